This design comes from an exercise in tuning for small area on the open sky130 flow, not from production work.
Only simulation tests tie the RTL to the original design; equivalence was not proved.
Runs are listed by start time; runs that overlapped did not see each other's results, and the first one shown may already differ from the original design.
The series may have gaps, and a smaller design here may also do less where the tests do not look.
Power and IR drop assume default switching activity.

File: flow/config.mk
export PLATFORM = sky130hd
export DESIGN_NAME = two_stack_integer_vm
export DESIGN_NICKNAME = two_stack_integer_vm
export VERILOG_FILES = /design/flow/design.v
export SDC_FILE = /design/flow/constraint.sdc
export NUM_CORES = 4
export LEC_CHECK = 0
export CAP_MARGIN = 20
export CORE_MARGIN = 2
export CORE_UTILIZATION = 40
export SLEW_MARGIN = 20
File: flow/constraint.sdc
create_clock -name core_clock -period 10.0 [get_ports {clk_i}]
set_input_delay 2.0000 -clock core_clock [delete_from_list [all_inputs] [get_ports {clk_i}]]
set_output_delay 2.0000 -clock core_clock [all_outputs]
set_load 0.01 [all_outputs]
File: flow/design.v
`default_nettype none
package tsvm_pkg;
  localparam int StackDepth = 16;
  localparam int DataWidth  = 32;
  localparam int AddrW      = $clog2(StackDepth);
  localparam int CntW       = $clog2(StackDepth + 1);
  localparam int CmdQDepth  = 2;
  localparam int CmdW       = 4 + DataWidth;
  typedef logic [DataWidth-1:0] data_t;
  typedef logic [CntW-1:0]      cnt_t;
  localparam logic [3:0] KindPush   = 4'd0;
  localparam logic [3:0] KindIstore = 4'd1;
  localparam logic [3:0] KindPrint  = 4'd2;
  localparam logic [3:0] KindNot    = 4'd3;
  localparam logic [3:0] KindLt     = 4'd4;
  localparam logic [3:0] KindGt     = 4'd5;
  localparam logic [3:0] KindAdd    = 4'd6;
  localparam logic [3:0] KindSub    = 4'd7;
  localparam logic [3:0] KindMul    = 4'd8;
  localparam logic [3:0] KindDiv    = 4'd9;
  localparam logic [3:0] KindOr     = 4'd10;
  localparam logic [3:0] KindEq     = 4'd11;
  localparam logic [3:0] KindAnd    = 4'd12;
  typedef enum logic [3:0] {
    OpPush, OpIstore, OpPrint, OpNot,
    OpLt, OpGt, OpAdd, OpSub, OpMul, OpDiv, OpOr, OpEq, OpAnd
  } op_e;
  typedef enum logic [1:0] {
    StOk      = 2'd0,
    StUnder   = 2'd1,
    StOver    = 2'd2,
    StDivZero = 2'd3
  } status_e;
  typedef enum logic [1:0] {
    BkIdle, BkRead, BkDiv, BkCommit
  } bk_state_e;
  typedef struct packed {
    op_e   op;
    data_t imm;
  } cmd_t;
endpackage
`default_nettype wire
`default_nettype none
import tsvm_pkg::*;
module tsvm_front (
  input  wire logic                  accept_i,
  input  wire logic [3:0]            kind_i,
  input  wire logic [31:0]           immediate_i,
  output tsvm_pkg::cmd_t             cmd_o,
  output logic                       cmd_valid_o
);
  logic known;
  always_comb begin
    known     = 1'b1;
    cmd_o.imm = immediate_i;
    cmd_o.op  = OpPush;
    case (kind_i)
      KindPush:   cmd_o.op = OpPush;
      KindIstore: cmd_o.op = OpIstore;
      KindPrint:  cmd_o.op = OpPrint;
      KindNot:    cmd_o.op = OpNot;
      KindLt:     cmd_o.op = OpLt;
      KindGt:     cmd_o.op = OpGt;
      KindAdd:    cmd_o.op = OpAdd;
      KindSub:    cmd_o.op = OpSub;
      KindMul:    cmd_o.op = OpMul;
      KindDiv:    cmd_o.op = OpDiv;
      KindOr:     cmd_o.op = OpOr;
      KindEq:     cmd_o.op = OpEq;
      KindAnd:    cmd_o.op = OpAnd;
      default:    known = 1'b0;
    endcase
    cmd_valid_o = accept_i & known;
  end
endmodule
`default_nettype wire
`default_nettype none
import tsvm_pkg::*;
module tsvm_cmd_q (
  input  wire logic           clk_i,
  input  wire logic           rst_ni,
  input  wire logic           push_i,
  input  wire tsvm_pkg::cmd_t cmd_i,
  output logic                full_o,
  input  wire logic           pop_i,
  output tsvm_pkg::cmd_t      cmd_o,
  output logic                empty_o
);
  localparam int PtrW = $clog2(CmdQDepth);
  localparam int QCntW = $clog2(CmdQDepth + 1);
  logic [CmdW-1:0]  entry_q [CmdQDepth];
  logic [PtrW-1:0]  wr_ptr_q, rd_ptr_q;
  logic [QCntW-1:0] count_q;
  logic             do_push, do_pop;
  assign full_o  = (count_q == QCntW'(CmdQDepth));
  assign empty_o = (count_q == '0);
  assign do_push = push_i & ~full_o;
  assign do_pop  = pop_i & ~empty_o;
  assign cmd_o   = entry_q[rd_ptr_q];
  always_ff @(posedge clk_i) begin
    if (do_push) entry_q[wr_ptr_q] <= cmd_i;
  end
  always_ff @(posedge clk_i or negedge rst_ni) begin
    if (!rst_ni) begin
      wr_ptr_q <= '0;
      rd_ptr_q <= '0;
      count_q  <= '0;
    end else begin
      if (do_push) wr_ptr_q <= (wr_ptr_q == PtrW'(CmdQDepth - 1)) ? '0 : wr_ptr_q + 1'b1;
      if (do_pop)  rd_ptr_q <= (rd_ptr_q == PtrW'(CmdQDepth - 1)) ? '0 : rd_ptr_q + 1'b1;
      if (do_push && !do_pop)      count_q <= count_q + 1'b1;
      else if (do_pop && !do_push) count_q <= count_q - 1'b1;
    end
  end
endmodule
`default_nettype wire
`default_nettype none
import tsvm_pkg::*;
module tsvm_div (
  input  wire logic            clk_i,
  input  wire logic            rst_ni,
  input  wire logic            start_i,
  input  wire tsvm_pkg::data_t dividend_i,
  input  wire tsvm_pkg::data_t divisor_i,
  output logic                 done_o,
  output tsvm_pkg::data_t      quotient_o
);
  localparam int DivCntW = $clog2(DataWidth);
  logic               busy_q, fin_q, neg_q;
  logic [DivCntW-1:0] cnt_q;
  logic [DataWidth:0] rem_q, rem_sh, trial;
  tsvm_pkg::data_t              quo_q, mag_q;
  assign rem_sh     = {rem_q[DataWidth-1:0], quo_q[DataWidth-1]};
  assign trial      = rem_sh - {1'b0, mag_q};
  assign done_o     = fin_q;
  assign quotient_o = neg_q ? (~quo_q + 1'b1) : quo_q;
  always_ff @(posedge clk_i) begin
    if (start_i) begin
      neg_q <= dividend_i[DataWidth-1] ^ divisor_i[DataWidth-1];
      quo_q <= dividend_i[DataWidth-1] ? (~dividend_i + 1'b1) : dividend_i;
      mag_q <= divisor_i[DataWidth-1] ? (~divisor_i + 1'b1) : divisor_i;
      rem_q <= '0;
    end else if (busy_q) begin
      rem_q <= trial[DataWidth] ? rem_sh : trial;
      quo_q <= {quo_q[DataWidth-2:0], ~trial[DataWidth]};
    end
  end
  always_ff @(posedge clk_i or negedge rst_ni) begin
    if (!rst_ni) begin
      busy_q <= 1'b0;
      fin_q  <= 1'b0;
      cnt_q  <= '0;
    end else begin
      fin_q <= 1'b0;
      if (start_i) begin
        busy_q <= 1'b1;
        cnt_q  <= '0;
      end else if (busy_q) begin
        cnt_q <= cnt_q + 1'b1;
        if (cnt_q == DivCntW'(DataWidth - 1)) begin
          busy_q <= 1'b0;
          fin_q  <= 1'b1;
        end
      end
    end
  end
endmodule
`default_nettype wire
`default_nettype none
import tsvm_pkg::*;
module tsvm_back (
  input  wire logic              clk_i,
  input  wire logic              rst_ni,
  input  wire tsvm_pkg::cmd_t    cmd_i,
  input  wire logic              cmd_valid_i,
  output logic                   cmd_pop_o,
  output logic                   res_valid_o,
  output tsvm_pkg::data_t        res_value_o,
  output logic [1:0]             res_status_o,
  input  wire logic              res_pop_i
);
  tsvm_pkg::bk_state_e state_q, state_d;
  logic [DataWidth-1:0] opnd_mem [StackDepth];
  logic [DataWidth-1:0] rslt_mem [StackDepth];
  tsvm_pkg::op_e     op_q;
  tsvm_pkg::data_t   imm_q;
  tsvm_pkg::cnt_t    oc_q, rc_q, oc_m1, oc_m2, rc_m1;
  tsvm_pkg::data_t   rd_a_q, rd_b_q, rd_r_q;
  logic    err_q, emit_q;
  tsvm_pkg::status_e st_q;
  tsvm_pkg::data_t   res_q;
  logic    out_valid_q;
  tsvm_pkg::data_t   out_value_q;
  tsvm_pkg::status_e out_status_q;
  logic    rd_en, div_start, div_done, commit_go, out_free;
  logic    chk_err, is_binary;
  tsvm_pkg::status_e chk_st;
  tsvm_pkg::data_t   alu_res, div_q;
  logic    opnd_we, rslt_we;
  logic [AddrW-1:0] opnd_waddr;
  logic    bool_l, bool_r;
  assign oc_m1    = oc_q - 1'b1;
  assign oc_m2    = oc_q - 2'd2;
  assign rc_m1    = rc_q - 1'b1;
  assign out_free = ~out_valid_q | res_pop_i;
  assign is_binary = (op_q >= OpLt) && (op_q <= OpAnd);
  assign res_valid_o  = out_valid_q;
  assign res_value_o  = out_value_q;
  assign res_status_o = out_status_q;
  tsvm_div u_div (
    .clk_i      (clk_i),
    .rst_ni     (rst_ni),
    .start_i    (div_start),
    .dividend_i (rd_b_q),
    .divisor_i  (rd_a_q),
    .done_o     (div_done),
    .quotient_o (div_q)
  );
  always_comb begin
    chk_err = 1'b0;
    chk_st  = StOk;
    case (op_q)
      OpPush: begin
        if (oc_q == CntW'(StackDepth)) begin chk_err = 1'b1; chk_st = StOver; end
      end
      OpIstore: begin
        if (rc_q == '0) begin chk_err = 1'b1; chk_st = StUnder; end
        else if (oc_q == CntW'(StackDepth)) begin chk_err = 1'b1; chk_st = StOver; end
      end
      OpPrint, OpNot: begin
        if (oc_q == '0) begin chk_err = 1'b1; chk_st = StUnder; end
      end
      default: begin
        if (oc_q < CntW'(2)) begin chk_err = 1'b1; chk_st = StUnder; end
        else if (rc_q == CntW'(StackDepth)) begin chk_err = 1'b1; chk_st = StOver; end
        else if (op_q == OpDiv && rd_a_q == '0) begin
          chk_err = 1'b1;
          chk_st  = StDivZero;
        end
      end
    endcase
  end
  always_comb begin
    bool_l  = |rd_b_q;
    bool_r  = |rd_a_q;
    alu_res = '0;
    case (op_q)
      OpPush:   alu_res = imm_q;
      OpIstore: alu_res = rd_r_q;
      OpPrint:  alu_res = rd_a_q;
      OpNot:    alu_res = {{(DataWidth-1){1'b0}}, !bool_r};
      OpLt:     alu_res = {{(DataWidth-1){1'b0}}, $signed(rd_b_q) < $signed(rd_a_q)};
      OpGt:     alu_res = {{(DataWidth-1){1'b0}}, $signed(rd_b_q) > $signed(rd_a_q)};
      OpAdd:    alu_res = rd_b_q + rd_a_q;
      OpSub:    alu_res = rd_b_q - rd_a_q;
      OpMul:    alu_res = rd_b_q * rd_a_q;
      OpOr:     alu_res = {{(DataWidth-1){1'b0}}, bool_l | bool_r};
      OpEq:     alu_res = {{(DataWidth-1){1'b0}}, bool_l == bool_r};
      OpAnd:    alu_res = {{(DataWidth-1){1'b0}}, bool_l & bool_r};
      default:  alu_res = '0;
    endcase
  end
  always_comb begin
    state_d   = state_q;
    cmd_pop_o = 1'b0;
    rd_en     = 1'b0;
    div_start = 1'b0;
    commit_go = 1'b0;
    case (state_q)
      BkIdle: begin
        if (cmd_valid_i) begin
          cmd_pop_o = 1'b1;
          rd_en     = 1'b1;
          state_d   = BkRead;
        end
      end
      BkRead: begin
        if (!chk_err && op_q == OpDiv) begin
          div_start = 1'b1;
          state_d   = BkDiv;
        end else begin
          state_d = BkCommit;
        end
      end
      BkDiv: begin
        if (div_done) state_d = BkCommit;
      end
      BkCommit: begin
        if (!emit_q || out_free) begin
          commit_go = 1'b1;
          state_d   = BkIdle;
        end
      end
      default: state_d = BkIdle;
    endcase
  end
  assign opnd_we    = commit_go & ~err_q &
                      (op_q == OpPush || op_q == OpIstore || op_q == OpNot);
  assign opnd_waddr = (op_q == OpNot) ? oc_m1[AddrW-1:0] : oc_q[AddrW-1:0];
  assign rslt_we    = commit_go & ~err_q & is_binary;
  always_ff @(posedge clk_i) begin
    if (opnd_we) opnd_mem[opnd_waddr] <= res_q;
    if (rd_en) begin
      rd_a_q <= opnd_mem[oc_m1[AddrW-1:0]];
      rd_b_q <= opnd_mem[oc_m2[AddrW-1:0]];
    end
  end
  always_ff @(posedge clk_i) begin
    if (rslt_we) rslt_mem[rc_q[AddrW-1:0]] <= res_q;
    if (rd_en) rd_r_q <= rslt_mem[rc_m1[AddrW-1:0]];
  end
  always_ff @(posedge clk_i) begin
    if (cmd_pop_o) begin
      op_q  <= cmd_i.op;
      imm_q <= cmd_i.imm;
    end
    if (state_q == BkRead) begin
      err_q  <= chk_err;
      st_q   <= chk_st;
      emit_q <= chk_err | (op_q == OpPrint);
      res_q  <= alu_res;
    end else if (state_q == BkDiv && div_done) begin
      res_q <= div_q;
    end
    if (commit_go && emit_q) begin
      out_value_q  <= err_q ? '0 : res_q;
      out_status_q <= st_q;
    end
  end
  always_ff @(posedge clk_i or negedge rst_ni) begin
    if (!rst_ni) begin
      state_q     <= BkIdle;
      oc_q        <= '0;
      rc_q        <= '0;
      out_valid_q <= 1'b0;
    end else begin
      state_q <= state_d;
      if (commit_go && emit_q)  out_valid_q <= 1'b1;
      else if (res_pop_i)       out_valid_q <= 1'b0;
      if (commit_go && !err_q) begin
        case (op_q)
          OpPush:   oc_q <= oc_q + 1'b1;
          OpIstore: begin
            oc_q <= oc_q + 1'b1;
            rc_q <= rc_m1;
          end
          OpPrint:  oc_q <= oc_m1;
          OpNot:    oc_q <= oc_q;
          default: begin
            oc_q <= oc_m2;
            rc_q <= rc_q + 1'b1;
          end
        endcase
      end
    end
  end
endmodule
`default_nettype wire
`default_nettype none
import tsvm_pkg::*;
module two_stack_integer_vm (
  input  wire logic               clk_i,
  input  wire logic               rst_ni,
  input  wire logic               push,
  output logic                    full,
  input  wire logic [3:0]         kind_i,
  input  wire logic signed [31:0] immediate_i,
  output logic                    empty,
  input  wire logic               pop,
  output logic signed [31:0]      value_o,
  output logic [1:0]              status_o
);
  tsvm_pkg::cmd_t  fe_cmd, q_cmd;
  logic  fe_valid, q_full, q_empty, q_pop;
  logic  res_valid;
  tsvm_pkg::data_t res_value;
  tsvm_front u_front (
    .accept_i    (push & ~q_full),
    .kind_i      (kind_i),
    .immediate_i (immediate_i),
    .cmd_o       (fe_cmd),
    .cmd_valid_o (fe_valid)
  );
  tsvm_cmd_q u_cmd_q (
    .clk_i   (clk_i),
    .rst_ni  (rst_ni),
    .push_i  (fe_valid),
    .cmd_i   (fe_cmd),
    .full_o  (q_full),
    .pop_i   (q_pop),
    .cmd_o   (q_cmd),
    .empty_o (q_empty)
  );
  tsvm_back u_back (
    .clk_i        (clk_i),
    .rst_ni       (rst_ni),
    .cmd_i        (q_cmd),
    .cmd_valid_i  (~q_empty),
    .cmd_pop_o    (q_pop),
    .res_valid_o  (res_valid),
    .res_value_o  (res_value),
    .res_status_o (status_o),
    .res_pop_i    (pop)
  );
  assign full    = q_full;
  assign empty   = ~res_valid;
  assign value_o = $signed(res_value);
endmodule
`default_nettype wire
File: flow/run.sh
#!/bin/bash
# synth_recipe.tcl (not shown) runs the flow's synth.tcl, then flattens the netlist and writes it again
# the make line also repeats each setting of config.mk as NAME=value (left out here)
make -C /OpenROAD-flow-scripts/flow DESIGN_CONFIG=/design/flow/config.mk WORK_HOME=/design/flow/orfs CLKGATE_MAP_FILE= SYNTH_SCRIPT=/design/flow/synth_recipe.tcl finish
==> impl_metrics.toml, run 1 <==
[clocking]
cts_resized = 0
hold_buffers = 0
numCtsBuffers = 154
cts_buffer_depth = 3
cts.sinks = 1419
cts_tree = "done"
clk_latency_ns = 0.80
h-tree-depth = 4
root_buffer = "clkbuf_16"
path_clk_slew_ns = 0.06
postCtsSetupBuffers = 0

[place]
dp_hpwl_um = 162000
io_buffer_count = 75
place_ws_ns = 1.33
place_congestion = 1.00

[setup_path]
ff2ff_setup_slack_ns = 1.15
cp-end-kind = "flop"
cp.arrival_ns = 9.30
critPathRequiredTime_ns = 10.46
r2r_start = "u_back.rd_b_q[8]"
reg2regPathDepth = 22
cp_cell_sequence = "buf_4 > and2_1 > fa_1 > inv_1 > fa_1 > fa_1 > fa_1 > inv_1 > ha_1 > ha_1 > fa_1 > fa_1 > ha_1 > a21oi_1 > nand2_1 > a32o_1 > a31oi_1 > o21ai_0 > a2111oi_0 > nor3_1 > a211oi_1 > o22ai_1"
crit_fanout = 17
cpMostUsedCell = "fa_1"
rr_endpoint = "u_back.res_q[25]"
start_kind = "flop"
crit_type = "flop to flop"
slowest_delay_ns = 0.94
crit_path_top_delay_cell = "edfxtp_1"

[hold_path]
hp-class = "flop to flop"
whs_path_depth = 0
worstHoldStart = "u_back.st_q[1]"
holdPathEnd = "u_back.out_status_q[1]"

[drt]
first_pass_iters = 9
drt_iter0_markers = 6405
ant_nets = 0
wl_um = 245000
avgRoutedWirePerCell_um = 29.0
viasPerCell = 5.90
num_vias = 49800
drc_errors = 0

[global_route]
grt.overflow.total = 0
track_usage_pct = 23.9
grt_pass1_vias = 50300
antenna_found_initial = 12
grt_first_pass_wirelength_um = 355000
grt_max_degree = 141

[yosys]
synth_edf_count = 1363
avgSynthCellArea_um2 = 14.5
synth_cells = 5570
synth-async-reset-ratio_pct = 1.69
ys_ff_latch = 1419
synth_cell_types = 76
synthTopCellsByArea = "edfxtp_1 (51%), mux4_2 (13%), fa_1 (10%)"
ys.flop_type = "edfxtp_1"
synth_warnings = 4
ys_seq_area_share_pct = 52.3
synthesis.area_um2 = 80600
synth.top_cell.area_share_pct = 50.8
yosys.area.top_type = "edfxtp_1"

[finish]
final_util_pct = 45.2
areaGrowthSynthToFinish_pct = 12.3
final_nets = 6341
drive_above_1_share_pct = 17.4
fill_cells = 17500

[timing]
hold_violations = 0
max_freq_mhz = 113
worst_slack_ns = 1.15
worst_pin_slew_ns = 1.14
slew_headroom_pct = 23.4
worst_clock_skew_ns = 0.0764
period_share_pct = 88.5
setup-violations-final = 0
drv_slew = 0
finalSetupTns_ns = 0
rsz0062_at_grt = "false"
period_needed_ns = 8.85

[die]
fp.dieH_um = 453
start_util_pct = 40.3
die_w_um = 453
dieArea_um2 = 205000
io-pin-count = 76
coreArea_um2 = 200000
rows = 164

[flow_run]
maxCapViolCount = 0

[status]
status = "timing/DRC/antenna clean"
## critical path: cells and delay by family, from the launching register on
kind	cells	cell delay, ns
adders and majority gates	9	3.69
AOI/OAI and AO/OA	7	2.78
DFF	1	0.94
and+or+nand+nor	3	0.55
buffers and inverters	3	0.51
## cells by family after synthesis
| kind of cell | count (synthesis) | share of synthesized area, % |
|---|---|---|
| buffers and inverters | 846 | 3.94 |
| multiplexers | 583 | 14.7 |
| XOR/XNOR | 231 | 2.51 |
| adder cells (fa/ha/maj) | 652 | 13.9 |
| flip-flops | 1419 | 52.3 |
| AND/OR/NAND/NOR | 1138 | 6.92 |
| AO/OA/AOI/OAI | 701 | 5.63 |
## per-stage QoR
step | cell area [um^2] | hold WS, ns | instances
2_1_floorplan | 80600 | 0.400 | 5570
3_3_place_gp | 85100 | 0.421 | 8133
3_5_place_dp | 85100 | 0.412 | 8137
4_1_cts | 90300 | 0.426 | 8423
5_1_grt | 90500 | 0.447 | 8436
6_report | 90500 | 0.423 | 8440
## placed cells by master, fill, tap and decap left out, types with 52 or more instances in the layout
master           synthesis  layout
a21oi_1                164     164
and2_1                 262     262
buf_4                    0     164
clkbuf_16                0     156
clkdlybuf4s50_1          0      75
edfxtp_1              1363    1363
fa_1                   411     411
ha_1                   241     238
inv_1                  509     507
mux2i_1                 65      65
mux4_2                 480     480
nand2_1                388     388
nand3_1                 52      52
nor2_1                 209     176
o21ai_0                185     184
xnor2_1                141     136
xor2_1                  90      89
## sequential cells by signal (all words and copies together), names as in the netlist, 2 cells and up
signal               flops
u_back.st_q              2
u_back.imm_q            32
u_back.rd_a_q           32
u_back.u_div.rem_q      32
u_back.u_div.mag_q      32
u_back.out_value_q      32
u_back.oc_q              5
u_cmd_q.entry_q         72
u_back.u_div.cnt_q       5
u_back.rd_b_q           32
u_back.out_status_q      2
u_back.state_q           2
u_back.rc_q              5
u_back.opnd_mem        512
u_back.rd_r_q           32
u_back.u_div.quo_q      32
u_cmd_q.count_q          2
u_back.rslt_mem        512
u_back.res_q            32
u_back.op_q              4
## per-layer routing
| layer | vias to the layer above | global-route usage, % | routed length [um] |
|---|---|---|---|
| li1 | 20800 | - | - |
| met1 | 26300 | 33.5 | 101000 |
| met2 | 2290 | 37.0 | 113000 |
| met3 | 448 | 4.08 | 20300 |
| met4 | 0 | 9.73 | 10900 |
| met5 | - | 0 | 0 |
## cell type report
| cell class | instances | area (um^2) | area share [%] |
|---|---|---|---|
| clock buffers | 185 | 4020 | 4.44 |
| flip-flops and latches | 1419 | 42200 | 46.6 |
| multi-input cells | 3305 | 35600 | 39.4 |
| well taps | 2656 | 3320 | 3.67 |
| repair buffers | 256 | 2290 | 2.53 |
| diodes | 5 | 12.5 | 0.0138 |
| clock inverters | 101 | 1110 | 1.23 |
| inverters | 513 | 1930 | 2.13 |
## synthesized netlist by cell type (all sizes together), types with 22 or more instances
master	number
edfxtp	1363
inv	510
mux4	480
fa	411
nand2	388
clkbuf	283
and2	262
ha	241
nor2	210
o21ai	185
a21oi	164
xnor2	141
xor2	90
mux2i	65
nand3	52
buf	50
nor2b	50
nor3	42
o31ai	41
o22ai	39
mux2	38
dfxtp	32
a21o	27
a31oi	25
dfrtp	24
nand2b	24
o221ai	22
## worst max-delay path by stage
stage	from	endpoint	slack [ns]	depth (start not counted)
after floorplan	u_back.rd_a_q[3]	u_back.res_q[31]	2.88	26
after global placement	u_back.rd_a_q[7]	u_back.res_q[25]	1.35	20
after detailed placement	u_back.rd_b_q[8]	u_back.res_q[25]	1.33	22
after CTS	u_back.rd_b_q[8]	u_back.res_q[25]	1.26	22
after global routing	u_back.rd_b_q[8]	u_back.res_q[25]	0.88	22
final	u_back.rd_b_q[8]	u_back.res_q[25]	1.15	22
Power of run 1 is not shown: default switching activity piles up to over one toggle a cycle in this logic, so the estimate is an artifact.
==> run 2, diff against run 1 <==
==> flow/design.v (replaced) <==
`default_nettype none
package tsvm_pkg;
  localparam int StackDepth = 16;
  localparam int DataWidth  = 32;
  localparam logic [3:0] KindPush   = 4'd0;
  localparam logic [3:0] KindIstore = 4'd1;
  localparam logic [3:0] KindPrint  = 4'd2;
  localparam logic [3:0] KindNot    = 4'd3;
  localparam logic [3:0] KindLt     = 4'd4;
  localparam logic [3:0] KindGt     = 4'd5;
  localparam logic [3:0] KindAdd    = 4'd6;
  localparam logic [3:0] KindSub    = 4'd7;
  localparam logic [3:0] KindMul    = 4'd8;
  localparam logic [3:0] KindDiv    = 4'd9;
  localparam logic [3:0] KindOr     = 4'd10;
  localparam logic [3:0] KindEq     = 4'd11;
  localparam logic [3:0] KindAnd    = 4'd12;
  localparam logic [1:0] StOk      = 2'd0;
  localparam logic [1:0] StUnder   = 2'd1;
  localparam logic [1:0] StOver    = 2'd2;
  localparam logic [1:0] StDivZero = 2'd3;
endpackage
`default_nettype wire
`default_nettype none
import tsvm_pkg::*;
module two_stack_integer_vm (
  input  wire logic               clk_i,
  input  wire logic               rst_ni,
  input  wire logic               push,
  output logic                    full,
  input  wire logic [3:0]         kind_i,
  input  wire logic signed [31:0] immediate_i,
  output logic                    empty,
  input  wire logic               pop,
  output logic signed [31:0]      value_o,
  output logic [1:0]              status_o
);
  logic [31:0] os [StackDepth];    
  logic [31:0] rs [StackDepth];    
  logic       owe, rwe;
  logic [3:0] owa, rwa, rra;
  logic [1:0] owd, rwd;
  logic [1:0] rdA, rdB, rdR;
  for (genvar j = 0; j < StackDepth; j++) begin : g_ent
    always_ff @(posedge clk_i) begin
      os[j] <= {(owe && owa == j) ? owd : os[j][1:0], os[j][31:2]};
      rs[j] <= {(rwe && rwa == j) ? rwd : rs[j][1:0], rs[j][31:2]};
    end
  end
  logic [3:0]  ph;           
  logic [5:0]  c;            
  logic        act;          
  logic        ov;           
  logic [1:0]  st_q;
  logic [31:0] ob;           
  logic [4:0]  oc, rc;       
  logic        cy;           
  logic        shR, shB;     
  logic        zl, zr;       
  logic        sl, sr;       
  logic        sg;           
  logic        bq;           
  logic [3:0] oc_m1, oc_m2, rc_m1;
  assign oc_m1 = oc[3:0] - 4'd1;
  assign oc_m2 = oc[3:0] - 4'd2;
  assign rc_m1 = rc[3:0] - 4'd1;
  logic k_push, k_ist, k_prt, k_not, k_lt, k_gt, k_add, k_sub, k_mul, k_div;
  logic k_or, k_eq, k_and, k_bin;
  assign k_push = kind_i == KindPush;
  assign k_ist  = kind_i == KindIstore;
  assign k_prt  = kind_i == KindPrint;
  assign k_not  = kind_i == KindNot;
  assign k_lt   = kind_i == KindLt;
  assign k_gt   = kind_i == KindGt;
  assign k_add  = kind_i == KindAdd;
  assign k_sub  = kind_i == KindSub;
  assign k_mul  = kind_i == KindMul;
  assign k_div  = kind_i == KindDiv;
  assign k_or   = kind_i == KindOr;
  assign k_eq   = kind_i == KindEq;
  assign k_and  = kind_i == KindAnd;
  assign k_bin  = (kind_i >= KindLt) && (kind_i <= KindAnd);
  logic       oc_full, oc_zero, oc_lt2, rc_full, rc_zero;
  assign oc_full = oc[4];
  assign oc_zero = (oc == 5'd0);
  assign oc_lt2  = (oc[4:1] == 4'd0);
  assign rc_full = rc[4];
  assign rc_zero = (rc == 5'd0);
  logic       chk_err;
  logic [1:0] chk_st;
  always_comb begin
    chk_err = 1'b0;
    chk_st  = StDivZero;
    if (k_push) begin
      if (oc_full) begin chk_err = 1'b1; chk_st = StOver; end
    end else if (k_ist) begin
      if (rc_zero) begin chk_err = 1'b1; chk_st = StUnder; end
      else if (oc_full) begin chk_err = 1'b1; chk_st = StOver; end
    end else if (k_prt || k_not) begin
      if (oc_zero) begin chk_err = 1'b1; chk_st = StUnder; end
    end else if (k_bin) begin
      if (oc_lt2) begin chk_err = 1'b1; chk_st = StUnder; end
      else if (rc_full) begin chk_err = 1'b1; chk_st = StOver; end
    end
  end
  logic c0, c1, c2, c_last_div, errp, emit, ok, fin, ph0, ph15;
  assign ph0  = (ph == 4'd0);
  assign ph15 = (ph == 4'd15);
  assign c0   = (c == 6'd0);
  assign c1   = (c == 6'd1);
  assign c2   = (c == 6'd2);
  assign c_last_div = (c == 6'd34);
  assign errp = chk_err | (k_div & ~c0 & ~zr);
  assign emit = errp | k_prt;
  assign ok   = act & ~errp;
  logic last;
  always_comb begin
    if (errp)                                   last = 1'b1;
    else if (k_mul)                             last = (c == 6'd32);
    else if (k_div)                             last = c_last_div;
    else if (k_not || (k_bin && !k_add && !k_sub)) last = c1;
    else                                        last = 1'b1;
  end
  assign fin  = act & ph15 & last;
  assign full = ~fin;
  assign rra = k_ist ? rc_m1 : rc[3:0];
  logic [31:0] wA, wB, wR;
  assign wA  = os[oc_m1];
  assign wB  = os[oc_m2];
  assign wR  = rs[rra];
  assign rdA = wA[1:0];
  assign rdB = wB[1:0];
  assign rdR = wR[1:0];
  logic [1:0] imm_d;
  assign imm_d = immediate_i[{ph, 1'b0} +: 2];
  logic div_p1, div_d, div_f, mul_a, first;
  assign div_p1 = k_div & c1;                     
  assign div_d  = k_div & ~c0 & ~c1 & ~c_last_div;  
  assign div_f  = k_div & c_last_div;             
  assign mul_a  = k_mul & ~c0;                    
  assign first  = (k_mul & c1) | (k_div & c2);    
  logic [1:0] rdRg, shiftR, shiftB, X, Y, Ys, S;
  logic       inv, cin, cc1, cc2, x32, sgn;
  assign rdRg   = first ? 2'b00 : rdR;
  assign shiftR = {rdRg[0], ph0 ? (k_div & bq) : shR};
  assign shiftB = {rdB[0],  ph0 ? (k_div & ~sg) : shB};
  always_comb begin
    if (k_add || k_sub || k_lt || k_gt) X = rdB;
    else if (mul_a || div_d)            X = shiftR;
    else                                X = 2'b00;
    if (div_p1)     Ys = rdB;
    else if (div_f) Ys = shiftB;
    else if (k_mul) Ys = bq ? rdA : 2'b00;
    else            Ys = rdA;
    if (k_sub || k_lt || k_gt) inv = 1'b1;
    else if (div_p1)           inv = sl;
    else if (div_d)            inv = (sg == sr);
    else if (div_f)            inv = sl ^ sr;
    else                       inv = 1'b0;
  end
  assign Y   = Ys ^ {2{inv}};
  assign cin = ph0 ? (inv & ~k_gt) : cy;
  assign S[0] = X[0] ^ Y[0] ^ cin;
  assign cc1  = (X[0] & Y[0]) | (X[0] & cin) | (Y[0] & cin);
  assign S[1] = X[1] ^ Y[1] ^ cc1;
  assign cc2  = (X[1] & Y[1]) | (X[1] & cc1) | (Y[1] & cc1);
  assign x32  = k_div ? rdRg[1] : X[1];
  assign sgn  = x32 ^ Y[1] ^ cc2;
  logic res;
  always_comb begin
    if (k_lt)      res = sg;
    else if (k_gt) res = ~sg;
    else if (k_or) res = zl | zr;
    else if (k_eq) res = ~(zl ^ zr);
    else           res = zl & zr;
  end
  always_comb begin
    owe = 1'b0;
    owa = oc[3:0];
    owd = imm_d;
    if (k_push) begin
      owe = ok & c0;
    end else if (k_ist) begin
      owe = ok & c0;
      owd = rdR;
    end else if (k_not) begin
      owe = ok & c1;
      owa = oc_m1;
      owd = {1'b0, ph0 & ~zr};
    end else if (k_mul || k_div) begin
      owe = ok & (k_mul | ~c0);
      owa = oc_m2;
      owd = div_p1 ? {S[0], ph0 ? 1'b0 : shB} : shiftB;
    end
  end
  assign rwa = rc[3:0];
  always_comb begin
    rwe = 1'b0;
    rwd = S;
    if (k_add || k_sub)  rwe = ok & c0;
    else if (k_mul)      rwe = ok & ~c0;
    else if (k_div)      rwe = ok & ~c0 & ~c1;
    else if (k_bin) begin
      rwe = ok & c1;
      rwd = {1'b0, ph0 & res};
    end
  end
  always_ff @(posedge clk_i) begin
    if (act) begin
      cy  <= cc2;
      shR <= rdRg[1];
      shB <= div_p1 ? S[1] : rdB[1];
      if (c0) begin
        zr <= (~ph0 & zr) | rdA[1] | rdA[0];
        zl <= (~ph0 & zl) | rdB[1] | rdB[0];
      end
      if (ph15) begin
        bq <= div_p1 ? S[1] : rdB[1];
        if (c0) begin
          sl <= rdB[1];
          sr <= rdA[1];
        end
        if (k_div) begin
          if (c0)         sg <= 1'b0;
          else if (div_d) sg <= sgn;
        end else if (c0) begin
          sg <= sgn;
        end
      end
      if (emit) ob <= {(k_prt & ~errp) ? rdA : 2'b00, ob[31:2]};
      if (fin && emit) st_q <= errp ? chk_st : StOk;
    end
  end
  always_ff @(posedge clk_i or negedge rst_ni) begin
    if (!rst_ni) begin
      ph  <= '0;
      c   <= '0;
      act <= 1'b0;
      ov  <= 1'b0;
      oc  <= '0;
      rc  <= '0;
    end else begin
      ph <= ph + 4'd1;
      if (!act) begin
        c <= '0;
        if (push && ph15 && !ov) act <= 1'b1;
      end else if (ph15) begin
        c <= c + 6'd1;
        if (last) act <= 1'b0;
      end
      if (fin && emit)  ov <= 1'b1;
      else if (pop)     ov <= 1'b0;
      if (fin && !errp) begin
        if (k_push) oc <= oc + 5'd1;
        else if (k_ist) begin
          oc <= oc + 5'd1;
          rc <= rc - 5'd1;
        end else if (k_prt) oc <= oc - 5'd1;
        else if (k_bin) begin
          oc <= oc - 5'd2;
          rc <= rc + 5'd1;
        end
      end
    end
  end
  assign empty    = ~ov;
  assign value_o  = ob;
  assign status_o = st_q;
endmodule
`default_nettype wire
==> run 2 against run 1 <==
First-iteration DRC count is 84% lower. Register-to-register slack better by 3.5 ns. Synthesized area is 66% lower. Final cell count is 66% lower. Clock skew is 0.044 ns lower. Global-route usage is 11 points lower. Worst setup slack better by 1.4 ns. Clock-buffer cell count is 46 lower. Worst hold slack worse by 0.12 ns. Via count is 74% lower. Die area is 66% lower. Non-clock buffer count is 169 lower.
==> impl_metrics.toml, run 2 <==
[status]
status = "timing/DRC/antenna clean"

[global_route]
grt_first_pass_wirelength_um = 70300
grt.overflow.total = 0
antenna_found_initial = 2
track_usage_pct = 13.0
grt_pass1_vias = 12400
grt_max_degree = 33

[clocking]
hold_buffers = 0
numCtsBuffers = 97
h-tree-depth = 3
cts_resized = 0
root_buffer = "clkbuf_16"
cts_buffer_depth = 3
postCtsSetupBuffers = 0
path_clk_slew_ns = 0.06
cts_tree = "done"
clk_latency_ns = 0.65
cts.sinks = 1089

[finish]
finalNonFillerCells = 2854
final_common_cell = "dfxtp_1"
final_nets = 1965
drive_above_1_share_pct = 13.6
areaGrowthSynthToFinish_pct = 18.6
fill_cells = 5619
layout_common_cells = "dfxtp_1 (1024), clkbuf_16 (101), nor2_1 (75), clkdlybuf4s50_1 (75), mux2_2 (70)"
register_area_um2 = 22300
multiInputGateArea_um2 = 4430
final_util_pct = 47.8

[timing]
max_freq_mhz = 135
worst_pin_slew_ns = 0.950
rsz0062_at_grt = "false"
setup-violations-final = 0
hold_violations = 0
period_share_pct = 74.0
drv_slew = 0
worst_clock_skew_ns = 0.0324
period_needed_ns = 7.40
slew_headroom_pct = 35.8
finalSetupTns_ns = 0

[yosys]
yosys.area.top_type = "dfxtp_1"
synth-async-reset-ratio_pct = 2.02
synth_cells = 1760
ys.flop_type = "dfxtp_1"
ys_ff_latch = 1089
synth_common_cells = "dfxtp_1 (1024), nor2_1 (75), mux2_2 (70), nand2_1 (56), edfxtp_1 (43)"
synthesis.area_um2 = 27100
synth.top_cell.area_share_pct = 75.7
yosys.cell_count.top_type = "dfxtp_1"
synth_edf_count = 43
avgSynthCellArea_um2 = 15.4
ys_seq_area_share_pct = 82.5
synthTopCellsByArea = "dfxtp_1 (76%), edfxtp_1 (4.8%), mux2_2 (2.9%)"
synth_warnings = 3
synth_cell_types = 79

[place]
place_inst = 2670
io_buffer_count = 75
dp_hpwl_um = 29300
place_congestion = 0.876

[setup_path]
cp_cell_sequence = "clkdlybuf4s50_1 > nor4bb_1 > and4_1 > a41o_1 > a21oi_1 > nand2_1 > nand2_1 > clkdlybuf4s50_1"
cp.buffers_inverters = 2
crit_fanout = 24
ff2ff_setup_slack_ns = 4.61
crit_type = "input port to primary output"
cp.arrival_ns = 5.40
cp-end-kind = "primary output"
crit_path_top_delay_cell = "clkdlybuf4s50_1"
slowest_delay_ns = 0.99
start_kind = "input port"
critPathRequiredTime_ns = 8.00
crit_family = "simple AND/OR/NAND/NOR gates"

[drt]
num_vias = 12800
avgRoutedWirePerCell_um = 15.9
routed.top_layer = "met4"
viasPerCell = 4.50
drc_errors = 0
routed-wl-met3_um = 2590
ant_nets = 0
dr_wl_met2_um = 18300
first_pass_iters = 6
wl_um = 45400
wl_met1_um = 23300
drt_iter0_markers = 1050

[flow_run]
maxCapViolCount = 0

[power]
max-vdd-ir-drop_v = 0.000155
p_per_area_nw_per_um2 = 265
p_leak_uw = 0.0126

[die]
rows = 95
dieArea_um2 = 69800
io-pin-count = 76
fp.dieH_um = 264
die_w_um = 264
start_util_pct = 40.3
coreArea_um2 = 67200

[hold_path]
hp-class = "flop to flop"
==> run 2: area by class of cell <==
cell class | instances | share of cell area, %
antenna | 5 | 0.0389
clock buffer | 139 | 8.88
clock inverter | 40 | 1.42
inverter | 28 | 0.327
multi-input combinational | 593 | 13.8
sequential | 1089 | 69.5
tap | 873 | 3.40
timing repair buffer | 87 | 2.62
==> run 2: cells by family after synthesis <==
kind of cell / share of synthesized area, %
and+or+nand+nor: 4.79
DFF: 82.5
adders and majority gates: 1.42
AOI/OAI and AO/OA: 4.76
xor gates and xnor gates: 0.905
muxes: 4.46
buffers and inverters: 1.17
==> run 2: per-stage QoR <==
stage	worst slack [ns]	instance area (um^2)	total power, uW	hold WS (ns)
after detailed placement	2.66	28800	4950	0.312
after CTS	2.63	32100	8620	0.301
final	2.60	32100	8520	0.301
after global routing	2.35	32100	8840	0.303
after floorplan	4.41	27100	4780	0.310
after global placement	2.76	28800	4940	0.310
==> run 2: worst paths after layout <==
kind	startpoint	end	depth (start not counted)
hold reg to reg	rs[14][21]	rs[14][19]	0
setup / recovery	kind_i[3]	full	8
hold / removal	rs[14][21]	rs[14][19]	0
min in group asynchronous	rst_ni	oc[1]	2
setup reg to reg	rc[1]	rs[3][31]	12
max in group asynchronous	rst_ni	c[3]	2
==> run 2: routing by layer <==
layer,vias to the layer above,track usage (%)
li1,6223,-
met1,6098,19.3
met2,415,18.2
met3,103,2.83
met4,0,5.48
met5,-,0
==> run 2: power breakdown <==
| part | internal [uW] | leakage, uW | total [uW] | switching (uW) |
|---|---|---|---|---|
| Sequential | 4430 | 0.00893 | 4460 | 34.2 |
| Combinational | 146 | 0.00207 | 394 | 248 |
| Clock | 2100 | 0.00162 | 3670 | 1570 |
==> run 3, diff against run 2 <==
--- a/flow/design.v
+++ b/flow/design.v
@@ -124,12 +124,22 @@
   assign fin  = act & ph15 & last;
   assign full = ~fin;
   assign rra = k_ist ? rc_m1 : rc[3:0];
-  logic [31:0] wA, wB, wR;
-  assign wA  = os[oc_m1];
-  assign wB  = os[oc_m2];
+  logic [1:0] ev [StackDepth/2];
+  logic [1:0] od [StackDepth/2];
+  for (genvar j = 0; j < StackDepth/2; j++) begin : g_eo
+    assign ev[j] = os[2*j][1:0];
+    assign od[j] = os[2*j+1][1:0];
+  end
+  logic [2:0] ea, oa;
+  logic [1:0] rdE, rdO;
+  assign ea  = oc_m1[0] ? oc_m2[3:1] : oc_m1[3:1];
+  assign oa  = oc_m1[0] ? oc_m1[3:1] : oc_m2[3:1];
+  assign rdE = ev[ea];
+  assign rdO = od[oa];
+  assign rdA = oc_m1[0] ? rdO : rdE;
+  assign rdB = oc_m1[0] ? rdE : rdO;
+  logic [31:0] wR;
   assign wR  = rs[rra];
-  assign rdA = wA[1:0];
-  assign rdB = wB[1:0];
   assign rdR = wR[1:0];
   logic [1:0] imm_d;
   assign imm_d = immediate_i[{ph, 1'b0} +: 2];
@@ -206,10 +216,12 @@
     end
   end
   always_ff @(posedge clk_i) begin
+    if (!act)      c <= '0;
+    else if (ph15) c <= c + 6'd1;
+    cy  <= cc2;
+    shR <= rdRg[1];
+    shB <= div_p1 ? S[1] : rdB[1];
     if (act) begin
-      cy  <= cc2;
-      shR <= rdRg[1];
-      shB <= div_p1 ? S[1] : rdB[1];
       if (c0) begin
         zr <= (~ph0 & zr) | rdA[1] | rdA[0];
         zl <= (~ph0 & zl) | rdB[1] | rdB[0];
@@ -234,7 +246,6 @@
   always_ff @(posedge clk_i or negedge rst_ni) begin
     if (!rst_ni) begin
       ph  <= '0;
-      c   <= '0;
       act <= 1'b0;
       ov  <= 1'b0;
       oc  <= '0;
@@ -242,10 +253,8 @@
     end else begin
       ph <= ph + 4'd1;
       if (!act) begin
-        c <= '0;
         if (push && ph15 && !ov) act <= 1'b1;
       end else if (ph15) begin
-        c <= c + 6'd1;
         if (last) act <= 1'b0;
       end
       if (fin && emit)  ov <= 1'b1;
==> flow/flow/run.sh (new file) <==
#!/bin/bash
set -euo pipefail
export CTS_ARGS="-sink_clustering_enable -repair_clock_nets -dont_use_dummy_load -buf_list sky130_fd_sc_hd__clkbuf_8 -sink_clustering_size 16 -sink_clustering_max_diameter 60"
export BUFFER_PORTS_ARGS="-buffer_cell sky130_fd_sc_hd__buf_1"
bash standard.sh finish > flow_make.log 2>&1
==> flow/standard.sh (new file) <==
#!/bin/bash
# synth_recipe.tcl (not shown) runs the flow's synth.tcl, then flattens the netlist and writes it again
# the make line also repeats each setting of config.mk as NAME=value (left out here)
make -C /OpenROAD-flow-scripts/flow DESIGN_CONFIG=/design/flow/config.mk WORK_HOME=/design/flow/orfs CLKGATE_MAP_FILE= SYNTH_SCRIPT=/design/flow/synth_recipe.tcl "${@:-finish}"
--- a/flow/config.mk
+++ b/flow/config.mk
@@ -5,6 +5,7 @@
 export SDC_FILE = /design/flow/constraint.sdc
 export NUM_CORES = 4
 export LEC_CHECK = 0
+export ABC_AREA = 1
 export CAP_MARGIN = 20
 export CORE_MARGIN = 2
 export CORE_UTILIZATION = 40
removed: flow/run.sh
==> run 3 against run 2 <==
Worst hold slack improved by 0.0067 ns. Core utilization decreased by 3.8 points. Clock skew increased by 0.060 ns. Synthesized cell count increased by 8.4%. Final area decreased by 9.7%. Highest routed layer unchanged. Sequential power about the same. Register-to-register slack improved by 0.02 ns. Sequential share of layout area increased by 7.3 points. Final cell count increased by 2.1%. Worst setup slack improved by 1.5 ns. Still clean. Wire length decreased by 3.5%.
==> impl_metrics.toml, run 3 <==
[status]
status = "timing/DRC/antenna clean"

[drt]
drt_iter0_markers = 662
wl_um = 43800
avgRoutedWirePerCell_um = 15.0
ant_nets = 0
first_pass_iters = 5
drc_errors = 0
num_vias = 12600
viasPerCell = 4.34

[setup_path]
crit_family = "buffers and inverters"
slowest_delay_ns = 0.36
crit_path_top_delay_cell = "buf_1"
cp.buffers_inverters = 4
cp_cell_sequence = "buf_1 > inv_2 > nand2_4 > nor2_8 > a21oi_1 > o21a_1 > o21ai_1 > o22ai_2 > o21ai_2 > inv_4 > nand2_1 > nand2_1 > buf_1"
crit_fanout = 11
cp.arrival_ns = 3.91
crit_type = "input port to primary output"
start_kind = "input port"
cp-end-kind = "primary output"
critPathRequiredTime_ns = 8.00
ff2ff_setup_slack_ns = 4.63

[power]
p_leak_uw = 0.0116
max-vdd-ir-drop_v = 0.000135
p_per_area_nw_per_um2 = 228
report.power.total_uw = 6620

[yosys]
yosys.area.top_type = "dfxtp_1"
yosys.cell_count.top_type = "dfxtp_1"
synthTopCellsByArea = "dfxtp_1 (78%), edfxtp_1 (4.5%), nand2_1 (3.1%)"
synth_cells = 1907
synth_common_cells = "dfxtp_1 (1033), nand2_1 (221), nor2_1 (85), nand3_1 (81), inv_1 (75)"
synth_warnings = 5
ys.flop_type = "dfxtp_1"
ys_seq_area_share_pct = 83.7
synth-async-reset-ratio_pct = 1.47
synth.top_cell.area_share_pct = 77.7
synthesis.area_um2 = 26600
avgSynthCellArea_um2 = 14.0
synth_edf_count = 40
ys_ff_latch = 1089
synth_cell_types = 46

[place]
io_buffer_count = 75
place_congestion = 0.867
dp_hpwl_um = 30300
place_ws_ns = 4.10

[global_route]
grt_max_degree = 33
grt_first_pass_wirelength_um = 67400
grt_pass1_vias = 12300
track_usage_pct = 12.9
grt.overflow.total = 0
antenna_found_initial = 0

[clocking]
cts_buffer_depth = 3
cts_resized = 0
path_clk_slew_ns = 0.09
cts_tree = "done"
hold_buffers = 0
cts.sinks = 1089
root_buffer = "clkbuf_8"
clk_latency_ns = 0.67
h-tree-depth = 3
postCtsSetupBuffers = 0
numCtsBuffers = 81

[die]
coreArea_um2 = 65900
die_w_um = 262
dieArea_um2 = 68600
start_util_pct = 40.4
rows = 94
fp.dieH_um = 262
io-pin-count = 76

[finish]
diodes = 0
final_util_pct = 44.1
areaGrowthSynthToFinish_pct = 9.04
multiInputGateArea_um2 = 3890
final_nets = 2120
fill_cells = 6033
final_common_cell = "dfxtp_1"
register_area_um2 = 22300
layout_common_cells = "dfxtp_1 (1033), nand2_1 (221), nor2_1 (85), nand3_1 (81), clkbuf_8 (81)"
drive_above_1_share_pct = 8.78

[timing]
drv_slew = 0
setup-violations-final = 0
period_share_pct = 59.1
max_freq_mhz = 169
worst_clock_skew_ns = 0.0922
worst_slack_ns = 4.09
worst_pin_slew_ns = 0.769
slew_headroom_pct = 48.5
period_needed_ns = 5.91
finalSetupTns_ns = 0
rsz0062_at_grt = "false"
hold_violations = 0

[hold_path]
hp-class = "flop to flop"

[flow_run]
maxCapViolCount = 0
-- run 3: changes by cell type in the layout (fill, tap and decap cells not counted), sizes merged, moves of 61 or more --
cell	before	now
nand3	31	92
nand2	56	248
mux2	71	0
o21ai	14	96
buf	12	77
clkdlybuf4s50	75	0
-- run 3: area by class of cell --
cell class              instances  area share, %
well taps                     864           3.73
clock buffers                  81           3.84
flip-flops and latches       1089           76.8
repair buffers                 77           1.02
inverters                      92           1.20
multi-input cells             712           13.4
-- run 3: worst paths after layout --
kind,from,endpoint,cells past startpoint
hold reg to reg,rs[7][23],rs[7][21],0
setup reg to reg,oc[0],rs[15][31],18
setup / recovery,kind_i[1],full,13
hold / removal,rs[7][23],rs[7][21],0
max in group asynchronous,rst_ni,oc[0],2
min in group asynchronous,rst_ni,ph[3],2
-- run 3: worst reg2reg max path, stage by stage (launching register included) --
cell	delay (ns)
dfrtp_1	0.69
clkinv_1	0.51
ha_1	0.65
clkinv_1	0.33
nand4_1	0.19
nand2_1	0.06
nor2_1	0.16
nand4_1	0.14
o21ai_0	0.29
inv_1	0.10
nand2_1	0.08
a21oi_1	0.06
a31oi_1	0.21
xor2_1	0.13
fa_1	0.43
fa_1	0.60
nand2_1	0.40
nand2_1	0.20
o21a_1	0.13
-- run 3: kinds of logic (layout without fill, tap and decap cells) --
kind of cell,Yosys count,count (layout),synth area share [%]
simple gates,497,497,8.95
buf+inv,106,250,1.64
flops,1089,1089,83.7
fa+ha+maj,27,27,1.35
xor+xnor,16,16,0.527
compound gates,172,172,3.80
-- run 3: per-stage QoR --
stage	cells	hold WS [ns]	area, um^2
after global routing	2915	0.314	29000
after floorplan	1907	0.310	26600
final	2915	0.308	29000
after detailed placement	2834	0.312	27900
after CTS	2915	0.297	29000
after global placement	2834	0.310	27900
-- run 3: where the power goes --
group | internal (uW) | leakage, uW | switching (uW)
logic | 71.5 | 0.00208 | 209
registers | 4400 | 0.00889 | 23.2
clock network | 727 | 0.000582 | 1190
-- run 3: metal layers --
layer	track usage (%)	share of wire [%]	up-vias
li1	-	-	6369
met1	17.7	49	5927
met2	19.6	43	238
met3	2.87	3.9	103
met4	6.28	4.4	0
met5	0	0	-
==> run 4, diff against run 3 <==
--- a/flow/design.v
+++ b/flow/design.v
@@ -38,7 +38,7 @@
   logic [31:0] os [StackDepth];    
   logic [31:0] rs [StackDepth];    
   logic       owe, rwe;
-  logic [3:0] owa, rwa, rra;
+  logic [3:0] owa, rwa;
   logic [1:0] owd, rwd;
   logic [1:0] rdA, rdB, rdR;
   for (genvar j = 0; j < StackDepth; j++) begin : g_ent
@@ -123,7 +123,6 @@
   end
   assign fin  = act & ph15 & last;
   assign full = ~fin;
-  assign rra = k_ist ? rc_m1 : rc[3:0];
   logic [1:0] ev [StackDepth/2];
   logic [1:0] od [StackDepth/2];
   for (genvar j = 0; j < StackDepth/2; j++) begin : g_eo
@@ -139,10 +138,17 @@
   assign rdA = oc_m1[0] ? rdO : rdE;
   assign rdB = oc_m1[0] ? rdE : rdO;
   logic [31:0] wR;
-  assign wR  = rs[rra];
+  assign wR  = rs[rc_m1];
   assign rdR = wR[1:0];
   logic [1:0] imm_d;
-  assign imm_d = immediate_i[{ph, 1'b0} +: 2];
+  logic [15:0] phoh;
+  always_comb begin
+    imm_d = 2'b00;
+    for (int i = 0; i < 16; i++) begin
+      phoh[i] = (ph == i);
+      imm_d = imm_d | ({2{phoh[i]}} & immediate_i[2*i +: 2]);
+    end
+  end
   logic div_p1, div_d, div_f, mul_a, first;
   assign div_p1 = k_div & c1;                     
   assign div_d  = k_div & ~c0 & ~c1 & ~c_last_div;  
@@ -151,7 +157,7 @@
   assign first  = (k_mul & c1) | (k_div & c2);    
   logic [1:0] rdRg, shiftR, shiftB, X, Y, Ys, S;
   logic       inv, cin, cc1, cc2, x32, sgn;
-  assign rdRg   = first ? 2'b00 : rdR;
+  assign rdRg   = first ? 2'b00 : ob[1:0];
   assign shiftR = {rdRg[0], ph0 ? (k_div & bq) : shR};
   assign shiftB = {rdB[0],  ph0 ? (k_div & ~sg) : shB};
   always_comb begin
@@ -239,7 +245,8 @@
           sg <= sgn;
         end
       end
-      if (emit) ob <= {(k_prt & ~errp) ? rdA : 2'b00, ob[31:2]};
+      if (emit)               ob <= {(k_prt & ~errp) ? rdA : 2'b00, ob[31:2]};
+      else if (mul_a || div_d) ob <= {S, ob[31:2]};
       if (fin && emit) st_q <= errp ? chk_st : StOk;
     end
   end
==> run 4 against run 3 <==
Clock power about the same. Synthesized area down 0.94%. Non-clock buffer count up 1. Sequential share of layout area up 0.67 points. Still clean. Core utilization down 0.14 points. Die area down 0.93%.
==> impl_metrics.toml, run 4 <==
[finish]
final_util_pct = 43.9
final_nets = 2099
register_area_um2 = 22300
multiInputGateArea_um2 = 3530
layout_common_cells = "dfxtp_1 (1033), nand2_1 (247), inv_1 (93), clkbuf_8 (81), buf_1 (75)"
drive_above_1_share_pct = 8.90
fill_cells = 5829
final_common_cell = "dfxtp_1"
fin_area_um2 = 28800
finalNonFillerCells = 2899
areaGrowthSynthToFinish_pct = 9.12

[timing]
worst_pin_slew_ns = 0.963
rsz0062_at_grt = "false"
worst_clock_skew_ns = 0.0719
drv_slew = 0
max_freq_mhz = 164
setup-violations-final = 0
period_needed_ns = 6.10
hold_violations = 0
finalSetupTns_ns = 0
slew_headroom_pct = 35.2
period_share_pct = 61.0

[yosys]
synthesis.area_um2 = 26400
yosys.area.top_type = "dfxtp_1"
ys_ff_latch = 1089
ys_seq_area_share_pct = 84.5
avgSynthCellArea_um2 = 14.0
synth.top_cell.area_share_pct = 78.5
synth-async-reset-ratio_pct = 1.47
synth_cell_types = 54
synth_edf_count = 40
synthTopCellsByArea = "dfxtp_1 (78%), edfxtp_1 (4.6%), nand2_1 (3.5%)"
ys.flop_type = "dfxtp_1"
yosys.cell_count.top_type = "dfxtp_1"
synth_warnings = 5
synth_common_cells = "dfxtp_1 (1033), nand2_1 (247), inv_1 (94), nor2_1 (70), nand3_1 (64)"
synth_cells = 1887

[die]
rows = 94
io-pin-count = 76
dieArea_um2 = 68000
die_w_um = 261
fp.dieH_um = 261
coreArea_um2 = 65500
start_util_pct = 40.2

[hold_path]
hp-class = "flop to flop"

[clocking]
cts.sinks = 1089
postCtsSetupBuffers = 0
numCtsBuffers = 81
cts_tree = "done"
cts_buffer_depth = 3
hold_buffers = 0
cts_resized = 0
clk_latency_ns = 0.66
root_buffer = "clkbuf_8"
h-tree-depth = 3
path_clk_slew_ns = 0.09

[setup_path]
crit_fanout = 9
cp-end-kind = "primary output"
crit_family = "buffers and inverters"
crit_type = "input port to primary output"
critPathRequiredTime_ns = 8.00
crit_path_top_delay_cell = "buf_1"
ff2ff_setup_slack_ns = 5.40
slowest_delay_ns = 0.51
cp.buffers_inverters = 4
cp_cell_sequence = "buf_1 > inv_4 > nand2_4 > nand3_2 > nand2_2 > o21ai_2 > a21oi_2 > inv_1 > o22ai_2 > o21a_1 > nand2_1 > nand2_1 > buf_1"
start_kind = "input port"
cp.arrival_ns = 4.10

[global_route]
grt_max_degree = 33
track_usage_pct = 12.8
antenna_found_initial = 5
grt.overflow.total = 0
grt_pass1_vias = 11900
grt_first_pass_wirelength_um = 65500

[drt]
ant_nets = 0
wl_um = 43100
wl_met1_um = 23100
routed-wl-met3_um = 1990
first_pass_iters = 5
avgRoutedWirePerCell_um = 14.9
num_vias = 12500
dr_wl_met2_um = 16800
routed.top_layer = "met4"
drc_errors = 0
drt_iter0_markers = 809
viasPerCell = 4.31

[place]
place_congestion = 0.853
place_inst = 2816
post_dp_cell_area_um2 = 27600
io_buffer_count = 75
dp_hpwl_um = 29900

[power]
max-vdd-ir-drop_v = 0.0000799
p_leak_uw = 0.0115
p_per_area_nw_per_um2 = 237

[flow_run]
maxCapViolCount = 0

[status]
status = "timing/DRC/antenna clean"
run 4: cell families after synthesis:
kind of cell             share of synthesized area (%)
flip-flops                                        84.5
XOR/XNOR                                         0.593
AO/OA/AOI/OAI                                     3.07
adder cells (fa/ha/maj)                           1.22
AND/OR/NAND/NOR                                   8.52
buffers and inverters                             2.06
run 4: final timing paths:
path                                 from   endpoint  cells past startpoint
min in group asynchronous          rst_ni      ph[0]                      2
worst max-delay path            kind_i[1]       full                     13
worst min register to register   rs[0][2]   rs[0][0]                      0
worst max register to register      oc[0]  rs[0][31]                     15
worst min-delay path             rs[0][2]   rs[0][0]                      0
max in group asynchronous          rst_ni      rc[4]                      2
run 4: area by class of cell:
| cell class | count | share of cell area, % |
|---|---|---|
| Clock buffer | 81 | 3.88 |
| Multi-Input combinational cell | 668 | 12.3 |
| Antenna cell | 2 | 0.0174 |
| Tap cell | 864 | 3.76 |
| Inverter | 117 | 1.54 |
| Timing Repair Buffer | 78 | 1.06 |
| Sequential cell | 1089 | 77.5 |
run 4: report_power, final:
| group | switching (uW) | internal (uW) |
|---|---|---|
| Combinational | 328 | 116 |
| Sequential | 40.5 | 4430 |
| Clock | 1180 | 727 |
| Total | 1550 | 5270 |
run 4: worst register-to-register path, stage by stage (launching register included):
cell      delay (ns)
dfrtp_1         0.67
inv_2           0.21
ha_1            0.51
clkinv_1        0.32
nand4_1         0.19
nand2_1         0.07
nor2_1          0.12
nand4_1         0.29
nand2_2         0.28
nand2_1         0.07
nand2_1         0.08
xor2_1          0.08
fa_1            0.42
fa_1            0.47
nand2_1         0.52
o21ai_0         0.18
run 4: metal layers:
metal,vias to the layer above,track usage (%)
met1,5889,19.2
met2,302,17.8
met3,77,2.22
met4,0,5.90
li1,6215,-
met5,-,0
run 4: per-stage QoR:
step | power (uW) | setup WS [ns] | hold WS (ns)
2_1_floorplan | 4850 | 4.86 | 0.310
3_3_place_gp | 5020 | 3.84 | 0.310
3_5_place_dp | 5020 | 3.89 | 0.312
4_1_cts | 6930 | 3.88 | 0.240
5_1_grt | 7130 | 3.70 | 0.238
6_report | 6820 | 3.90 | 0.249
==> run 5, diff against run 4 <==
==> flow/flow/run.sh (replaced) <==
#!/bin/bash
set -euo pipefail
export CTS_ARGS="-sink_clustering_enable -repair_clock_nets -dont_use_dummy_load -buf_list sky130_fd_sc_hd__clkbuf_8 -sink_clustering_size 20 -sink_clustering_max_diameter 60"
export BUFFER_PORTS_ARGS="-buffer_cell sky130_fd_sc_hd__buf_1"
bash standard.sh finish > flow_make.log 2>&1
==> run 5 against run 4 <==
Die area unchanged. Combinational power about the same. First-iteration DRC count increased by 5.2%. Critical path type unchanged. Clock power decreased by 8%. Final cell count decreased by 0.48%. Via count decreased by 0.94%. Sequential share of layout area increased by 0.52 points. Critical endpoint unchanged. Worst setup slack got worse by 0.0068 ns. Worst hold slack improved by 0.0023 ns. Total power decreased by 2.1%. Sequential power about the same.
==> impl_metrics.toml, run 5 <==
[setup_path]
slowest_delay_ns = 0.51
crit_type = "input port to primary output"
cp-end-kind = "primary output"
cp.arrival_ns = 4.11
cp_cell_sequence = "buf_1 > inv_4 > nand2_4 > nand3_2 > nand2_2 > o21ai_2 > a21oi_2 > inv_1 > o22ai_2 > o21a_1 > nand2_1 > nand2_1 > buf_1"
start_kind = "input port"
ff2ff_setup_slack_ns = 5.38
crit_family = "buffers and inverters"
cp.buffers_inverters = 4
critPathRequiredTime_ns = 8.00
crit_fanout = 9
crit_path_top_delay_cell = "buf_1"

[power]
p_leak_uw = 0.0114
p_per_area_nw_per_um2 = 234
max-vdd-ir-drop_v = 0.0000829

[timing]
worst_slack_ns = 3.89
period_share_pct = 61.1
period_needed_ns = 6.11
max_freq_mhz = 164
slew_headroom_pct = 39.1
worst_pin_slew_ns = 0.905
hold_violations = 0
drv_slew = 0
worst_clock_skew_ns = 0.0875
rsz0062_at_grt = "false"
setup-violations-final = 0
finalSetupTns_ns = 0

[yosys]
synth_warnings = 5
synth_edf_count = 40
ys.flop_type = "dfxtp_1"
yosys.area.top_type = "dfxtp_1"
synth_cells = 1887
synth-async-reset-ratio_pct = 1.47
ys_seq_area_share_pct = 84.5
synth_cell_types = 54
ys_ff_latch = 1089
synthTopCellsByArea = "dfxtp_1 (78%), edfxtp_1 (4.6%), nand2_1 (3.5%)"
avgSynthCellArea_um2 = 14.0
synthesis.area_um2 = 26400
synth_common_cells = "dfxtp_1 (1033), nand2_1 (247), inv_1 (94), nor2_1 (70), nand3_1 (64)"
yosys.cell_count.top_type = "dfxtp_1"
synth.top_cell.area_share_pct = 78.5

[drt]
drc_errors = 0
drt_iter0_markers = 851
wl_um = 42900
avgRoutedWirePerCell_um = 14.9
viasPerCell = 4.29
num_vias = 12400
first_pass_iters = 5
ant_nets = 0

[hold_path]
hp-class = "flop to flop"

[clocking]
cts.sinks = 1089
h-tree-depth = 3
cts_buffer_depth = 3
numCtsBuffers = 67
root_buffer = "clkbuf_8"
path_clk_slew_ns = 0.11
postCtsSetupBuffers = 0
hold_buffers = 0
cts_resized = 0
cts_tree = "done"
clk_latency_ns = 0.66

[die]
die_w_um = 261
rows = 94
coreArea_um2 = 65500
start_util_pct = 40.2
io-pin-count = 76
dieArea_um2 = 68000
fp.dieH_um = 261

[global_route]
track_usage_pct = 12.7
grt_max_degree = 33
grt.overflow.total = 0
grt_first_pass_wirelength_um = 65000
grt_pass1_vias = 11700
antenna_found_initial = 6

[place]
io_buffer_count = 75
place_congestion = 0.853
place_ws_ns = 3.89
dp_hpwl_um = 29900

[flow_run]
maxCapViolCount = 0

[finish]
drive_above_1_share_pct = 8.27
areaGrowthSynthToFinish_pct = 8.39
layout_common_cells = "dfxtp_1 (1033), nand2_1 (247), inv_1 (93), buf_1 (75), nor2_1 (70)"
final_nets = 2085
final_common_cell = "dfxtp_1"

[status]
status = "timing/DRC/antenna clean"
==> run 5: cell counts after synthesis <==
Identical to the previous run, type by type.
==> run 5: cell families after synthesis <==
| family | after synthesis | share of synthesized area, % |
|---|---|---|
| xor+xnor | 17 | 0.593 |
| compound gates | 141 | 3.07 |
| buf+inv | 130 | 2.06 |
| flops | 1089 | 84.5 |
| simple gates | 486 | 8.52 |
| fa+ha+maj | 24 | 1.22 |
==> run 5: power breakdown <==
part	switching [uW]	internal [uW]
clock	1150	608
combinational	330	116
sequential	40.7	4430
total	1520	5160
==> run 5: final timing paths <==
check / start / to / depth (start not counted)
max: kind_i[1] / full / 13
min: rs[1][15] / rs[1][13] / 0
max reg2reg: oc[0] / rs[0][31] / 15
min reg2reg: rs[1][15] / rs[1][13] / 0
max in group asynchronous: rst_ni / rc[4] / 2
min in group asynchronous: rst_ni / act / 2
==> run 5: area by class of cell <==
class                           instances  area, um^2
Fill cell                            5843       36900
Tap cell                              864        1080
Multi-Input combinational cell        668        3530
Inverter                              117         443
Antenna cell                            2        5.00
Timing Repair Buffer                   78         304
Sequential cell                      1089       22300
Clock buffer                           67         922
==> run 5: per-stage QoR <==
step | total power [uW] | cell area [um^2] | hold slack, ns | instances | util (%)
3_5_place_dp | 5020 | 27600 | 0.312 | 2816 | 42.2
2_1_floorplan | 4850 | 26400 | 0.310 | 1887 | -
3_3_place_gp | 5020 | 27600 | 0.310 | 2816 | 42.2
6_report | 6680 | 28600 | 0.252 | 2885 | 43.6
4_1_cts | 6780 | 28600 | 0.243 | 2883 | 43.6
5_1_grt | 6980 | 28600 | 0.262 | 2884 | 43.6
==> run 5: per-layer routing <==
layer	vias to the layer above	share of wire, %	track usage [%]
met2	270	39	17.8
met3	79	5.0	2.58
li1	6185	-	-
met1	5832	54	19.1
met4	0	2.8	4.97
met5	-	0	0
==> run 5: worst reg2reg max path: stages (launching register included) <==
cell and delay, ns:
dfrtp_1 0.67, inv_2 0.21, ha_1 0.50, clkinv_1 0.32, nand3_1 0.17, o21ai_1 0.07
nor2_1 0.15, nand4_1 0.30, nand2_2 0.28, nand2_1 0.07, nand2_1 0.08, xor2_1 0.08
fa_1 0.42, fa_1 0.47, nand2_1 0.53, o21ai_0 0.18
==> run 6, diff against run 5 <==
--- a/flow/design.v
+++ b/flow/design.v
@@ -60,10 +60,14 @@
   logic        sl, sr;       
   logic        sg;           
   logic        bq;           
+  logic [4:0] oc_d1, oc_d2, rc_d1;
   logic [3:0] oc_m1, oc_m2, rc_m1;
-  assign oc_m1 = oc[3:0] - 4'd1;
-  assign oc_m2 = oc[3:0] - 4'd2;
-  assign rc_m1 = rc[3:0] - 4'd1;
+  assign oc_d1 = oc - 5'd1;
+  assign oc_d2 = oc - 5'd2;
+  assign rc_d1 = rc - 5'd1;
+  assign oc_m1 = oc_d1[3:0];
+  assign oc_m2 = oc_d2[3:0];
+  assign rc_m1 = rc_d1[3:0];
   logic k_push, k_ist, k_prt, k_not, k_lt, k_gt, k_add, k_sub, k_mul, k_div;
   logic k_or, k_eq, k_and, k_bin;
   assign k_push = kind_i == KindPush;
@@ -270,10 +274,10 @@
         if (k_push) oc <= oc + 5'd1;
         else if (k_ist) begin
           oc <= oc + 5'd1;
-          rc <= rc - 5'd1;
-        end else if (k_prt) oc <= oc - 5'd1;
+          rc <= rc_d1;
+        end else if (k_prt) oc <= oc_d1;
         else if (k_bin) begin
-          oc <= oc - 5'd2;
+          oc <= oc_d2;
           rc <= rc + 5'd1;
         end
       end
==> flow/flow/run.sh (replaced) <==
#!/bin/bash
set -euo pipefail
export CTS_ARGS="-sink_clustering_enable -repair_clock_nets -dont_use_dummy_load -buf_list sky130_fd_sc_hd__clkbuf_8 -sink_clustering_size 20 -sink_clustering_max_diameter 60"
export BUFFER_PORTS_ARGS="-buffer_cell sky130_fd_sc_hd__buf_1"
export RECOVER_POWER=100
bash standard.sh finish > flow_make.log 2>&1
==> run 6 against run 5 <==
Still clean on timing, DRC and antenna. Register-to-register slack lost 0.15 ns. Fmax shrank 8.7%. Non-clock buffer count shrank 3. Sequential cell count is the same. Combinational power grew 14%. Clock skew shrank 0.0074 ns. Die area is essentially flat.
==> impl_metrics.toml, run 6 <==
[setup_path]
cp.arrival_ns = 4.69
reg2regPathDepth = 19
r2r_start = "oc[2]"
ff2ff_setup_slack_ns = 5.23
cp-end-kind = "primary output"
crit_type = "input port to primary output"
crit_fanout = 8
rr_endpoint = "os[15][31]"
critPathRequiredTime_ns = 8.00
start_kind = "input port"

[finish]
areaGrowthSynthToFinish_pct = 8.13
drive_above_1_share_pct = 4.56
diodes = 0
layout_common_cells = "dfxtp_1 (1033), nand2_1 (289), nand3_1 (101), inv_1 (97), nor2_1 (92)"
fill_cells = 5820
final_common_cell = "dfxtp_1"
final_nets = 2107

[timing]
worst_pin_slew_ns = 1.21
drv_slew = 0
rsz0062_at_grt = "false"
max_freq_mhz = 149
setup-violations-final = 0
period_needed_ns = 6.69
holdWs_ns = 0.278
worst_clock_skew_ns = 0.0801
period_share_pct = 66.9
slew_headroom_pct = 19.4
hold_violations = 0
finalSetupTns_ns = 0

[drt]
wl_um = 43700
ant_nets = 0
avgRoutedWirePerCell_um = 15.0
viasPerCell = 4.36
drc_errors = 0
num_vias = 12700
drt_iter0_markers = 753
first_pass_iters = 5

[flow_run]
maxCapViolCount = 0

[yosys]
yosys.cell_count.top_type = "dfxtp_1"
synthesis.area_um2 = 26300
synth_cells = 1912
avgSynthCellArea_um2 = 13.8
ys.flop_type = "dfxtp_1"
synth_warnings = 5
synth-async-reset-ratio_pct = 1.47
synth.top_cell.area_share_pct = 78.5
synthTopCellsByArea = "dfxtp_1 (79%), edfxtp_1 (4.6%), nand2_1 (4.0%)"
synth_edf_count = 40
synth_common_cells = "dfxtp_1 (1033), nand2_1 (283), nand3_1 (100), inv_1 (96), nor2_1 (89)"
ys_ff_latch = 1089
synth_cell_types = 48
yosys.area.top_type = "dfxtp_1"
ys_seq_area_share_pct = 84.6

[power]
p_per_area_nw_per_um2 = 238
max-vdd-ir-drop_v = 0.000155
p_leak_uw = 0.0113

[clocking]
clk_latency_ns = 0.68
postCtsSetupBuffers = 0
path_clk_slew_ns = 0.10
numCtsBuffers = 67
root_buffer = "clkbuf_8"
cts_resized = 0
hold_buffers = 0
cts_buffer_depth = 3
cts_tree = "done"
h-tree-depth = 3
cts.sinks = 1089

[global_route]
grt_first_pass_wirelength_um = 67800
grt_max_degree = 33
grt_most_used_layer = "met2"
grt_pass1_vias = 12500
met3_usage_pct = 3.27
antenna_found_initial = 6
grt_util_met1_pct = 17.4
grt.overflow.total = 0
track_usage_pct = 13.0
grt_util_met2_pct = 20.5

[hold_path]
whs_path_depth = 0
hp-class = "flop to flop"
holdPathEnd = "rs[2][23]"
worstHoldStart = "rs[2][25]"

[die]
dieArea_um2 = 67900
rows = 94
die_w_um = 261
fp.dieH_um = 261
coreArea_um2 = 65500
start_util_pct = 40.2
io-pin-count = 76

[place]
dp_hpwl_um = 30400
io_buffer_count = 75
place_congestion = 0.872

[status]
status = "timing/DRC/antenna clean"
run 6: changes by cell type in the layout (fill, tap and decap cells not counted), moves of 7 or more:
cell | previous run | this run
a31oi_1 | 2 | 9
inv_2 | 21 | 6
nand2_1 | 247 | 289
nand2_2 | 22 | 4
nand3_1 | 64 | 101
nor2_1 | 70 | 92
nor2_2 | 24 | 6
nor2_4 | 8 | 0
o21ai_0 | 53 | 62
o21ai_1 | 33 | 4
run 6: layout make-up:
type / count / area (um^2) / area share, %
Sequential cell: 1089 / 22300 / 78.2
Multi-Input combinational cell: 703 / 3520 / 12.4
Tap cell: 864 / 1080 / 3.80
Clock buffer: 67 / 922 / 3.24
Inverter: 105 / 394 / 1.38
Timing Repair Buffer: 75 / 282 / 0.989
run 6: worst max-delay path by stage:
stage                     cells past startpoint  slack, ns       from   end
final                                        10       3.31  kind_i[3]  full
after global placement                        7       4.21  kind_i[0]  full
after global routing                         10       3.04  kind_i[3]  full
after CTS                                    10       4.19  kind_i[3]  full
after floorplan                               7       4.94  kind_i[2]  full
after detailed placement                     10       4.20  kind_i[3]  full
run 6: per-stage QoR:
stage	instances	utilization [%]	instance area, um^2	setup WS [ns]	total power, uW
5_1_grt	2903	43.5	28500	3.04	7090
3_5_place_dp	2836	42.1	27600	4.20	5110
6_report	2903	43.5	28500	3.31	6770
3_3_place_gp	2836	42.1	27600	4.21	5100
2_1_floorplan	1912	-	26300	4.94	4950
4_1_cts	2903	43.5	28500	4.19	6860
run 6: kinds of logic (layout without fill, tap and decap cells):
group / Yosys count / after routing / synth area share (%)
adders and majority gates: 26 / 26 / 1.29
and+or+nand+nor: 533 / 533 / 8.69
DFF: 1089 / 1089 / 84.6
xor gates and xnor gates: 17 / 17 / 0.694
AOI/OAI and AO/OA: 127 / 127 / 2.87
buffers and inverters: 120 / 247 / 1.85
run 6: report_power, final:
group	switching (uW)	leakage, uW	internal [uW]	total [uW]
logic	372	0.00195	138	510
clock network	1150	0.000482	608	1760
registers	50.3	0.00889	4450	4500
run 6: per-layer routing:
| metal | up-vias | share of wire [%] |
|---|---|---|
| li1 | 6287 | - |
| met3 | 109 | 4.9 |
| met4 | 10 | 3.0 |
| met5 | - | 0.14 |
| met2 | 242 | 44 |
| met1 | 6003 | 48 |
run 6: worst max-delay path, stage by stage:
cell and delay, ns:
clkbuf_1 0.24, nand2_1 0.15, nor2_1 0.37, inv_1 0.24, nor2_1 0.36, inv_1 0.23
nand2_1 0.11, a22oi_1 0.07, o21ai_0 0.56, buf_1 0.35
==> run 7, diff against run 6 <==
==> flow/flow/run.sh (replaced) <==
#!/bin/bash
set -euo pipefail
export CTS_ARGS="-sink_clustering_enable -repair_clock_nets -dont_use_dummy_load -buf_list sky130_fd_sc_hd__clkbuf_8 -sink_clustering_size 20 -sink_clustering_max_diameter 60"
export BUFFER_PORTS_ARGS="-buffer_cell sky130_fd_sc_hd__buf_1"
export REMOVE_ABC_BUFFERS=1
export POST_FLOORPLAN_TCL="$(pwd)/flow/downsize.tcl"
export RECOVER_POWER=100
bash standard.sh finish > flow_make.log 2>&1
==> flow/flow/downsize.tcl (new file) <==
set db [ord::get_db]
set n 0
foreach inst [[ord::get_db_block] getInsts] {
  set m [[$inst getMaster] getName]
  if {![regexp {^sky130_fd_sc_hd__([a-z0-9]+)_([0-9]+)$} $m -> base drv]} { continue }
  if {[regexp {^(df|edf|sdf|dl|clk|tap|conb|fill|decap|diode)} $base]} { continue }
  if {$drv <= 1} { continue }
  set best ""
  foreach d {0 1} {
    set cand [$db findMaster sky130_fd_sc_hd__${base}_$d]
    if {$cand != "NULL" && $cand != ""} {
      set cur [$inst getMaster]
      if {[expr [$cand getWidth] < [$cur getWidth]] && ($best == "" || [$cand getWidth] < [$best getWidth])} { set best $cand }
    }
  }
  if {$best != ""} { $inst swapMaster $best; incr n }
}
puts "downsize: swapped $n instances"
==> run 7 against run 6 <==
Critical path type unchanged. First-iteration DRC count fell by 0.53%. Core utilization fell by 0.11 points. Clock-buffer cell count did not move. Global-route usage fell by 0.28 points. Die area did not move. Final cell count rose by 0.10%. Critical endpoint unchanged.
==> impl_metrics.toml, run 7 <==
[power]
p_per_area_nw_per_um2 = 238
combPwrFrac_pct = 7.5
swShare_pct = 23.3
internal-power_uw = 5190
max-vdd-ir-drop_v = 0.000156
p_leak_uw = 0.0113
p_seq_share_pct = 66.5
pwr-share-clk_pct = 26.0
netSwitchingPower_uw = 1580

[place]
post_dp_cell_area_um2 = 27500
io_buffer_count = 75
place_congestion = 0.857
dp_hpwl_um = 29400
place_ws_ns = 3.31

[drt]
first_pass_iters = 5
wl_um = 43000
drt_iter0_markers = 749
viasPerCell = 4.33
ant_nets = 0
drc_errors = 0
num_vias = 12600
avgRoutedWirePerCell_um = 14.8

[global_route]
grt.overflow.total = 0
track_usage_pct = 12.7
antenna_found_initial = 4
grt_first_pass_wirelength_um = 66300
grt_pass1_vias = 12200
grt_max_degree = 33

[timing]
period_share_pct = 67.4
holdWs_ns = 0.287
worst_pin_slew_ns = 1.33
max_freq_mhz = 148
hold_violations = 0
worst_slack_ns = 3.26
period_needed_ns = 6.74
finalSetupTns_ns = 0
rsz0062_at_grt = "false"
slew_headroom_pct = 11.0
drv_slew = 0
setup-violations-final = 0
worst_clock_skew_ns = 0.0726

[yosys]
ys_seq_area_share_pct = 84.6
synthesis.area_um2 = 26300
synth-async-reset-ratio_pct = 1.47
synth_common_cells = "dfxtp_1 (1033), nand2_1 (283), nand3_1 (100), inv_1 (96), nor2_1 (89)"
synthTopCellsByArea = "dfxtp_1 (79%), edfxtp_1 (4.6%), nand2_1 (4.0%)"
synth_cells = 1912
ys.flop_type = "dfxtp_1"
synth_cell_types = 48
synth.top_cell.area_share_pct = 78.5
synth_warnings = 5
ys_ff_latch = 1089
synth_edf_count = 40
yosys.cell_count.top_type = "dfxtp_1"
yosys.area.top_type = "dfxtp_1"
avgSynthCellArea_um2 = 13.8

[clocking]
cts_buffer_depth = 3
postCtsSetupBuffers = 0
numCtsBuffers = 67
root_buffer = "clkbuf_8"
cts.sinks = 1089
path_clk_slew_ns = 0.11
clk_latency_ns = 0.67
hold_buffers = 0
cts_resized = 0
h-tree-depth = 3
cts_tree = "done"

[die]
die_w_um = 261
start_util_pct = 40.2
coreArea_um2 = 65500
dieArea_um2 = 67900
fp.dieH_um = 261
rows = 94
io-pin-count = 76

[finish]
layout_common_cells = "dfxtp_1 (1033), nand2_1 (293), nand3_1 (103), nor2_1 (98), inv_1 (97)"
drive_above_1_share_pct = 3.67
final_common_cell = "dfxtp_1"
areaGrowthSynthToFinish_pct = 7.84
final_nets = 2109
fin_area_um2 = 28400

[setup_path]
critPathRequiredTime_ns = 8.00
crit_path_top_delay_cell = "o21ai_0"
start_kind = "input port"
crit_type = "input port to primary output"
slowest_delay_ns = 0.52
crit_path_start = "kind_i[3]"
cp_cell_sequence = "buf_1 > nand2_1 > nor2_1 > inv_1 > nor2_1 > inv_1 > nand2_1 > a22oi_1 > o21ai_0 > buf_1"
cp.arrival_ns = 4.74
r2r_start = "oc[2]"
cp-end-kind = "primary output"
crit_fanout = 8

[flow_run]
maxCapViolCount = 0

[hold_path]
hp-class = "flop to flop"
worstHoldStart = "os[1][7]"

[status]
status = "timing/DRC/antenna clean"
run 7: cell types whose count changed in the layout (fill, tap and decap cells not counted), moves of 2 or more:
cell | before | now
o21ai_2 | 2 | 0
o21ai_0 | 62 | 65
xor2_1 | 11 | 13
nor2_1 | 92 | 98
nand3_1 | 101 | 103
nand3_2 | 2 | 0
nand2_2 | 4 | 0
nor2_2 | 6 | 0
xor2_2 | 2 | 0
nand2_1 | 289 | 293
run 7: worst paths after layout:
path / endpoint / slack, ns / cells after the start
worst min-delay path: os[1][5] / 0.29 / 0
worst max register to register: os[5][31] / 5.16 / 19
min in group asynchronous: ph[0] / 1.69 / 2
worst max-delay path: full / 3.26 / 10
max in group asynchronous: rc[3] / 7.46 / 2
worst min register to register: os[1][5] / 0.29 / 0
run 7: final cells by class:
class,instances,area [um^2]
fill,5913,37100
sequential,1089,22300
multi-input combinational,703,3430
tap,864,1080
clock buffer,67,922
inverter,105,394
timing repair buffer,77,293
antenna,1,2.50
run 7: per-layer routing:
metal | global-route usage (%) | vias up | wire (um)
li1 | - | 6296 | -
met1 | 17.8 | 5901 | 21800
met2 | 18.8 | 269 | 17800
met3 | 3.18 | 102 | 2060
met4 | 5.21 | 6 | 1320
met5 | 0 | - | 35
run 7: cell families after synthesis:
kind of cell / Yosys count / synth area share, %
flops: 1089 / 84.6
simple gates: 533 / 8.69
compound gates: 127 / 2.87
buf+inv: 120 / 1.85
fa+ha+maj: 26 / 1.29
xor+xnor: 17 / 0.694
run 7: critical path, delay by kind of cell:
kind / cells / cell delay [ns]
buf+inv: 4 / 0.96
simple gates: 4 / 1.18
compound gates: 2 / 0.58
run 7: power groups by stage:
stage               sequential [uW]  clock (uW)  combinational (uW)
floorplan                      4590           0                 341
global placement               4600           0                 503
detailed placement             4600           0                 503
CTS                            4500        1860                 504
global route                   4510        2010                 562
finish                         4500        1760                 504
run 7: per-stage QoR:
stage	cells	power, uW	util, %
3_3_place_gp	2838	5100	41.9
2_1_floorplan	1897	4930	-
3_5_place_dp	2838	5100	41.9
4_1_cts	2905	6860	43.4
6_report	2906	6760	43.4
5_1_grt	2905	7080	43.4

## port drivers added, routing unchanged
No port has a modelled driver above. Below, the same layouts with a new extraction and two added sets of constraints. Step 1 (the two cells are an assumption about what drives the block):
set clk [get_ports {clk_i}]
set_driving_cell -lib_cell sky130_fd_sc_hd__clkbuf_16 $clk
set_driving_cell -lib_cell sky130_fd_sc_hd__buf_2 [delete_from_list [all_inputs] $clk]
Step 2 also shifts input and output timing later by t, the mid clock arrival at the registers, as if the neighbouring blocks saw the same clock. a / b / c = no drivers / after step 1 / after step 2; a / b = the first two.
| run | t, ns | setup slack, ns | hold slack, ns | worst setup path after step 2 | latest minus earliest clock arrival (ns) |
|---|---|---|---|---|---|
| run 1 | 0.846 | 1.155 / 1.155 / 1.155 | 0.423 / 0.423 / 0.423 | register to register | 0.077 / 0.077 |
| run 2 | 0.700 | 2.601 / 2.535 / 2.535 | 0.301 / 0.301 / 0.301 | input to output | 0.037 / 0.037 |
| run 3 | 0.681 | 4.094 / 4.062 / 4.062 | 0.308 / 0.308 / 0.308 | input to output | 0.093 / 0.092 |
| run 4 | 0.678 | 3.899 / 3.827 / 3.827 | 0.249 / 0.249 / 0.249 | input to output | 0.083 / 0.083 |
| run 5 | 0.675 | 3.892 / 3.818 / 3.818 | 0.252 / 0.252 / 0.252 | input to output | 0.088 / 0.087 |
| run 6 | 0.693 | 3.307 / 3.182 / 3.182 | 0.278 / 0.278 / 0.278 | input to output | 0.084 / 0.084 |
| run 7 | 0.687 | 3.264 / 3.183 / 3.183 | 0.287 / 0.287 / 0.287 | input to output | 0.080 / 0.080 |
After both steps setup and hold are still met in every run listed. The setup slack of run 6, which loses most, moves by -0.125 ns with the drivers and by -0.125 ns with both steps.
